This is an optimization exercise on Yosys and OpenROAD, whose aim is small area and a short achievable clock period, not a production implementation. In this exercise RTL edits were held to simulation tests only and were not proved equivalent to the original. Order is by start time. A run may have started before the one above it ended, and the first run may already hold edits. Not every run is shown, and edits may drop behaviour that the tests do not exercise.

==> design.v <==
module reaper_exec_ctrl #(
  parameter int DIV = 2
) (
  input  logic        Fast_Clock,
  input  logic        Raw_Reset_I,
  output logic        Slow_Clock,
  input  logic [5:0]  Opcode,
  input  logic [31:0] Input_1,
  input  logic [31:0] Input_2,
  output logic [31:0] Result,
  output logic        True,
  output logic [4:0]  ALU_Op,
  output logic        Reg_Write,
  output logic        ALU_Src,
  output logic        Long_Imm,
  output logic        Mem_Write,
  output logic        Mem_To_Reg,
  output logic        Branch,
  output logic        Jump_R,
  output logic        Jump_I,
  output logic        Stack_Enable,
  output logic        Stack_Write,
  output logic        IO_Enable,
  output logic        IO_Selection,
  output logic        Halt,
  output logic        Change_Context
);
  localparam int CW = (DIV > 1) ? $clog2(DIV) : 1;
  localparam logic [CW-1:0] LAST = DIV - 1;
  logic [CW-1:0] cnt;
  logic          slow_q;
  always_ff @(posedge Fast_Clock or negedge Raw_Reset_I) begin
    if (!Raw_Reset_I) begin
      cnt    <= '0;
      slow_q <= 1'b0;
    end else if (cnt == LAST) begin
      cnt    <= '0;
      slow_q <= ~slow_q;
    end else begin
      cnt    <= cnt + 1'b1;
    end
  end
  assign Slow_Clock = slow_q;
  logic [5:0] op;
  logic [5:0] op_m1, op_m21;
  logic [4:0] aop;
  logic rw, asrc, limm, mw, m2r, br;
  logic jr, ji, sen, swr, ioen, iosel;
  logic hlt, ctx;
  assign op     = Opcode;
  assign op_m1  = op - 6'h01;
  assign op_m21 = op - 6'h21;
  always_comb begin
    aop   = '0;
    rw    = 1'b0;
    asrc  = 1'b0;
    limm  = 1'b0;
    mw    = 1'b0;
    m2r   = 1'b0;
    br    = 1'b0;
    jr    = 1'b0;
    ji    = 1'b0;
    sen   = 1'b0;
    swr   = 1'b0;
    ioen  = 1'b0;
    iosel = 1'b0;
    hlt   = 1'b0;
    ctx   = 1'b0;
    if (op >= 6'h01 && op <= 6'h12) begin
      rw  = 1'b1;
      aop = op_m1[4:0];
    end else if (op >= 6'h21 && op <= 6'h32) begin
      rw   = 1'b1;
      asrc = 1'b1;
      aop  = op_m21[4:0];
    end else begin
      case (op)
        6'h13: begin
          rw   = 1'b1;
          asrc = 1'b1;
          limm = 1'b1;
          aop  = 5'd18;
        end
        6'h14: begin
          rw   = 1'b1;
          asrc = 1'b1;
          m2r  = 1'b1;
        end
        6'h15: begin
          asrc = 1'b1;
          mw   = 1'b1;
        end
        6'h16: begin
          br  = 1'b1;
          aop = 5'd12;
        end
        6'h17: begin
          br  = 1'b1;
          aop = 5'd13;
        end
        6'h18: begin
          br  = 1'b1;
          aop = 5'd14;
        end
        6'h19: begin
          br  = 1'b1;
          aop = 5'd16;
        end
        6'h1A: jr = 1'b1;
        6'h1B: begin
          ji   = 1'b1;
          limm = 1'b1;
        end
        6'h1C: begin
          ji   = 1'b1;
          limm = 1'b1;
          sen  = 1'b1;
          swr  = 1'b1;
        end
        6'h1D: sen = 1'b1;
        6'h1E: begin
          ioen = 1'b1;
          rw   = 1'b1;
        end
        6'h1F: begin
          ioen  = 1'b1;
          iosel = 1'b1;
        end
        6'h20: ctx = 1'b1;
        6'h3F: hlt = 1'b1;
        default: ;
      endcase
    end
  end
  logic [31:0] a, b, res;
  logic signed [31:0] sa, sb;
  logic signed [31:0] prod, quot, rem;
  logic tru;
  logic ovf;
  assign a   = Input_1;
  assign b   = Input_2;
  assign sa  = $signed(a);
  assign sb  = $signed(b);
  assign ovf = (a == 32'h8000_0000) &&
               (b == 32'hFFFF_FFFF);
  assign prod = sa * sb;
  assign quot = sa / sb;
  assign rem  = sa % sb;
  always_comb begin
    res = '0;
    tru = 1'b0;
    case (aop)
      5'd0:  res = a + b;
      5'd1:  res = a - b;
      5'd2:  res = prod;
      5'd3: begin
        if (b == '0)  res = '0;
        else if (ovf) res = 32'h8000_0000;
        else          res = quot;
      end
      5'd4: begin
        if (b == '0 || ovf) res = '0;
        else                res = rem;
      end
      5'd5:  res = a & b;
      5'd6:  res = a | b;
      5'd7:  res = a ^ b;
      5'd8:  res = ~a;
      5'd9:  res = a << b[4:0];
      5'd10: res = a >> b[4:0];
      5'd11: res = sa >>> b[4:0];
      5'd12: tru = (a == b);
      5'd13: tru = (a != b);
      5'd14: tru = (sa < sb);
      5'd15: tru = (sa <= sb);
      5'd16: tru = (sa > sb);
      5'd17: tru = (sa >= sb);
      5'd18: res = b;
      default: res = '0;
    endcase
    if (aop >= 5'd12 && aop <= 5'd17)
      res = {31'b0, tru};
  end
  assign Result         = res;
  assign True           = tru;
  assign ALU_Op         = aop;
  assign Reg_Write      = rw;
  assign ALU_Src        = asrc;
  assign Long_Imm       = limm;
  assign Mem_Write      = mw;
  assign Mem_To_Reg     = m2r;
  assign Branch         = br;
  assign Jump_R         = jr;
  assign Jump_I         = ji;
  assign Stack_Enable   = sen;
  assign Stack_Write    = swr;
  assign IO_Enable      = ioen;
  assign IO_Selection   = iosel;
  assign Halt           = hlt;
  assign Change_Context = ctx;
endmodule
==> run.sh <==
#!/bin/bash
# synth_recipe.tcl (not shown) runs the flow's synth.tcl, then flattens the netlist and writes it again
# the make line also repeats each setting of config.mk as NAME=value (left out here)
make -C /OpenROAD-flow-scripts/flow DESIGN_CONFIG=/design/flow/config.mk WORK_HOME=/design/flow/orfs CLKGATE_MAP_FILE= SYNTH_SCRIPT=/design/flow/synth_recipe.tcl finish
==> config.mk <==
export PLATFORM = sky130hd
export DESIGN_NAME = reaper_exec_ctrl
export DESIGN_NICKNAME = reaper_exec_ctrl
export VERILOG_FILES = /design/flow/design.v
export SDC_FILE = /design/flow/constraint.sdc
export NUM_CORES = 4
export LEC_CHECK = 0
export CAP_MARGIN = 20
export CORE_MARGIN = 2
export CORE_UTILIZATION = 40
export SLEW_MARGIN = 20
==> constraint.sdc <==
create_clock -name core_clock -period 190.0 [get_ports {Fast_Clock}]
set_input_delay 38.0000 -clock core_clock [delete_from_list [all_inputs] [get_ports {Fast_Clock}]]
set_output_delay 38.0000 -clock core_clock [all_outputs]
set_load 0.01 [all_outputs]
==> results of run 1 <==
[logic make-up (layout without fill, tap and decap cells)]
logic type	Yosys count	in the layout	synth area share (%)
xor gates and xnor gates	579	579	8.55
DFF	2	2	0.0844
other	0	13	0
buffers and inverters	1172	1117	7.48
muxes	165	165	3.28
adders and majority gates	1197	1197	30.4
and+or+nand+nor	3076	3076	23.6
AOI/OAI and AO/OA	2389	2389	26.6
[layout make-up]
type	instances	area, um^2	share of cell area, %
multi-input combinational	7406	55200	87.0
sequential	2	50.0	0.0789
tap	1930	2410	3.81
clock buffer	3	75.1	0.118
timing repair buffer	337	2760	4.35
antenna	13	32.5	0.0513
inverter	777	2920	4.60
[per-layer routing]
| layer | routed length, um | GRT usage [%] |
|---|---|---|
| met1 | 118000 | 50.1 |
| met2 | 130000 | 59.6 |
| met3 | 42700 | 12.0 |
| met4 | 30700 | 31.0 |
| met5 | 207 | 0 |
[sequential cells by signal (all words and copies together), names as in the netlist]
register and count:
slow_q 1, cnt 1
[metrics by stage]
step | setup WS (ns) | hold WS [ns] | util, % | instance area [um^2]
final | 12.43 | 0.442 | 43.0 | 63400
after global routing | 8.45 | 0.451 | 43.0 | 63400
after CTS | 15.60 | 0.441 | 43.0 | 63400
after detailed placement | 15.92 | 0.436 | 42.9 | 63300
after global placement | 17.78 | 0.424 | 42.9 | 63300
after floorplan | 30.77 | 0.413 | - | 59300
[layout by cell type, fill, tap and decap left out, types with 105 or more instances in the layout]
cell type        instances
inv_1                  756
nand2_1               1053
a21o_1                 167
nor3_1                 173
xor2_1                 178
a31oi_1                105
ha_1                   785
fa_1                   411
buf_4                  216
nand4_1                107
nand3_1                187
clkdlybuf4s50_1        106
nor2_1                 971
xnor2_1                384
o21a_1                 122
a21oi_1                641
o21ai_0                462
[synth_stat cells (67+ instances only)]
cell,instances
a21o_1,167
nor3_1,176
clkbuf_1,291
a31oi_1,105
o21ai_0,463
or3_1,97
xor2_1,178
nand3_1,188
a211oi_1,67
o21a_1,122
o211ai_1,99
nand4_1,107
inv_1,757
nor2b_1,69
nand2b_1,73
xnor2_1,401
a21oi_1,642
nor2_1,985
buf_1,92
nand2_1,1053
ha_1,786
fa_1,411
mux2i_1,101
[worst max path at each step]
stage	to	slack [ns]	from	cells after the start
after CTS	Result[26]	15.60	Input_2[0]	335
final	Result[26]	12.43	Input_2[20]	333
after detailed placement	Result[26]	15.92	Input_2[0]	335
after global placement	Result[26]	17.78	Input_2[20]	333
after floorplan	Result[24]	30.77	Input_2[0]	353
after global routing	Result[26]	8.45	Input_2[20]	330
==> flow_summary_export.csv, run 1 <==
group,metric,value,unit
sta,finalCriticalPeriod,177.57,ns
synthesis,synth_seq_cells,2,
global_route,grt_max_degree,70,
cts,ctsLongestPathBuffers,2,
setup_path,r2r-start,"slow_q",
placed_design,port-buffer-count,124,
cts,htreeDepth,1,
synthesis,netlist_area,59300,um^2
hold_path,min-delay-start,"cnt",
sta,timing.fmax,5.63,MHz
global_route,grt_overflow,0,
floorplan,core,147000,um^2
cts,clock_sinks,2,
sta,rsz0062_at_grt,"false",
synthesis,synth_cell_types,106,
setup_path,cp_top_family,"compound AO/OA/AOI/OAI gates",
routing,drt-total-wl,321000,um
global_route,grtUsageTotal,40.7,%
floorplan,die_y,389,um
finish,syn_to_final_growth,6.85,%
setup_path,path_max_fanout,35,
cts,cts_root_buffer,"clkbuf_16",
placed_design,gp_congestion,1.14,
setup_path,crit_type,"input port to output pin",
routing,drtAntennaViolNets,0,
global_route,grt_pass1_vias,67000,
finish,fin_cells,10500,
setup_path,crit_path_frequent_cell,"ha_1",
synthesis,synth_nets,9849,
floorplan,die_width,389,um
setup_path,arrival,139.57,ns
placed_design,dpl.cell_count,10500,
floorplan,rows,141,
job,maxCapViolCount,0,
cts,cts_tree,"built",
sta,slew_headroom,8.71,%
global_route,grt_pass1_wl,461000,um
synthesis,async_flop_share,100,%
routing,vias,70200,
sta,slew_viol_final,0,
global_route,antenna_found_initial,28,
synthesis,syn_area_per_cell,6.92,um^2
synthesis,yosys_warnings,1,
setup_path,endpoint_kind,"output pin",
setup_path,ff2ff_setup_slack,189.33,ns
routing,avgRoutedWirePerCell,30.7,um
floorplan,start_util,40.2,%
synthesis,yosysSeqAreaShare,0.0843,%
setup_path,crit_buf_inv,28,
cts,hold_buffers,0,
sta,tightest_slew,1.37,ns
setup_path,crit_slowest_cell,"clkdlybuf4s50_1",
setup_path,r2r_cells,1,
sta,period_share,93.5,%
hold_path,hold_path.class,"register to register",
cts,cts_setup_buffers,0,
cts,cts_buffers,3,
sta,hold_viol,0,
setup_path,required,152.00,ns
sta,clock-skew-final,0.00137,ns
finish,nets,9796,
synthesis,synth.area.top_cells,"ha_1 (17%), fa_1 (14%), nand2_1 (6.7%), nor2_1 (6.2%), xnor2_1 (5.9%)",
cts,clkLatencyLatePin,0.22,ns
synthesis,synth-main-ff-cell,"dfrtp_1",
synthesis,yosysTopAreaCell,"ha_1",
synthesis,synth-edff-count,0,
sta,setup_tns,0,ns
routing,viasPerCell,6.71,
placed_design,hpwl,251000,um
sta,setup_viol,0,
finish,drive_above_1_share,5.75,%
setup_path,r2r-end,"slow_q",
floorplan,dieArea,151000,um^2
hold_path,whs_path_depth,1,
synthesis,syn_inst,8580,
routing,drt_iter0_markers,9787,
setup_path,critPathLaunchType,"input port",
floorplan,ioPinCount,125,
hold_path,holdPathEnd,"cnt",
cts,ctsResizeCount,0,
cts,path_clk_slew,0.03,ns
finish,nFillCells,15400,
synthesis,yosysTopAreaCellShare,16.6,%
setup_path,slowest_delay,0.94,ns
routing,dr.pass1.iters,9,
routing,drcViolationCount,0,
outcome,status,"complete, no violations",
Power of run 1 is not shown: the default activity estimate is doubtful for this run.
==> run 2: changes to the inputs <==
--- a/design.v
+++ b/design.v
@@ -132,54 +132,162 @@
       endcase
     end
   end
-  logic [31:0] a, b, res;
-  logic signed [31:0] sa, sb;
-  logic signed [31:0] prod, quot, rem;
-  logic tru;
-  logic ovf;
-  assign a   = Input_1;
-  assign b   = Input_2;
-  assign sa  = $signed(a);
-  assign sb  = $signed(b);
-  assign ovf = (a == 32'h8000_0000) &&
-               (b == 32'hFFFF_FFFF);
-  assign prod = sa * sb;
-  assign quot = sa / sb;
-  assign rem  = sa % sb;
-  always_comb begin
-    res = '0;
-    tru = 1'b0;
+  logic [31:0] a, b;
+  assign a = Input_1;
+  assign b = Input_2;
+  logic o_add, o_sub, o_mul, o_div, o_rem, o_and, o_or, o_xor, o_not;
+  logic o_sll, o_srl, o_sra, o_cmp, o_movb;
+  assign o_add  = (aop == 5'd0);
+  assign o_sub  = (aop == 5'd1);
+  assign o_mul  = (aop == 5'd2);
+  assign o_div  = (aop == 5'd3);
+  assign o_rem  = (aop == 5'd4);
+  assign o_and  = (aop == 5'd5);
+  assign o_or   = (aop == 5'd6);
+  assign o_xor  = (aop == 5'd7);
+  assign o_not  = (aop == 5'd8);
+  assign o_sll  = (aop == 5'd9);
+  assign o_srl  = (aop == 5'd10);
+  assign o_sra  = (aop == 5'd11);
+  assign o_cmp  = (aop >= 5'd12) && (aop <= 5'd17);
+  assign o_movb = (aop == 5'd18);
+  logic m_div, m_mul, m_sh, m_shr, m_as, m_subt;
+  assign m_div  = o_div | o_rem;
+  assign m_mul  = o_mul;
+  assign m_shr  = o_srl | o_sra;
+  assign m_sh   = o_sll | m_shr;
+  assign m_as   = ~(m_div | m_mul | m_sh);    
+  assign m_subt = o_sub | o_cmp;
+  logic [31:0] abs_a, abs_b;
+  logic [31:0] lo_a, lo_b;
+  always_comb begin
+    lo_a[0] = 1'b0;
+    lo_b[0] = 1'b0;
+    for (int i = 1; i < 32; i++) begin
+      lo_a[i] = lo_a[i-1] | a[i-1];
+      lo_b[i] = lo_b[i-1] | b[i-1];
+    end
+  end
+  assign abs_a = a ^ ({32{a[31]}} & lo_a);
+  assign abs_b = b ^ ({32{b[31]}} & lo_b);
+  logic [31:0] dhz;
+  always_comb begin
+    dhz[0] = 1'b1;
+    for (int k = 1; k < 32; k++)
+      dhz[k] = dhz[k-1] & ~abs_b[32-k];
+  end
+  logic [31:0] shdec;
+  always_comb
+    for (int k = 0; k < 32; k++)
+      shdec[k] = (b[4:0] == k[4:0]);
+  logic        fill;
+  logic [31:0] a_rev;
+  assign fill = o_sra & a[31];
+  always_comb
+    for (int i = 0; i < 32; i++)
+      a_rev[i] = a[31-i] ^ fill;
+  logic [31:0] Y, ebit, dhzm, cin, R0;
+  always_comb begin
+    if (m_div)      Y = ~abs_b;
+    else if (m_mul) Y = a;
+    else if (m_shr) Y = a_rev;
+    else if (m_sh)  Y = a;
+    else            Y = b ^ {32{m_subt}};
+    for (int k = 0; k < 32; k++) begin
+      ebit[k] = (m_mul & b[k]) | (m_sh & shdec[k]) | (m_as & (k == 0));
+      dhzm[k] = m_div & dhz[k];
+      cin[k]  = m_div | (m_as & m_subt & (k == 0));
+    end
+    if (m_div)     R0 = abs_a;
+    else if (m_as) R0 = a;
+    else           R0 = '0;
+  end
+  localparam int GS = 4;
+  logic [31:0] R [0:32];
+  logic [31:0] q;
+  assign R[32] = R0;
+  for (genvar k = 31; k >= 0; k--) begin : g_row
+    localparam int W  = 32 - k;
+    localparam int NG = (W + GS - 1) / GS;
+    logic [W-1:0] rr, o, x, g, p;
+    logic [W:0]   c;
+    logic [NG:0]  cg;
+    logic         sel;
+    assign rr = R[k+1][31:k];
+    assign o  = Y[W-1:0];
+    for (genvar j = 0; j < W; j++) begin : g_bit
+      assign g[j] = rr[j] & o[j];
+      assign p[j] = rr[j] | o[j];
+      assign x[j] = o[j] ^ c[j];
+    end
+    assign cg[0] = cin[k];
+    for (genvar m = 0; m < NG; m++) begin : g_grp
+      localparam int LO = m * GS;
+      localparam int HI = (LO + GS < W) ? (LO + GS - 1) : (W - 1);
+      logic [HI-LO:0] gx, px;
+      assign gx[0] = g[LO];
+      assign px[0] = p[LO];
+      for (genvar j = LO + 1; j <= HI; j++) begin : g_pre
+        assign gx[j-LO] = g[j] | (p[j] & gx[j-LO-1]);
+        assign px[j-LO] = p[j] & px[j-LO-1];
+      end
+      assign cg[m+1] = gx[HI-LO] | (px[HI-LO] & cg[m]);
+      assign c[LO] = cg[m];
+      for (genvar j = LO; j < HI; j++) begin : g_rip
+        assign c[j+1] = g[j] | (p[j] & c[j]);
+      end
+    end
+    assign sel  = (cg[NG] & dhzm[k]) | ebit[k];
+    assign q[k] = sel;
+    if (k > 0) begin : g_low
+      assign R[k][k-1:0] = R[k+1][k-1:0];
+    end
+    assign R[k][31:k] = rr ^ ({W{sel}} & x);
+  end
+  logic [31:0] arr;
+  assign arr = R[0];
+  logic        bz, dneg;
+  logic [31:0] dv, lo_v, dres;
+  assign bz   = (b == 32'd0);
+  assign dneg = o_div ? (a[31] ^ b[31]) : a[31];
+  assign dv   = o_div ? q : arr;
+  always_comb begin
+    lo_v[0] = 1'b0;
+    for (int i = 1; i < 32; i++)
+      lo_v[i] = lo_v[i-1] | dv[i-1];
+  end
+  assign dres = bz ? 32'd0 : (dv ^ ({32{dneg}} & lo_v));
+  logic [31:0] x_ab;
+  logic        eq, lt, tru;
+  assign x_ab = a ^ b;
+  assign eq   = ~|x_ab;
+  assign lt   = (a[31] ^ b[31]) ? a[31] : arr[31];
+  always_comb begin
     case (aop)
-      5'd0:  res = a + b;
-      5'd1:  res = a - b;
-      5'd2:  res = prod;
-      5'd3: begin
-        if (b == '0)  res = '0;
-        else if (ovf) res = 32'h8000_0000;
-        else          res = quot;
-      end
-      5'd4: begin
-        if (b == '0 || ovf) res = '0;
-        else                res = rem;
-      end
-      5'd5:  res = a & b;
-      5'd6:  res = a | b;
-      5'd7:  res = a ^ b;
-      5'd8:  res = ~a;
-      5'd9:  res = a << b[4:0];
-      5'd10: res = a >> b[4:0];
-      5'd11: res = sa >>> b[4:0];
-      5'd12: tru = (a == b);
-      5'd13: tru = (a != b);
-      5'd14: tru = (sa < sb);
-      5'd15: tru = (sa <= sb);
-      5'd16: tru = (sa > sb);
-      5'd17: tru = (sa >= sb);
-      5'd18: res = b;
-      default: res = '0;
+      5'd12:   tru = eq;
+      5'd13:   tru = ~eq;
+      5'd14:   tru = lt;
+      5'd15:   tru = lt | eq;
+      5'd16:   tru = ~(lt | eq);
+      5'd17:   tru = ~lt;
+      default: tru = 1'b0;
     endcase
-    if (aop >= 5'd12 && aop <= 5'd17)
-      res = {31'b0, tru};
+  end
+  logic [31:0] arr_rev;
+  always_comb
+    for (int i = 0; i < 32; i++)
+      arr_rev[i] = arr[31-i] ^ fill;
+  logic [31:0] res;
+  always_comb begin
+    res = ({32{o_add | o_sub | o_mul | o_sll}} & arr)
+        | ({32{m_shr}} & arr_rev)
+        | ({32{m_div}} & dres)
+        | ({32{o_and}} & (a & b))
+        | ({32{o_or}}  & (a | b))
+        | ({32{o_xor}} & x_ab)
+        | ({32{o_not}} & ~a)
+        | ({32{o_movb}} & b);
+    res[0] = res[0] | tru;
   end
   assign Result         = res;
   assign True           = tru;
--- a/config.mk
+++ b/config.mk
@@ -5,6 +5,7 @@
 export SDC_FILE = /design/flow/constraint.sdc
 export NUM_CORES = 4
 export LEC_CHECK = 0
+export ABC_AREA = 1
 export CAP_MARGIN = 20
 export CORE_MARGIN = 2
 export CORE_UTILIZATION = 40
==> run 2 against run 1 <==
Compared with the run above: clock skew barely moved; die area fell by 25%; synthesized area fell by 25%; cell count fell by 15%; critical path depth rose by 121; via count fell by 32%; clock-buffer cell count did not move; final area fell by 30%; non-clock buffer count fell by 123; first-iteration DRC count fell by 51%; worst hold slack got worse by 0.010 ns; synthesized cell count fell by 12%; critical path type unchanged; largest cell class unchanged; highest routed layer unchanged.
==> flow_summary_export.csv, run 2 <==
group,metric,value,unit
sta,slew_headroom,12.8,%
routing,avgRoutedWirePerCell,18.6,um
cts,clkLatencyLatePin,0.22,ns
cts,hold_buffers,0,
finish,diodes,0,
global_route,antenna_found_initial,6,
global_route,grt_max_degree,63,
finish,layout_common_cells,"nand2_1 (2363), nand3_1 (811), inv_1 (733)",
routing,drt_iter0_markers,4766,
routing,drcViolationCount,0,
sta,hold_viol,0,
sta,setup_viol,0,
routing,drt-total-wl,166000,um
synthesis,synth_cell_types,100,
sta,period_share,70.7,%
synthesis,async_flop_share,100,%
synthesis,syn_inst,7546,
sta,timing.fmax,7.45,MHz
synthesis,synth.area.top_cells,"nand2_1 (20%), nand3_1 (9.1%), xor2_1 (8.2%), inv_1 (6.2%), nand2_2 (5.5%)",
floorplan,die_y,338,um
routing,viasPerCell,5.38,
finish,fin_area,44500,um^2
synthesis,synth_seq_cells,2,
cts,clock_sinks,2,
synthesis,yosysSeqAreaShare,0.112,%
synthesis,synth-edff-count,0,
setup_path,crit_type,"input port to output pin",
cts,cts_buffers,3,
floorplan,start_util,40.3,%
floorplan,ioPinCount,125,
outcome,status,"complete, no violations",
synthesis,synth_nets,7687,
global_route,grt_pass1_wl,254000,um
floorplan,die_width,338,um
cts,htreeDepth,1,
placed_design,hpwl,129000,um
synthesis,synth.most_common_cell,"nand2_1",
synthesis,yosysTopAreaCell,"nand2_1",
synthesis,ys_top_cells_by_count,"nand2_1 (2364), nand3_1 (811), inv_1 (739)",
finish,nets,7572,
floorplan,rows,122,
synthesis,yosys_warnings,2,
finish,drive_above_1_share,19.7,%
cts,ctsLongestPathBuffers,2,
cts,cts_root_buffer,"clkbuf_16",
setup_path,path_max_fanout,59,
setup_path,ff2ff_setup_slack,189.34,ns
cts,ctsResizeCount,0,
setup_path,required,152.00,ns
cts,cts_tree,"built",
global_route,grt_overflow,0,
hold_path,hold_path.class,"register to register",
setup_path,slowest_delay,0.84,ns
setup_path,critPathLaunchType,"input port",
floorplan,dieArea,114000,um^2
setup_path,arrival,96.31,ns
routing,dr.pass1.iters,7,
placed_design,placed_area,44400,um^2
sta,slew_viol_final,0,
routing,vias,47900,
finish,final_common_cell,"nand2_1",
floorplan,core,111000,um^2
synthesis,synth-main-ff-cell,"dfrtp_1",
sta,clock-skew-final,0.000949,ns
global_route,grt_pass1_vias,43300,
cts,cts_setup_buffers,0,
setup_path,crit_path_frequent_cell,"nand2_2",
synthesis,yosysTopAreaCellShare,19.9,%
finish,syn_to_final_growth,-0.0562,%
job,maxCapViolCount,0,
sta,rsz0062_at_grt,"false",
finish,nFillCells,12200,
synthesis,syn_area_per_cell,5.90,um^2
sta,tightest_slew,1.30,ns
placed_design,port-buffer-count,124,
placed_design,gp_congestion,1.02,
sta,setup_tns,0,ns
sta,finalCriticalPeriod,134.31,ns
synthesis,netlist_area,44500,um^2
setup_path,crit_slowest_cell,"nor2_1",
routing,drtAntennaViolNets,0,
setup_path,endpoint_kind,"output pin",
global_route,grtUsageTotal,28.3,%
finish,biggestRegsByFlops,"cnt (1), slow_q (1)",
cts,path_clk_slew,0.03,ns
[run 2: cell count changes after synthesis, moves of 358 or more]
cell,previous run,this run
nand3_1,188,811
nor2_1,985,452
fa_1,411,0
ha_1,786,69
nand2_1,1053,2364
nand2_2,0,394
xnor2_1,401,43
a21oi_1,642,198
[run 2: cell families (layout without fill, tap and decap cells)]
kind of cell	count (synthesis)	count (layout)	share of synthesized area, %
simple gates	4767	4767	55.4
buf+inv	1279	1162	18.0
flops	2	2	0.112
fa+ha+maj	69	69	1.94
compound gates	881	881	12.2
xor+xnor	548	548	12.4
[run 2: worst max-delay path: cells and delay by family]
kind / cells / cell delay (ns)
and+or+nand+nor: 392 / 44.57
buffers and inverters: 32 / 6.07
xor gates and xnor gates: 15 / 4.46
AOI/OAI and AO/OA: 14 / 2.53
adders and majority gates: 1 / 0.22
[run 2: per-layer routing]
metal / vias to the layer above / routed length, um / track usage (%) / share of wire [%]
met4: 2 / 7440 / 10.5 / 4.5
met5: - / 17 / 0 / 0.010
met3: 324 / 14700 / 4.37 / 8.9
met2: 1847 / 70900 / 44.8 / 43
li1: 23800 / - / - / -
met1: 22000 / 72900 / 38.4 / 44
[run 2: path summary, 6_finish.rpt]
check	from	depth (start not counted)	end
worst max-delay path	Opcode[1]	454	Result[28]
worst min-delay path	cnt	1	cnt
worst max register to register	slow_q	1	slow_q
worst min register to register	cnt	1	cnt
max in group asynchronous	Raw_Reset_I	1	slow_q
min in group asynchronous	Raw_Reset_I	1	cnt
[run 2: cell type report]
type                            count  area [um^2]  area share [%]
Tap cell                         1488         1860            4.19
Timing Repair Buffer              214         1920            4.31
Sequential cell                     2         50.0           0.113
Clock buffer                        3         75.1           0.169
Multi-Input combinational cell   6265        36600            82.4
Inverter                          945         3940            8.85
[run 2: stage by stage]
step	cells	worst slack, ns	hold WS (ns)	util (%)
5_1_grt	8917	49.41	0.445	40.2
4_1_cts	8917	56.15	0.439	40.2
6_report	8917	55.69	0.431	40.2
3_3_place_gp	8914	57.14	0.425	40.2
2_1_floorplan	7546	72.80	0.413	-
3_5_place_dp	8914	56.37	0.435	40.2
Power of run 2 is not shown: the default activity estimate is doubtful for this run.
==> run 3: changes to the inputs <==
--- a/design.v
+++ b/design.v
@@ -202,7 +202,7 @@
     else if (m_as) R0 = a;
     else           R0 = '0;
   end
-  localparam int GS = 4;
+  localparam int GS = 3;
   logic [31:0] R [0:32];
   logic [31:0] q;
   assign R[32] = R0;
==> flow/run.sh (new file) <==
#!/bin/bash
# Own flow: the standard layout (standard.sh, with its standard synthesis
# unchanged), except at the floorplan step:
#  - flow/downsize.tcl first sets every logic cell to the smallest drive
#    strength of its family (synthesis sizes up nearly every gate) and removes
#    synthesis buffers;
#  - the floorplan's timing repair (gate sizing and pin swaps only) then aims
#    for FP_SETUP_MARGIN ns of setup slack, so it sizes up the critical paths.
# Each step's output goes to its own log file here.
set -euo pipefail
WORK=$(pwd)
FP_SETUP_MARGIN=75
bash standard.sh synth > flow_synth.log 2>&1
bash standard.sh PRE_FLOORPLAN_TCL=$WORK/flow/downsize.tcl SETUP_SLACK_MARGIN=$FP_SETUP_MARGIN floorplan > flow_floorplan.log 2>&1
bash standard.sh > flow_finish.log 2>&1
test -f out/final.def
==> flow/downsize.tcl (new file) <==
# Before the floorplan's timing repair: put every logic cell at the smallest
# drive strength of its family and remove synthesis buffers. The floorplan's
# repair_timing then sizes up only the cells its setup margin needs.
set dont_use {}
if { [info exists ::env(DONT_USE_CELLS)] } { set dont_use $::env(DONT_USE_CELLS) }
proc ds_skip { name dont_use } {
  foreach pat $dont_use { if { [string match $pat $name] } { return 1 } }
  return [expr { [string match "*lpflow*" $name] || [string match "*probe*" $name] }]
}
set best [dict create]
foreach m [get_lib_cells */*] {
  set n [get_name $m]
  if { [ds_skip $n $dont_use] } { continue }
  if { [regexp {^(sky130_fd_sc_hd__.*)_([0-9]+)$} $n -> fam sz] } {
    if { ![dict exists $best $fam] || $sz < [lindex [dict get $best $fam] 0] } {
      dict set best $fam [list $sz $n]
    }
  }
}
set cnt 0
foreach inst [get_cells *] {
  set mn [get_name [get_lib_cells -of_objects $inst]]
  if { [string match "*__df*" $mn] || [string match "*__conb*" $mn] } { continue }
  if { [regexp {^(sky130_fd_sc_hd__.*)_([0-9]+)$} $mn -> fam sz] && [dict exists $best $fam] } {
    set s [dict get $best $fam]
    if { [lindex $s 0] < $sz } {
      replace_cell $inst [lindex $s 1]
      incr cnt
    }
  }
}
puts "downsize.tcl: $cnt cells set to their smallest drive strength"
remove_buffers
==> standard.sh (new file) <==
#!/bin/bash
# synth_recipe.tcl (not shown) runs the flow's synth.tcl, then flattens the netlist and writes it again
# the make line also repeats each setting of config.mk as NAME=value (left out here)
make -C /OpenROAD-flow-scripts/flow DESIGN_CONFIG=/design/flow/config.mk WORK_HOME=/design/flow/orfs CLKGATE_MAP_FILE= SYNTH_SCRIPT=/design/flow/synth_recipe.tcl "${@:-finish}"
--- a/config.mk
+++ b/config.mk
@@ -8,5 +8,6 @@
 export ABC_AREA = 1
 export CAP_MARGIN = 20
 export CORE_MARGIN = 2
-export CORE_UTILIZATION = 40
+export CORE_UTILIZATION = 60
+export PLACE_DENSITY = 0.7
 export SLEW_MARGIN = 20
removed: run.sh
==> run 3 against run 2 <==
Compared with the run above: non-clock buffer count shrank 9; worst hold slack improved by 0.027 ns; cell count decreased by 14%; critical endpoint is now Result[30]; sequential share of layout area is essentially flat; die area shrank 51%; synthesized cell count down 10%; utilization up 29 points.
==> flow_summary_export.csv, run 3 <==
group,metric,value,unit
placed_design,gp_congestion,1.09,
cts,path_clk_slew,0.03,ns
setup_path,r2r-start,"slow_q",
finish,nets,7143,
floorplan,dieArea,56000,um^2
routing,drtAntennaViolNets,0,
cts,htreeDepth,1,
sta,finalCriticalPeriod,137.91,ns
setup_path,endpoint_kind,"output pin",
setup_path,crit_path_frequent_cell,"nand2_1",
finish,syn_to_final_growth,13.6,%
routing,drt_iter0_markers,5586,
setup_path,crit_type,"input port to output pin",
sta,setup_viol,0,
floorplan,die_y,237,um
setup_path,arrival,99.91,ns
floorplan,start_util,60.5,%
floorplan,die_width,237,um
routing,drt-total-wl,142000,um
setup_path,required,152.00,ns
sta,slew_headroom,17.0,%
sta,timing.fmax,7.25,MHz
sta,rsz0062_at_grt,"false",
global_route,antenna_found_initial,16,
finish,multi_input_area,31000,um^2
setup_path,slowest_delay,0.76,ns
sta,hold_viol,0,
finish,drive_above_1_share,5.07,%
job,maxCapViolCount,0,
hold_path,whs_path_depth,1,
setup_path,path_max_fanout,40,
global_route,grt_pass1_wl,219000,um
sta,tightest_slew,1.23,ns
synthesis,syn_area_per_cell,4.79,um^2
cts,ctsLongestPathBuffers,2,
cts,clkLatencyLatePin,0.22,ns
global_route,grt_pass1_vias,41200,
floorplan,ioPinCount,125,
hold_path,hold_path.class,"register to register",
routing,dr.pass1.iters,10,
hold_path,min-delay-start,"cnt",
placed_design,port-buffer-count,124,
routing,vias,46900,
setup_path,crit_slowest_cell,"clkdlybuf4s50_1",
sta,clock-skew-final,0.000499,ns
cts,cts_setup_buffers,0,
setup_path,r2r_cells,1,
hold_path,holdPathEnd,"cnt",
floorplan,core,53700,um^2
finish,final_common_cell,"nand2_1",
cts,cts_buffers,3,
cts,cts_root_buffer,"clkbuf_16",
global_route,grt_overflow,0,
routing,avgRoutedWirePerCell,18.5,um
sta,period_share,72.6,%
cts,ctsResizeCount,0,
floorplan,rows,85,
routing,drcViolationCount,0,
placed_design,hpwl,107000,um
sta,slew_viol_final,0,
synthesis,netlist_area,32500,um^2
setup_path,critPathLaunchType,"input port",
setup_path,ff2ff_setup_slack,189.33,ns
cts,cts_tree,"built",
finish,seqCellArea,50.0,um^2
routing,viasPerCell,6.09,
global_route,grt_max_degree,66,
finish,biggestRegsByFlops,"cnt (1), slow_q (1)",
sta,setup_tns,0,ns
cts,clock_sinks,2,
synthesis,syn_inst,6792,
outcome,status,"complete, no violations",
cts,hold_buffers,0,
setup_path,r2r-end,"slow_q",
synthesis,synth_nets,6933,
finish,nFillCells,5359,
finish,layout_common_cells,"nand2_1 (2458), nand3_1 (833), inv_1 (727)",
global_route,grtUsageTotal,48.4,%
synthesis,yosys_warnings,2,
[run 3: final cells by class]
type                            instances  share of cell area (%)
Timing Repair Buffer                  205                    5.04
Antenna cell                            7                  0.0474
Tap cell                              696                    2.36
Sequential cell                         2                   0.136
Clock buffer                            3                   0.203
Multi-Input combinational cell       6005                    84.0
Inverter                              785                    8.17
[run 3: worst max-delay path by stage]
stage | start | endpoint | slack (ns) | depth (start not counted)
3_5_place_dp | Opcode[1] | Result[30] | 54.05 | 534
5_1_grt | Opcode[1] | Result[30] | 44.58 | 546
3_3_place_gp | Opcode[1] | Result[30] | 56.00 | 527
6_report | Opcode[1] | Result[30] | 52.09 | 532
2_1_floorplan | Opcode[1] | Result[30] | 64.06 | 542
4_1_cts | Opcode[1] | Result[30] | 53.70 | 536
[run 3: per-stage QoR]
step | cell area, um^2 | util (%) | hold slack (ns) | setup slack (ns) | cells
floorplan | 34000 | - | 0.413 | 64.06 | 6792
CTS | 36900 | 68.7 | 0.451 | 53.70 | 7696
global route | 36900 | 68.7 | 0.470 | 44.58 | 7697
detailed placement | 36800 | 68.6 | 0.436 | 54.05 | 7693
finish | 36900 | 68.8 | 0.458 | 52.09 | 7703
global placement | 36800 | 68.6 | 0.426 | 56.00 | 7693
[run 3: worst max-delay path, delay by kind of cell]
family,cells,cell delay [ns]
AOI/OAI and AO/OA,12,2.19
xor gates and xnor gates,20,5.79
adders and majority gates,1,0.31
buffers and inverters,12,2.50
and+or+nand+nor,487,50.77
[run 3: metal layers]
metal,GRT usage [%],wire [um],up-vias
met5,0,107,-
met4,30.9,10600,16
met3,14.2,20700,740
met2,73.3,57700,3014
met1,59.8,53100,20600
li1,-,-,22500
Power of run 3 is not shown: the default activity estimate is doubtful for this run.
==> run 4: changes to the inputs <==
==> flow/run.sh (replaced) <==
#!/bin/bash
# Own flow: the standard layout (standard.sh, with its standard synthesis
# unchanged), except:
#  - at the floorplan step, flow/downsize.tcl first sets every logic cell to
#    the smallest drive strength of its family (synthesis sizes up nearly every
#    gate) and removes synthesis buffers, and the floorplan's timing repair
#    (gate sizing and pin swaps only) then aims for SETUP_MARGIN ns of setup
#    slack, so it sizes up the critical paths;
#  - the CTS step's timing repair, the first with placement parasitics, aims
#    for the same margin.
# Each step's output goes to its own log file here.
set -euo pipefail
WORK=$(pwd)
SETUP_MARGIN=75
bash standard.sh synth > flow_synth.log 2>&1
bash standard.sh PRE_FLOORPLAN_TCL=$WORK/flow/downsize.tcl SETUP_SLACK_MARGIN=$SETUP_MARGIN floorplan > flow_floorplan.log 2>&1
bash standard.sh place > flow_place.log 2>&1
bash standard.sh SETUP_SLACK_MARGIN=$SETUP_MARGIN cts > flow_cts.log 2>&1
bash standard.sh > flow_finish.log 2>&1
test -f out/final.def
==> run 4 against run 3 <==
Compared with the run above: global-route usage rose by 1.3 points; sequential share of layout area hardly changed; register-to-register slack is essentially flat; synthesized area did not move; non-clock buffer count grew 42; synthesized cell count stayed put; clock skew hardly changed; cell count increased by 0.75%; critical endpoint unchanged.
==> flow_summary_export.csv, run 4 <==
group,metric,value,unit
floorplan,rows,85,
global_route,use_met1,60.8,%
hold_path,whs_path_depth,1,
finish,fin_area,38000,um^2
floorplan,die_width,237,um
floorplan,start_util,60.5,%
synthesis,synth_nets,6933,
setup_path,cp-startpoint,"Input_2[13]",
setup_path,crit_buf_inv,13,
synthesis,syn_area_per_cell,4.79,um^2
sta,tightest_slew,1.24,ns
setup_path,cp_top_family,"simple AND/OR/NAND/NOR gates",
setup_path,crit_type,"input port to output pin",
setup_path,crit_path_end,"Result[30]",
routing,drtAntennaViolNets,0,
routing,drcViolationCount,0,
placed_design,placed_area,36800,um^2
hold_path,holdPathEnd,"cnt",
setup_path,r2r-start,"slow_q",
setup_path,r2r_cells,1,
synthesis,netlist_area,32500,um^2
sta,setup_viol,0,
sta,rsz0062_at_grt,"false",
floorplan,dieArea,56000,um^2
sta,clock-skew-final,0.000325,ns
routing,drt_iter0_markers,5657,
global_route,grt_pass1_vias,42100,
routing,avgRoutedWirePerCell,18.8,um
cts,cts_buffers,3,
sta,hold_viol,0,
finish,fin_util,70.8,%
sta,finalCriticalPeriod,134.19,ns
floorplan,ioPinCount,125,
hold_path,min-delay-start,"cnt",
sta,timing.fmax,7.45,MHz
setup_path,crit_path_frequent_cell,"nand2_1",
synthesis,yosys_warnings,2,
floorplan,core,53700,um^2
global_route,grt_max_degree,66,
cts,clkLatencyLatePin,0.22,ns
finish,final_common_cell,"nand2_1",
job,maxCapViolCount,0,
cts,ctsLongestPathBuffers,2,
cts,path_clk_slew,0.03,ns
cts,cts_root_buffer,"clkbuf_16",
setup_path,crit_slowest_cell,"xor2_1",
setup_path,arrival,96.19,ns
routing,vias,47700,
sta,slew_headroom,16.8,%
routing,viasPerCell,6.14,
outcome,status,"complete, no violations",
setup_path,path_max_fanout,31,
hold_path,hold_path.class,"register to register",
sta,slew_viol_final,0,
sta,hold-worst-slack,0.457,ns
setup_path,path_depth,558,
setup_path,ff2ff_setup_slack,189.33,ns
setup_path,r2r-end,"slow_q",
placed_design,hpwl,107000,um
sta,period_share,70.6,%
global_route,grt_use_met2,74.8,%
floorplan,die_y,237,um
finish,nets,7199,
finish,drive_above_1_share,7.03,%
global_route,grt_pass1_wl,224000,um
routing,drt-total-wl,146000,um
global_route,grt-busiest-layer,"met2",
setup_path,critPathLaunchType,"input port",
placed_design,gp_congestion,1.09,
sta,setup_tns,0,ns
global_route,grt_overflow,0,
cts,hold_buffers,0,
cts,htreeDepth,1,
global_route,antenna_found_initial,10,
finish,layout_common_cells,"nand2_1 (2452), nand3_1 (830), inv_1 (718)",
finish,syn_to_final_growth,17.0,%
setup_path,endpoint_kind,"output pin",
finish,biggestRegsByFlops,"cnt (1), slow_q (1)",
routing,dr.pass1.iters,11,
synthesis,syn_inst,6792,
global_route,met3_usage,15.0,%
setup_path,slowest_delay,0.73,ns
setup_path,required,152.00,ns
global_route,grtUsageTotal,49.7,%
placed_design,port-buffer-count,124,
cts,clock_sinks,2,
cts,cts_tree,"built",
==> run 4: area by class of cell <==
type | count | area (um^2)
tap | 696 | 871
sequential | 2 | 50.0
clock buffer | 3 | 75.1
antenna | 9 | 22.5
inverter | 785 | 3030
fill | 5168 | 15700
multi-input combinational | 6019 | 31800
timing repair buffer | 247 | 2200
==> run 4: worst max-delay path by stage <==
stage                 endpoint  startpoint  depth (start not counted)
floorplan           Result[30]   Opcode[1]                        542
global placement    Result[30]   Opcode[1]                        527
detailed placement  Result[30]   Opcode[1]                        534
==> run 4: through the flow <==
stage	cells	worst slack (ns)
floorplan	6792	64.06
global placement	7693	56.00
detailed placement	7693	54.05
CTS	7750	57.65
global route	7753	48.70
finish	7761	55.81
==> run 4: repair_timing <==
action                                  CTS  global route
resized for setup                       188             0
setup buffers                            40             0
endpoints found under the setup margin   33             0
==> run 4: routing by layer <==
metal	up-vias	routed length, um
li1	22600	-
met1	21000	53000
met2	3202	58900
met3	815	22200
met4	8	11600
met5	-	137
Power of run 4 is not shown: the default activity estimate is doubtful for this run.
==> run 5: changes to the inputs <==
==> run.sh (new file) <==
#!/bin/bash
# synth_recipe.tcl (not shown) runs the flow's synth.tcl, then flattens the netlist and writes it again
# the make line also repeats each setting of config.mk as NAME=value (left out here)
make -C /OpenROAD-flow-scripts/flow DESIGN_CONFIG=/design/flow/config.mk WORK_HOME=/design/flow/orfs CLKGATE_MAP_FILE= SYNTH_SCRIPT=/design/flow/synth_recipe.tcl finish
removed: flow/run.sh
removed: flow/downsize.tcl
removed: standard.sh
==> run 5 against run 4 <==
Compared with the run above: cell count increased by 1.7%; still clean; synthesized area grew 25%; clock-buffer cell count unchanged; synthesized cell count grew 4.8%; critical path type unchanged.
==> flow_summary_export.csv, run 5 <==
group,metric,value,unit
synthesis,synth.most_common_cell,"nand2_1",
setup_path,critPathLaunchType,"input port",
routing,avgRoutedWirePerCell,19.3,um
job,maxCapViolCount,0,
sta,finalCriticalPeriod,137.20,ns
cts,ctsResizeCount,0,
routing,routed-wl-met2,64400,um
cts,cts_buffers,3,
sta,slew_viol_final,0,
finish,syn_to_final_growth,-1.37,%
outcome,status,"complete, no violations",
routing,drt-total-wl,152000,um
sta,setup_tns,0,ns
floorplan,core,67300,um^2
routing,maxUsedRoutingLayer,"met5",
cts,cts_root_buffer,"clkbuf_16",
routing,dr.pass1.iters,8,
cts,cts_setup_buffers,0,
finish,nFillCells,7163,
synthesis,netlist_area,40800,um^2
setup_path,slowest_delay,0.59,ns
cts,htreeDepth,1,
cts,hold_buffers,0,
synthesis,async_flop_share,100,%
sta,slew_headroom,22.4,%
synthesis,ys_top_cells_by_count,"nand2_1 (2150), inv_1 (664), nand3_1 (613)",
hold_path,hold_path.class,"register to register",
global_route,grt_max_degree,64,
global_route,grt_overflow,0,
finish,nets,7161,
floorplan,ioPinCount,125,
routing,viasPerCell,5.85,
global_route,grt_pass1_wl,234000,um
cts,path_clk_slew,0.03,ns
synthesis,syn_inst,7118,
synthesis,synth_seq_cells,2,
floorplan,die_y,265,um
synthesis,yosys_warnings,2,
synthesis,synth-edff-count,0,
finish,drive_above_1_share,18.1,%
setup_path,crit_type,"input port to output pin",
sta,hold-worst-slack,0.436,ns
setup_path,path_max_fanout,40,
routing,drcViolationCount,0,
cts,ctsLongestPathBuffers,2,
cts,clkLatencyLatePin,0.22,ns
routing,drtAntennaViolNets,0,
synthesis,yosysTopAreaCellShare,19.8,%
placed_design,port-buffer-count,124,
sta,hold_viol,0,
finish,diodes,0,
sta,setup_viol,0,
sta,period_share,72.2,%
floorplan,start_util,60.6,%
synthesis,synth.area.top_cells,"nand2_1 (20%), xor2_1 (8.7%), nand3_1 (7.5%), clkbuf_8 (6.4%), inv_1 (6.1%)",
cts,clock_sinks,2,
cts,cts_tree,"built",
synthesis,yosysTopAreaCell,"nand2_1",
floorplan,dieArea,70100,um^2
setup_path,endpoint_kind,"output pin",
routing,dr_wl_met3,15600,um
setup_path,required,152.00,ns
placed_design,hpwl,118000,um
floorplan,rows,95,
finish,biggestRegsByFlops,"cnt (1), slow_q (1)",
synthesis,syn_area_per_cell,5.73,um^2
finish,seqCellArea,50.0,um^2
placed_design,gp_congestion,1.06,
global_route,grtUsageTotal,41.9,%
sta,rsz0062_at_grt,"false",
finish,layout_common_cells,"nand2_1 (2149), inv_1 (655), nand3_1 (613)",
finish,multi_input_area,33900,um^2
finish,final_common_cell,"nand2_1",
floorplan,die_width,265,um
setup_path,crit_path_frequent_cell,"nand2_2",
setup_path,crit_slowest_cell,"clkdlybuf4s50_1",
global_route,grt_pass1_vias,41300,
sta,tightest_slew,1.16,ns
sta,timing.fmax,7.29,MHz
routing,wl_met1,61800,um
sta,clock-skew-final,0.000569,ns
synthesis,synth_cell_types,88,
setup_path,arrival,99.20,ns
synthesis,synth_nets,7259,
routing,vias,46200,
synthesis,synth-main-ff-cell,"dfrtp_1",
routing,drt_iter0_markers,4813,
synthesis,yosysSeqAreaShare,0.123,%
global_route,antenna_found_initial,5,
## run 5: kinds of logic (layout without fill, tap and decap cells)
kind of cell,Yosys count,count (layout),share of synthesized area (%)
fa+ha+maj,71,71,2.17
compound gates,976,976,14.0
simple gates,4425,4425,54.0
flops,2,2,0.123
xor+xnor,533,533,12.7
buf+inv,1111,1011,17.1
## run 5: layout make-up
cell class / instances / area share (%)
inverter: 785 / 7.56
sequential: 2 / 0.124
tap: 873 / 2.72
multi-input combinational: 6005 / 84.3
timing repair buffer: 223 / 5.06
clock buffer: 3 / 0.187
## run 5: worst paths after layout
kind,from,end,cells after the start,slack (ns)
setup / recovery,Opcode[1],Result[30],520,52.80
hold / removal,cnt,cnt,1,0.44
setup reg to reg,slow_q,slow_q,1,189.34
hold reg to reg,cnt,cnt,1,0.44
max in group asynchronous,Raw_Reset_I,cnt,1,151.93
min in group asynchronous,Raw_Reset_I,slow_q,1,37.95
## run 5: worst max-delay path: cells and delay by family
kind | cells | cell delay (ns)
and+or+nand+nor | 466 | 48.46
xor gates and xnor gates | 23 | 7.05
AOI/OAI and AO/OA | 17 | 2.82
buffers and inverters | 13 | 2.22
adders and majority gates | 1 | 0.23
## run 5: routing by layer
metal  track usage [%]  vias up
li1                  -    22600
met1              53.9    20800
met2              66.0     2283
met3              6.99      539
met4              24.6        6
met5                 0        -
## run 5: stage by stage
| step | utilization [%] | worst slack, ns | cells | area (um^2) |
|---|---|---|---|---|
| 6_report | 59.8 | 52.80 | 7891 | 40200 |
| 3_5_place_dp | 59.6 | 53.73 | 7887 | 40100 |
| 3_3_place_gp | 59.6 | 55.05 | 7885 | 40100 |
| 5_1_grt | 59.8 | 46.21 | 7891 | 40200 |
| 2_1_floorplan | - | 68.95 | 7118 | 40800 |
| 4_1_cts | 59.7 | 53.54 | 7890 | 40200 |
Power of run 5 is not shown: the default activity estimate is doubtful for this run.
==> run 6: changes to the inputs <==
--- a/design.v
+++ b/design.v
@@ -42,14 +42,56 @@
   end
   assign Slow_Clock = slow_q;
   logic [5:0] op;
-  logic [5:0] op_m1, op_m21;
   logic [4:0] aop;
   logic rw, asrc, limm, mw, m2r, br;
   logic jr, ji, sen, swr, ioen, iosel;
   logic hlt, ctx;
-  assign op     = Opcode;
-  assign op_m1  = op - 6'h01;
-  assign op_m21 = op - 6'h21;
+  assign op = Opcode;
+  logic [4:0] aop_t;
+  always_comb begin
+    case (op)
+      6'h02: aop_t = 5'd1;
+      6'h03: aop_t = 5'd2;
+      6'h04: aop_t = 5'd3;
+      6'h05: aop_t = 5'd4;
+      6'h06: aop_t = 5'd5;
+      6'h07: aop_t = 5'd6;
+      6'h08: aop_t = 5'd7;
+      6'h09: aop_t = 5'd8;
+      6'h0A: aop_t = 5'd9;
+      6'h0B: aop_t = 5'd10;
+      6'h0C: aop_t = 5'd11;
+      6'h0D: aop_t = 5'd12;
+      6'h0E: aop_t = 5'd13;
+      6'h0F: aop_t = 5'd14;
+      6'h10: aop_t = 5'd15;
+      6'h11: aop_t = 5'd16;
+      6'h12: aop_t = 5'd17;
+      6'h13: aop_t = 5'd18;
+      6'h16: aop_t = 5'd12;
+      6'h17: aop_t = 5'd13;
+      6'h18: aop_t = 5'd14;
+      6'h19: aop_t = 5'd16;
+      6'h22: aop_t = 5'd1;
+      6'h23: aop_t = 5'd2;
+      6'h24: aop_t = 5'd3;
+      6'h25: aop_t = 5'd4;
+      6'h26: aop_t = 5'd5;
+      6'h27: aop_t = 5'd6;
+      6'h28: aop_t = 5'd7;
+      6'h29: aop_t = 5'd8;
+      6'h2A: aop_t = 5'd9;
+      6'h2B: aop_t = 5'd10;
+      6'h2C: aop_t = 5'd11;
+      6'h2D: aop_t = 5'd12;
+      6'h2E: aop_t = 5'd13;
+      6'h2F: aop_t = 5'd14;
+      6'h30: aop_t = 5'd15;
+      6'h31: aop_t = 5'd16;
+      6'h32: aop_t = 5'd17;
+      default: aop_t = 5'd0;
+    endcase
+  end
   always_comb begin
     aop   = '0;
     rw    = 1'b0;
@@ -66,20 +108,18 @@
     iosel = 1'b0;
     hlt   = 1'b0;
     ctx   = 1'b0;
+    aop = aop_t;
     if (op >= 6'h01 && op <= 6'h12) begin
       rw  = 1'b1;
-      aop = op_m1[4:0];
     end else if (op >= 6'h21 && op <= 6'h32) begin
       rw   = 1'b1;
       asrc = 1'b1;
-      aop  = op_m21[4:0];
     end else begin
       case (op)
         6'h13: begin
           rw   = 1'b1;
           asrc = 1'b1;
           limm = 1'b1;
-          aop  = 5'd18;
         end
         6'h14: begin
           rw   = 1'b1;
@@ -92,19 +132,15 @@
         end
         6'h16: begin
           br  = 1'b1;
-          aop = 5'd12;
         end
         6'h17: begin
           br  = 1'b1;
-          aop = 5'd13;
         end
         6'h18: begin
           br  = 1'b1;
-          aop = 5'd14;
         end
         6'h19: begin
           br  = 1'b1;
-          aop = 5'd16;
         end
         6'h1A: jr = 1'b1;
         6'h1B: begin
@@ -158,24 +194,30 @@
   assign m_sh   = o_sll | m_shr;
   assign m_as   = ~(m_div | m_mul | m_sh);    
   assign m_subt = o_sub | o_cmp;
-  logic [31:0] abs_a, abs_b;
-  logic [31:0] lo_a, lo_b;
-  always_comb begin
-    lo_a[0] = 1'b0;
-    lo_b[0] = 1'b0;
-    for (int i = 1; i < 32; i++) begin
-      lo_a[i] = lo_a[i-1] | a[i-1];
-      lo_b[i] = lo_b[i-1] | b[i-1];
+  function automatic [31:0] pfx_or(input [31:0] x);
+    reg [31:0] y;
+    integer l, i;
+    begin
+      y = x;
+      for (l = 0; l < 5; l = l + 1)
+        for (i = 0; i < 32; i = i + 1)
+          if (((i >> l) & 1) == 1)
+            y[i] = y[i] | y[((i >> l) << l) - 1];
+      pfx_or = y;
     end
-  end
-  assign abs_a = a ^ ({32{a[31]}} & lo_a);
-  assign abs_b = b ^ ({32{b[31]}} & lo_b);
+  endfunction
+  logic [31:0] abs_a, abs_b;
+  logic [31:0] pa, pb, pd, rb;
+  assign pa    = pfx_or(a);
+  assign pb    = pfx_or(b);
+  assign abs_a = a ^ ({32{a[31]}} & {pa[30:0], 1'b0});
+  assign abs_b = b ^ ({32{b[31]}} & {pb[30:0], 1'b0});
   logic [31:0] dhz;
-  always_comb begin
-    dhz[0] = 1'b1;
-    for (int k = 1; k < 32; k++)
-      dhz[k] = dhz[k-1] & ~abs_b[32-k];
-  end
+  always_comb
+    for (int j = 0; j < 32; j++)
+      rb[j] = abs_b[31-j];
+  assign pd  = pfx_or(rb);
+  assign dhz = {~pd[30:0], 1'b1};
   logic [31:0] shdec;
   always_comb
     for (int k = 0; k < 32; k++)
@@ -251,11 +293,9 @@
   assign bz   = (b == 32'd0);
   assign dneg = o_div ? (a[31] ^ b[31]) : a[31];
   assign dv   = o_div ? q : arr;
-  always_comb begin
-    lo_v[0] = 1'b0;
-    for (int i = 1; i < 32; i++)
-      lo_v[i] = lo_v[i-1] | dv[i-1];
-  end
+  logic [31:0] pv;
+  assign pv   = pfx_or(dv);
+  assign lo_v = {pv[30:0], 1'b0};
   assign dres = bz ? 32'd0 : (dv ^ ({32{dneg}} & lo_v));
   logic [31:0] x_ab;
   logic        eq, lt, tru;
==> flow/run.sh (new file) <==
#!/bin/bash
# Own flow: the standard layout (standard.sh, with its standard synthesis
# unchanged), except that before the floorplan step's timing repair
# flow/downsize.tcl resets gate sizes to the smallest and sizes up only what
# a setup margin of FP_SETUP_MARGIN ns needs. Every timing repair runs
# without pin swaps and gate cloning. Each step's output goes to its own log
# file here.
set -euo pipefail
WORK=$(pwd)
export FP_SETUP_MARGIN=80
export SKIP_PIN_SWAP=1
export SKIP_GATE_CLONING=1
bash standard.sh synth > flow_synth.log 2>&1
bash standard.sh PRE_FLOORPLAN_TCL=$WORK/flow/downsize.tcl floorplan > flow_floorplan.log 2>&1
bash standard.sh > flow_finish.log 2>&1
test -f out/final.def
==> flow/downsize.tcl (new file) <==
# Runs before the floorplan step's own timing repair (PRE_FLOORPLAN_TCL).
# Synthesis sizes up nearly every gate. Put every logic cell at the smallest
# drive strength of its family, remove synthesis buffers, then size up only
# the cells on paths with less than FP_SETUP_MARGIN ns of setup slack. Gate
# sizing only: no pin swaps or cloning, so the netlist keeps the structure of
# the standard synthesis.
set dont_use {}
if { [info exists ::env(DONT_USE_CELLS)] } { set dont_use $::env(DONT_USE_CELLS) }
proc ds_skip { name dont_use } {
  foreach pat $dont_use { if { [string match $pat $name] } { return 1 } }
  return [expr { [string match "*lpflow*" $name] || [string match "*probe*" $name] }]
}
set best [dict create]
foreach m [get_lib_cells */*] {
  set n [get_name $m]
  if { [ds_skip $n $dont_use] } { continue }
  if { [regexp {^(sky130_fd_sc_hd__.*)_([0-9]+)$} $n -> fam sz] } {
    if { ![dict exists $best $fam] || $sz < [lindex [dict get $best $fam] 0] } {
      dict set best $fam [list $sz $n]
    }
  }
}
set cnt 0
foreach inst [get_cells *] {
  set mn [get_name [get_lib_cells -of_objects $inst]]
  if { [string match "*__df*" $mn] || [string match "*__conb*" $mn] } { continue }
  if { [regexp {^(sky130_fd_sc_hd__.*)_([0-9]+)$} $mn -> fam sz] && [dict exists $best $fam] } {
    set s [dict get $best $fam]
    if { [lindex $s 0] < $sz } {
      replace_cell $inst [lindex $s 1]
      incr cnt
    }
  }
}
puts "downsize.tcl: $cnt cells set to their smallest drive strength"
remove_buffers
repair_timing -setup -setup_margin $::env(FP_SETUP_MARGIN) -sequence "sizeup" \
  -skip_pin_swap -skip_gate_cloning -skip_last_gasp -verbose
report_worst_slack -max
report_design_area
==> standard.sh (new file) <==
#!/bin/bash
# synth_recipe.tcl (not shown) runs the flow's synth.tcl, then flattens the netlist and writes it again
# the make line also repeats each setting of config.mk as NAME=value (left out here)
make -C /OpenROAD-flow-scripts/flow DESIGN_CONFIG=/design/flow/config.mk WORK_HOME=/design/flow/orfs CLKGATE_MAP_FILE= SYNTH_SCRIPT=/design/flow/synth_recipe.tcl "${@:-finish}"
removed: run.sh
==> run 6 against run 5 <==
Compared with the run above: via count is 4.5% higher; wire length up 1.6%; worst hold slack better by 0.015 ns; sequential share of layout area about the same; setup slack gained 1.8 ns; non-clock buffer count is 14 lower; global-route usage up 6.7 points; final area decreased by 5.4%.
==> flow_summary_export.csv, run 6 <==
group,metric,value,unit
cts,cts_setup_buffers,0,
floorplan,core,57800,um^2
setup_path,ff2ff_setup_slack,189.34,ns
sta,slew_headroom,23.5,%
setup_path,r2r-end,"slow_q",
sta,hold_viol,0,
cts,htreeDepth,1,
synthesis,syn_area_per_cell,5.02,um^2
global_route,grt_max_degree,77,
global_route,grt_overflow,0,
setup_path,path_max_fanout,74,
setup_path,required,152.00,ns
finish,biggestRegsByFlops,"cnt (1), slow_q (1)",
cts,hold_buffers,0,
routing,drtAntennaViolNets,0,
setup_path,crit_path_frequent_cell,"nand2_1",
setup_path,crit_path_end,"Result[22]",
cts,clock_sinks,2,
synthesis,synth_nets,7133,
hold_path,hold_path.class,"register to register",
floorplan,rows,88,
routing,drcViolationCount,0,
sta,finalCriticalPeriod,135.36,ns
finish,nets,7347,
setup_path,slowest_delay,0.69,ns
floorplan,die_y,246,um
setup_path,arrival,97.36,ns
setup_path,crit_type,"input port to output pin",
global_route,grt_pass1_vias,41800,
routing,drt_iter0_markers,6286,
finish,fin_cells,7970,
finish,drive_above_1_share,5.93,%
sta,slew_viol_final,0,
cts,path_clk_slew,0.03,ns
cts,ctsLongestPathBuffers,2,
sta,timing.fmax,7.39,MHz
routing,drt-total-wl,155000,um
sta,clock-skew-final,0.00130,ns
finish,nFillCells,5791,
routing,avgRoutedWirePerCell,19.4,um
sta,rsz0062_at_grt,"false",
floorplan,die_width,246,um
synthesis,syn_inst,6992,
placed_design,gp_congestion,1.13,
routing,vias,48300,
floorplan,start_util,60.7,%
placed_design,dpl.cell_count,7965,
outcome,status,"complete, no violations",
setup_path,cp-startpoint,"Opcode[2]",
cts,clkLatencyLatePin,0.22,ns
cts,cts_buffers,3,
synthesis,netlist_area,35100,um^2
setup_path,endpoint_kind,"output pin",
setup_path,critPathLaunchType,"input port",
finish,syn_to_final_growth,8.38,%
sta,period_share,71.2,%
placed_design,port-buffer-count,124,
synthesis,yosys_warnings,2,
cts,cts_root_buffer,"clkbuf_16",
global_route,antenna_found_initial,1,
placed_design,hpwl,117000,um
sta,setup_tns,0,ns
finish,layout_common_cells,"nand2_1 (2690), nand3_1 (971), inv_1 (752)",
routing,viasPerCell,6.06,
job,maxCapViolCount,0,
finish,final_common_cell,"nand2_1",
routing,dr.pass1.iters,12,
global_route,grtUsageTotal,48.6,%
cts,cts_tree,"built",
global_route,grt_pass1_wl,231000,um
floorplan,ioPinCount,125,
setup_path,crit_slowest_cell,"clkinvlp_4",
sta,setup_viol,0,
setup_path,r2r-start,"slow_q",
cts,ctsResizeCount,0,
sta,tightest_slew,1.15,ns
setup_path,r2r_cells,1,
floorplan,dieArea,60500,um^2
[run 6: cell count changes in the layout (fill, tap and decap cells not counted), moves of 66 or more]
cell,delta
nand3_1,+358
nand2_2,-251
a21oi_1,-66
or2_2,-86
inv_2,-70
inv_1,+97
nor2_1,+85
nor2_2,-71
nand2_1,+541
nand3_2,-180
o21ai_0,-113
or2_0,+109
[run 6: area by class of cell]
cell class / count / area [um^2] / share of cell area [%]
multi-input combinational: 6173 / 31800 / 83.5
sequential: 2 / 50.0 / 0.132
antenna: 1 / 2.50 / 0.00658
inverter: 817 / 3320 / 8.72
timing repair buffer: 209 / 1880 / 4.94
clock buffer: 3 / 75.1 / 0.197
tap: 765 / 957 / 2.52
[run 6: worst min-delay path by stage]
stage,startpoint,endpoint,cells past startpoint
finish,cnt,cnt,1
global route,slow_q,slow_q,1
CTS,cnt,cnt,1
detailed placement,cnt,cnt,1
global placement,cnt,cnt,1
floorplan,cnt,cnt,1
[run 6: metrics by stage]
step                setup WS (ns)  hold WS (ns)  cell area, um^2  utilization, %
finish                      54.64         0.451            38000            65.8
global route                48.04         0.488            38000            65.8
CTS                         56.69         0.457            38000            65.8
detailed placement          56.83         0.430            38000            65.7
global placement            58.32         0.425            38000            65.7
floorplan                   67.61         0.413            35100               -
[run 6: worst max-delay path: cells and delay by family]
family	cells	cell delay (ns)
AND/OR/NAND/NOR	457	46.93
XOR/XNOR	19	5.85
buffers and inverters	15	4.32
AO/OA/AOI/OAI	11	1.89
[run 6: per-layer routing]
metal  global-route usage (%)  part of all wire, %  wire length [um]
met1                     62.0                   38             58600
met2                     71.5                   39             61200
met3                     13.0                   15             23300
met4                     31.7                  7.7             11900
met5                        0               0.0077                12
Power of run 6 is not shown: the default activity estimate is doubtful for this run.
==> run 7: changes to the inputs <==
==> flow/run.sh (replaced) <==
#!/bin/bash
# Own flow: the standard layout (standard.sh, with its standard synthesis
# unchanged), except that:
#  - before the floorplan step's timing repair, flow/downsize.tcl resets gate
#    sizes to the smallest and sizes up only what a setup margin of
#    FP_SETUP_MARGIN ns needs;
#  - every timing repair runs without pin swaps and gate cloning, so the
#    netlist keeps the structure of the standard synthesis;
#  - port buffering (every input and output still gets its buffer) uses
#    buf_2 cells.
# Each step's output goes to its own log file here.
set -euo pipefail
WORK=$(pwd)
export FP_SETUP_MARGIN=80
export SKIP_PIN_SWAP=1
export SKIP_GATE_CLONING=1
bash standard.sh synth > flow_synth.log 2>&1
bash standard.sh PRE_FLOORPLAN_TCL=$WORK/flow/downsize.tcl floorplan > flow_floorplan.log 2>&1
bash standard.sh "BUFFER_PORTS_ARGS=-buffer_cell sky130_fd_sc_hd__buf_2" place > flow_place.log 2>&1
bash standard.sh > flow_finish.log 2>&1
test -f out/final.def
==> run 7 against run 6 <==
Compared with the run above: still clean; non-clock buffer count fell by 4; largest cell class unchanged; register-to-register slack got worse by 0.03 ns; synthesized cell count did not move.
==> flow_summary_export.csv, run 7 <==
group,metric,value,unit
setup_path,required,152.00,ns
setup_path,arrival,95.66,ns
sta,timing.fmax,7.48,MHz
floorplan,rows,88,
global_route,antenna_found_initial,5,
finish,biggestRegsByFlops,"cnt (1), slow_q (1)",
sta,tightest_slew,1.18,ns
cts,ctsResizeCount,0,
setup_path,crit_slowest_cell,"clkinvlp_4",
cts,htreeDepth,1,
sta,slew_viol_final,0,
floorplan,ioPinCount,125,
setup_path,path_max_fanout,74,
hold_path,whs_path_depth,1,
routing,vias,47700,
sta,finalCriticalPeriod,133.66,ns
setup_path,critPathLaunchType,"input port",
global_route,grt_max_degree,77,
synthesis,syn_area_per_cell,5.02,um^2
cts,cts_root_buffer,"clkbuf_16",
cts,cts_buffers,3,
hold_path,min-delay-start,"cnt",
floorplan,die_y,246,um
setup_path,r2r_cells,1,
setup_path,slowest_delay,0.76,ns
hold_path,holdPathEnd,"cnt",
sta,slew_headroom,21.6,%
sta,setup_viol,0,
setup_path,cp_top_family,"simple AND/OR/NAND/NOR gates",
sta,hold-worst-slack,0.451,ns
floorplan,die_width,246,um
outcome,status,"complete, no violations",
routing,dr.pass1.iters,9,
setup_path,endpoint_kind,"output pin",
synthesis,synth_nets,7133,
synthesis,syn_inst,6992,
floorplan,core,57800,um^2
hold_path,hold_path.class,"register to register",
sta,hold_viol,0,
cts,cts_tree,"built",
synthesis,netlist_area,35100,um^2
routing,viasPerCell,5.98,
global_route,grtUsageTotal,46.9,%
setup_path,crit_buf_inv,15,
global_route,grt_overflow,0,
finish,nets,7343,
finish,syn_to_final_growth,6.53,%
setup_path,crit_path_frequent_cell,"nand2_1",
routing,drtAntennaViolNets,0,
job,maxCapViolCount,0,
floorplan,dieArea,60500,um^2
cts,cts_setup_buffers,0,
synthesis,yosys_warnings,2,
placed_design,gp_congestion,1.14,
placed_design,hpwl,114000,um
sta,period_share,70.3,%
floorplan,start_util,60.7,%
sta,setup_tns,0,ns
routing,drt-total-wl,150000,um
cts,path_clk_slew,0.03,ns
cts,hold_buffers,0,
routing,drcViolationCount,0,
setup_path,ff2ff_setup_slack,189.31,ns
setup_path,crit_type,"input port to output pin",
sta,rsz0062_at_grt,"false",
finish,drive_above_1_share,7.58,%
routing,avgRoutedWirePerCell,18.8,um
cts,ctsLongestPathBuffers,2,
finish,final_common_cell,"nand2_1",
setup_path,r2r-start,"slow_q",
routing,drt_iter0_markers,5651,
cts,clock_sinks,2,
sta,clock-skew-final,0.00599,ns
global_route,grt_pass1_wl,224000,um
placed_design,port-buffer-count,124,
setup_path,r2r-end,"slow_q",
cts,clkLatencyLatePin,0.22,ns
finish,layout_common_cells,"nand2_1 (2690), nand3_1 (971), inv_1 (751)",
global_route,grt_pass1_vias,40400,
[run 7: cell type report]
class,instances,area [um^2]
Tap cell,765,957
Inverter,817,3320
Antenna cell,4,10.0
Clock buffer,3,75.1
Sequential cell,2,50.0
Fill cell,6066,20400
Timing Repair Buffer,205,1230
Multi-Input combinational cell,6173,31800
[run 7: per-stage QoR]
step / utilization (%) / instance area, um^2 / setup slack [ns] / cells
after detailed placement: 64.5 / 37300 / 58.28 / 7962
after floorplan: - / 35100 / 67.61 / 6992
after CTS: 64.7 / 37400 / 58.17 / 7965
final: 64.7 / 37400 / 56.34 / 7969
after global routing: 64.7 / 37400 / 49.31 / 7966
after global placement: 64.5 / 37300 / 59.42 / 7962
[run 7: how the worst max path moves through the flow]
stage,cells past startpoint,startpoint,end
6_report,508,Opcode[2],Result[22]
5_1_grt,516,Opcode[2],Result[28]
4_1_cts,511,Opcode[2],Result[20]
3_5_place_dp,510,Opcode[2],Result[20]
3_3_place_gp,504,Opcode[2],Result[20]
2_1_floorplan,542,Opcode[0],Result[25]
[run 7: metal layers]
layer | global-route usage (%) | routed length, um
met4 | 29.0 | 11100
met1 | 60.6 | 57700
met2 | 68.4 | 58600
met5 | 0 | 24
met3 | 13.0 | 22300
Power of run 7 is not shown: the default activity estimate is doubtful for this run.
==> run 8: changes to the inputs <==
--- a/design.v
+++ b/design.v
@@ -206,18 +206,23 @@
       pfx_or = y;
     end
   endfunction
-  logic [31:0] abs_a, abs_b;
-  logic [31:0] pa, pb, pd, rb;
+  logic [31:0] abs_a;
+  logic [31:0] pa, pb, pt, sx, rsx;
   assign pa    = pfx_or(a);
-  assign pb    = pfx_or(b);
   assign abs_a = a ^ ({32{a[31]}} & {pa[30:0], 1'b0});
-  assign abs_b = b ^ ({32{b[31]}} & {pb[30:0], 1'b0});
   logic [31:0] dhz;
+  assign pb = pfx_or(b);
   always_comb
-    for (int j = 0; j < 32; j++)
-      rb[j] = abs_b[31-j];
-  assign pd  = pfx_or(rb);
-  assign dhz = {~pd[30:0], 1'b1};
+    for (int j = 0; j < 32; j++) begin
+      sx[j]  = b[j] ^ b[31];
+      rsx[j] = sx[31-j];
+    end
+  assign pt = pfx_or(rsx);    
+  always_comb begin
+    dhz[0] = 1'b1;
+    for (int k = 1; k < 32; k++)
+      dhz[k] = ~pt[k-1] & (~b[31] | pb[31-k]);
+  end
   logic [31:0] shdec;
   always_comb
     for (int k = 0; k < 32; k++)
@@ -230,7 +235,7 @@
       a_rev[i] = a[31-i] ^ fill;
   logic [31:0] Y, ebit, dhzm, cin, R0;
   always_comb begin
-    if (m_div)      Y = ~abs_b;
+    if (m_div)      Y = b ^ {32{~b[31]}};
     else if (m_mul) Y = a;
     else if (m_shr) Y = a_rev;
     else if (m_sh)  Y = a;
@@ -238,7 +243,7 @@
     for (int k = 0; k < 32; k++) begin
       ebit[k] = (m_mul & b[k]) | (m_sh & shdec[k]) | (m_as & (k == 0));
       dhzm[k] = m_div & dhz[k];
-      cin[k]  = m_div | (m_as & m_subt & (k == 0));
+      cin[k]  = (m_div & ~b[31]) | (m_as & m_subt & (k == 0));
     end
     if (m_div)     R0 = abs_a;
     else if (m_as) R0 = a;
==> run 8 against run 7 <==
Compared with the run above: still clean on timing, DRC and antenna; first-iteration DRC count up 1.7%; register-to-register slack about the same; critical path depth decreased by 4; cell count decreased by 1.6%; worst hold slack lost 0.0097 ns; synthesized area barely moved; final area grew 0.26%; die area is essentially flat; utilization up 0.29 points; critical path type unchanged.
==> flow_summary_export.csv, run 8 <==
group,metric,value,unit
sta,timing.fmax,7.50,MHz
sta,period_share,70.2,%
cts,ctsLongestPathBuffers,2,
finish,nets,7221,
placed_design,hpwl,116000,um
sta,setup_tns,0,ns
routing,avgRoutedWirePerCell,19.2,um
sta,hold_viol,0,
routing,drtAntennaViolNets,0,
cts,ctsResizeCount,0,
floorplan,start_util,60.8,%
floorplan,die_y,246,um
setup_path,crit_buf_inv,13,
global_route,grt_pass1_vias,41400,
sta,slew_headroom,8.14,%
setup_path,slowest_delay,0.99,ns
sta,setup_viol,0,
setup_path,cp_top_family,"simple AND/OR/NAND/NOR gates",
sta,hold-worst-slack,0.442,ns
setup_path,r2r-end,"slow_q",
finish,fin_util,65.0,%
sta,tightest_slew,1.36,ns
setup_path,r2r_cells,1,
synthesis,yosys_warnings,2,
cts,clock_sinks,2,
routing,viasPerCell,6.05,
floorplan,rows,88,
routing,drt_iter0_markers,5747,
placed_design,port-buffer-count,124,
routing,dr.pass1.iters,11,
floorplan,ioPinCount,125,
finish,biggestRegsByFlops,"cnt (1), slow_q (1)",
hold_path,holdPathEnd,"cnt",
routing,drcViolationCount,0,
sta,rsz0062_at_grt,"false",
hold_path,hold_path.class,"register to register",
cts,cts_tree,"built",
routing,drt-total-wl,151000,um
cts,cts_root_buffer,"clkbuf_16",
routing,vias,47500,
cts,htreeDepth,1,
global_route,grt_max_degree,83,
floorplan,dieArea,60400,um^2
synthesis,netlist_area,35100,um^2
placed_design,dpl.cell_count,7837,
global_route,grtUsageTotal,47.6,%
cts,cts_setup_buffers,0,
global_route,antenna_found_initial,11,
setup_path,crit_path_frequent_cell,"nand2_1",
sta,clock-skew-final,0.00167,ns
outcome,status,"complete, no violations",
synthesis,synth_nets,7010,
synthesis,syn_area_per_cell,5.11,um^2
finish,syn_to_final_growth,6.90,%
sta,slew_viol_final,0,
global_route,grt_overflow,0,
setup_path,critPathLaunchType,"input port",
setup_path,r2r-start,"slow_q",
finish,final_common_cell,"nand2_1",
setup_path,arrival,95.39,ns
setup_path,ff2ff_setup_slack,189.31,ns
finish,drive_above_1_share,7.77,%
cts,clkLatencyLatePin,0.22,ns
floorplan,die_width,246,um
job,maxCapViolCount,0,
placed_design,gp_congestion,1.13,
setup_path,endpoint_kind,"output pin",
cts,hold_buffers,0,
cts,cts_buffers,3,
global_route,grt_pass1_wl,228000,um
setup_path,crit_slowest_cell,"nor4b_1",
setup_path,crit_type,"input port to output pin",
synthesis,syn_inst,6866,
finish,fin_cells,7844,
finish,layout_common_cells,"nand2_1 (2480), nand3_1 (1002), inv_1 (714)",
cts,path_clk_slew,0.03,ns
hold_path,whs_path_depth,1,
setup_path,required,152.00,ns
hold_path,min-delay-start,"cnt",
setup_path,path_max_fanout,82,
sta,finalCriticalPeriod,133.39,ns
floorplan,core,57700,um^2
run 8: metal layers:
layer | wire length (um) | track usage (%)
met3 | 21900 | 15.6
met2 | 61100 | 71.8
met1 | 57100 | 59.0
met5 | 104 | 0
met4 | 10300 | 27.0
run 8: per-stage QoR:
step	instance area, um^2	worst slack, ns
final	37500	56.61
after CTS	37500	58.11
after global routing	37500	49.37
after floorplan	35100	67.04
after detailed placement	37400	58.32
after global placement	37400	60.19
run 8: cell type report:
class                   count  area, um^2
multi-input cells        6105       32300
fillers                  5874       20200
inverters                 759        2890
repair buffers            206        1240
well taps                 765         957
clock buffers               3        75.1
flip-flops and latches      2        50.0
diodes                      4        10.0
run 8: worst max path at each step:
stage              start    endpoint  cells after the start  slack (ns)
2_1_floorplan  Opcode[0]  Result[25]                    505       67.04
3_3_place_gp   Opcode[0]  Result[24]                    509       60.19
3_5_place_dp   Opcode[0]  Result[24]                    508       58.32
4_1_cts        Opcode[0]  Result[24]                    508       58.11
5_1_grt        Opcode[0]  Result[18]                    517       49.37
6_report       Opcode[2]  Result[18]                    504       56.61
Power of run 8 is not shown: the default activity estimate is doubtful for this run.
==> run 9: changes to the inputs <==
==> design.v: back to that of run 3 <==
==> run 9 against run 8 <==
Compared with the run above: still clean; synthesized area shrank 3.6%; global-route usage shrank 1.1 points; critical path depth grew 14; setup slack lost 3.0 ns; first-iteration DRC count shrank 13%; clock-buffer cell count is the same; sequential share of layout area is essentially flat; flip-flop and latch count is the same; non-clock buffer count grew 11; critical path type unchanged; largest cell class unchanged.
==> flow_summary_export.csv, run 9 <==
group,metric,value,unit
outcome,status,"complete, no violations",
synthesis,yosys_warnings,2,
cts,cts_tree,"built",
global_route,grt_pass1_wl,215000,um
sta,setup_tns,0,ns
hold_path,hold_path.class,"register to register",
finish,layout_common_cells,"nand2_1 (2465), nand3_1 (833), inv_1 (727)",
cts,clock_sinks,2,
finish,fin_util,64.9,%
routing,vias,46400,
sta,clock-skew-final,0.00122,ns
finish,nFillCells,5854,
routing,avgRoutedWirePerCell,18.2,um
routing,drt_iter0_markers,4980,
cts,htreeDepth,1,
setup_path,ff2ff_setup_slack,189.33,ns
sta,setup_viol,0,
synthesis,syn_area_per_cell,4.98,um^2
setup_path,slowest_delay,0.73,ns
setup_path,crit_buf_inv,10,
setup_path,cp_top_family,"simple AND/OR/NAND/NOR gates",
cts,cts_buffers,3,
sta,period_share,71.8,%
finish,drive_above_1_share,6.76,%
setup_path,crit_path_end,"Result[30]",
synthesis,netlist_area,33800,um^2
sta,finalCriticalPeriod,136.34,ns
setup_path,crit_path_frequent_cell,"nand2_1",
setup_path,arrival,98.34,ns
global_route,grtUsageTotal,46.5,%
floorplan,start_util,60.3,%
placed_design,port-buffer-count,124,
sta,timing.fmax,7.33,MHz
global_route,grt_pass1_vias,39400,
cts,ctsLongestPathBuffers,2,
setup_path,path_max_fanout,40,
sta,slew_headroom,21.6,%
finish,syn_to_final_growth,7.51,%
setup_path,r2r_cells,1,
routing,drcViolationCount,0,
sta,rsz0062_at_grt,"false",
setup_path,r2r-start,"slow_q",
synthesis,synth_nets,6933,
cts,path_clk_slew,0.03,ns
setup_path,cp-startpoint,"Input_2[1]",
finish,final_common_cell,"nand2_1",
setup_path,r2r-end,"slow_q",
global_route,grt_overflow,0,
floorplan,rows,87,
routing,dr.pass1.iters,6,
floorplan,dieArea,58300,um^2
sta,tightest_slew,1.18,ns
finish,biggestRegsByFlops,"cnt (1), slow_q (1)",
synthesis,syn_inst,6792,
placed_design,gp_congestion,1.07,
cts,hold_buffers,0,
routing,drtAntennaViolNets,0,
routing,drt-total-wl,142000,um
setup_path,required,152.00,ns
setup_path,crit_slowest_cell,"xor2_1",
global_route,grt_max_degree,96,
floorplan,ioPinCount,125,
floorplan,die_y,241,um
setup_path,endpoint_kind,"output pin",
sta,slew_viol_final,0,
setup_path,crit_type,"input port to output pin",
cts,cts_setup_buffers,0,
finish,nets,7155,
job,maxCapViolCount,0,
cts,clkLatencyLatePin,0.22,ns
setup_path,critPathLaunchType,"input port",
routing,viasPerCell,5.96,
sta,hold_viol,0,
placed_design,hpwl,107000,um
floorplan,die_width,241,um
floorplan,core,56100,um^2
setup_path,path_depth,518,
sta,hold-worst-slack,0.446,ns
cts,ctsResizeCount,0,
global_route,antenna_found_initial,16,
cts,cts_root_buffer,"clkbuf_16",
-- run 9: changes by cell type in the layout (fill, tap and decap cells not counted), sizes merged, moves of 13 or more --
cell     delta
o21ai      +22
nand4      +34
nand2      -58
a21oi      +54
o211ai     -16
xor2       +69
xnor2      -90
o2111ai    +13
nand3     -194
a31oi      -32
nor2       +51
inv        +15
-- run 9: metal layers --
| layer | share of wire [%] | routed length (um) | GRT usage, % |
|---|---|---|---|
| met5 | 0.096 | 136 | 0 |
| met4 | 8.1 | 11500 | 32.6 |
| met3 | 13 | 18900 | 10.7 |
| met2 | 40 | 57000 | 69.9 |
| met1 | 38 | 54400 | 58.4 |
-- run 9: how the worst min path moves through the flow --
stage                     from  endpoint  slack (ns)  cells past startpoint
after floorplan            cnt       cnt        0.41                      1
after global placement     cnt       cnt        0.43                      1
final                      cnt       cnt        0.45                      1
after CTS                  cnt       cnt        0.45                      1
after detailed placement   cnt       cnt        0.44                      1
after global routing       cnt       cnt        0.46                      1
-- run 9: per-stage QoR --
stage / worst slack [ns] / cell area (um^2) / instances
2_1_floorplan: 64.17 / 33800 / 6792
3_3_place_gp: 57.24 / 36200 / 7764
3_5_place_dp: 55.52 / 36200 / 7764
4_1_cts: 55.28 / 36300 / 7767
5_1_grt: 46.07 / 36400 / 7776
6_report: 53.66 / 36400 / 7778
-- run 9: layout make-up --
cell class              count  area [um^2]  area share [%]
inverters                 785         3000            8.25
flip-flops and latches      2         50.0           0.138
multi-input cells        6005        30900            85.0
well taps                 756          946            2.60
diodes                     10         25.0          0.0688
repair buffers            217         1350            3.72
clock buffers               3         75.1           0.206
Power of run 9 is not shown: the default activity estimate is doubtful for this run.
==> run 10: changes to the inputs <==
==> design.v: back to that of run 6 <==
--- a/flow/run.sh
+++ b/flow/run.sh
@@ -4,6 +4,8 @@
 #  - before the floorplan step's timing repair, flow/downsize.tcl resets gate
 #    sizes to the smallest and sizes up only what a setup margin of
 #    FP_SETUP_MARGIN ns needs;
+#  - the CTS step's timing repair, the first with placement parasitics, sizes
+#    up gates (sizing only) for a setup margin of CTS_SETUP_MARGIN ns;
 #  - every timing repair runs without pin swaps and gate cloning, so the
 #    netlist keeps the structure of the standard synthesis;
 #  - port buffering (every input and output still gets its buffer) uses
@@ -12,10 +14,12 @@
 set -euo pipefail
 WORK=$(pwd)
 export FP_SETUP_MARGIN=80
+CTS_SETUP_MARGIN=70
 export SKIP_PIN_SWAP=1
 export SKIP_GATE_CLONING=1
 bash standard.sh synth > flow_synth.log 2>&1
 bash standard.sh PRE_FLOORPLAN_TCL=$WORK/flow/downsize.tcl floorplan > flow_floorplan.log 2>&1
 bash standard.sh "BUFFER_PORTS_ARGS=-buffer_cell sky130_fd_sc_hd__buf_2" place > flow_place.log 2>&1
+bash standard.sh SETUP_SLACK_MARGIN=$CTS_SETUP_MARGIN SETUP_MOVE_SEQUENCE=sizeup cts > flow_cts.log 2>&1
 bash standard.sh > flow_finish.log 2>&1
 test -f out/final.def
==> run 10 against run 9 <==
Compared with the run above: synthesized area rose by 3.8%; critical path depth fell by 8; clock skew rose by 0.0037 ns; worst hold slack improved by 0.00065 ns; highest routed layer unchanged.
==> flow_summary_export.csv, run 10 <==
group,metric,value,unit
synthesis,syn_area_per_cell,5.02,um^2
sta,rsz0062_at_grt,"false",
sta,slew_viol_final,0,
cts,ctsLongestPathBuffers,2,
sta,hold_viol,0,
global_route,grt_max_degree,77,
cts,htreeDepth,1,
finish,multi_input_area,35400,um^2
cts,clkLatencyLatePin,0.22,ns
routing,drt-total-wl,156000,um
cts,path_clk_slew,0.03,ns
setup_path,required,152.00,ns
setup_path,crit_slowest_cell,"xor2_1",
setup_path,path_max_fanout,74,
sta,tightest_slew,1.20,ns
sta,period_share,67.8,%
global_route,grt_pass1_wl,235000,um
global_route,grtUsageTotal,49.0,%
finish,fin_area,41200,um^2
routing,viasPerCell,6.09,
placed_design,hpwl,114000,um
setup_path,critPathLaunchType,"input port",
sta,timing.fmax,7.77,MHz
global_route,grt_pass1_vias,42800,
finish,nets,7343,
sta,setup_tns,0,ns
routing,drt_iter0_markers,6140,
synthesis,syn_inst,6992,
placed_design,placed_area,37300,um^2
sta,slew_headroom,20.3,%
setup_path,crit_path_frequent_cell,"nand2_2",
routing,dr.pass1.iters,8,
finish,layout_common_cells,"nand2_1 (2267), nand3_1 (823), inv_1 (720)",
floorplan,start_util,60.7,%
placed_design,gp_congestion,1.14,
routing,vias,48500,
sta,finalCriticalPeriod,128.77,ns
cts,cts_buffers,3,
cts,cts_root_buffer,"clkbuf_16",
synthesis,netlist_area,35100,um^2
setup_path,endpoint_kind,"output pin",
global_route,grt_overflow,0,
finish,nFillCells,5493,
finish,final_common_cell,"nand2_1",
floorplan,die_width,246,um
synthesis,synth_nets,7133,
setup_path,arrival,90.77,ns
floorplan,die_y,246,um
floorplan,rows,88,
placed_design,port-buffer-count,124,
floorplan,core,57800,um^2
finish,drive_above_1_share,17.6,%
routing,drtAntennaViolNets,0,
sta,clock-skew-final,0.00493,ns
setup_path,slowest_delay,0.46,ns
cts,clock_sinks,2,
routing,avgRoutedWirePerCell,19.6,um
finish,syn_to_final_growth,17.5,%
finish,seqCellArea,50.0,um^2
sta,setup_viol,0,
hold_path,hold_path.class,"register to register",
finish,biggestRegsByFlops,"cnt (1), slow_q (1)",
floorplan,ioPinCount,125,
floorplan,dieArea,60500,um^2
outcome,status,"complete, no violations",
job,maxCapViolCount,0,
synthesis,yosys_warnings,2,
cts,cts_setup_buffers,0,
setup_path,crit_type,"input port to output pin",
cts,cts_tree,"built",
routing,drcViolationCount,0,
global_route,antenna_found_initial,7,
[run 10: cell type report]
type	count	share of cell area, %
sequential	2	0.121
multi-input combinational	6173	85.9
antenna	6	0.0364
timing repair buffer	205	3.35
tap	765	2.32
inverter	817	8.12
clock buffer	3	0.182
[run 10: final timing paths]
| check | startpoint | end | slack, ns | cells past startpoint |
|---|---|---|---|---|
| worst max-delay path | Opcode[1] | Result[28] | 61.23 | 510 |
| worst min-delay path | cnt | cnt | 0.45 | 1 |
| worst max register to register | slow_q | slow_q | 189.31 | 1 |
| worst min register to register | cnt | cnt | 0.45 | 1 |
| max in group asynchronous | Raw_Reset_I | cnt | 152.35 | 1 |
| min in group asynchronous | Raw_Reset_I | slow_q | 37.55 | 1 |
[run 10: layer usage]
layer  share of wire, %  global-route usage (%)
met5              0.015                       0
met4                7.9                    32.4
met3                 15                    13.6
met2                 40                    72.6
met1                 37                    61.7
[run 10: per-stage QoR]
stage               std cells  util, %  setup WS (ns)  hold WS (ns)
detailed placement       7962     64.5          58.28         0.434
global route             7968     71.3          55.85         0.475
floorplan                6992        -          67.61         0.413
finish                   7971     71.3          61.23         0.447
global placement         7962     64.5          59.42         0.425
CTS                      7965     71.3          63.89         0.455
[run 10: worst max-delay path, delay by kind of cell]
kind | cells | cell delay [ns]
simple gates | 457 | 43.59
xor+xnor | 13 | 3.22
buf+inv | 20 | 2.58
compound gates | 19 | 2.56
fa+ha+maj | 1 | 0.29
[run 10: what timing repair did]
item | 4_1_cts | 5_1_grt
resized for setup | 940 | 0
setup endpoints to repair | 33 | 0
hold endpoints to repair | 0 | 0
hold buffers | 0 | 0
Power of run 10 is not shown: the default activity estimate is doubtful for this run.

-- re-timing with driven ports --
No port has a modelled driver above. Below, the same layouts with a new extraction and two added sets of constraints. Step 1 assumes that a clkbuf_16 drives the clock port and a buf_2 every other input. Step 2 also shifts input and output timing later by t, the mid clock arrival at the registers, as if the neighbouring blocks saw the same clock. a / b / c = ideal / step 1 / step 2; a / b = the first two.
run	t (ns)	setup WS [ns]	pins driven straight from the clock port
run 1	0.240	12.431 / 12.295 / 12.295	1
run 2	0.240	55.689 / 55.654 / 55.654	1
run 3	0.241	52.087 / 52.064 / 52.064	1
run 4	0.241	55.810 / 55.748 / 55.748	1
run 5	0.239	52.801 / 52.776 / 52.776	1
run 6	0.240	54.639 / 54.615 / 54.615	1
run 7	0.243	56.337 / 56.318 / 56.318	1
run 8	0.245	56.608 / 56.587 / 56.587	1
run 9	0.243	53.655 / 53.634 / 53.634	1
run 10	0.242	61.230 / 61.183 / 61.183	1
After both steps setup and hold are still met in every run listed. The setup slack of run 1, which loses most, moves by -0.136 ns with the drivers and by -0.136 ns with both steps.
